What follows belongs to an exercise in optimizing a design on an open flow for small area and a short achievable clock period; a production flow would make more cautious choices. Function was checked by simulation only, so behaviour that the tests miss may differ from the original. The runs stand in the order in which they began. Some may have run side by side, so a run need not build on the results above it, and the first need not be the original design. Not every run is shown, and edits may drop behaviour that the tests do not exercise.

--- flow/design.v ---
package sfp_pkg;
    localparam int COL_DEF   = 8;
    localparam int BW_DEF    = 8;
    localparam int SHIFT_DEF = 7;
    localparam int DEPTH_DEF = 16;
endpackage
import sfp_pkg::*;
module sfp_sum_fifo
#(
    parameter  int W     = 23,
    parameter  int DEPTH = DEPTH_DEF,
    localparam int AW    = $clog2(DEPTH),
    localparam int CW    = AW + 1
) (
    input  logic          clk,
    input  logic          reset,
    input  logic          push,       
    input  logic          pop_loc,    
    input  logic          pop_ext,    
    input  logic [W-1:0]  din_a,
    input  logic [W-1:0]  din_b,
    output logic [W-1:0]  loc_head,   
    output logic [W-1:0]  ext_head,   
    output logic          loc_empty,
    output logic          ext_valid,
    output logic          ready,      
    output logic [CW-1:0] loc_cnt,
    output logic [CW-1:0] ext_cnt
);
    logic [W-1:0]  mem [DEPTH];
    logic [AW-1:0] wr_ptr;
    logic [AW-1:0] loc_rd;
    logic [AW-1:0] ext_rd;
    logic          ext_pop_ok;
    logic [CW-1:0] loc_cnt_nx;
    logic [CW-1:0] ext_cnt_nx;
    logic [W-1:0]  stg_a;
    logic [W-1:0]  stg_b;
    logic [AW-1:0] stg_ptr;
    logic          stg_v;
    logic          stg_loc;    
    logic          stg_ext;    
    logic [W-1:0]  stg_sum;
    assign loc_empty  = (loc_cnt == '0);
    assign ext_valid  = (ext_cnt != '0);
    assign ready      = !loc_cnt[CW-1] && !ext_cnt[CW-1];
    assign ext_pop_ok = pop_ext && ext_valid;
    assign loc_cnt_nx = loc_cnt + CW'(push) - CW'(pop_loc);
    assign ext_cnt_nx = ext_cnt + CW'(push) - CW'(ext_pop_ok);
    assign stg_sum  = stg_a + stg_b;
    assign loc_head = stg_loc ? stg_sum : mem[loc_rd];
    assign ext_head = !ext_valid ? '0 : (stg_ext ? stg_sum : mem[ext_rd]);
    always_ff @(posedge clk) begin
        stg_a   <= din_a;
        stg_b   <= din_b;
        stg_ptr <= wr_ptr;
        if (stg_v) mem[stg_ptr] <= stg_sum;
    end
    always_ff @(posedge clk or negedge reset) begin
        if (!reset) begin
            wr_ptr  <= '0;
            loc_rd  <= '0;
            ext_rd  <= '0;
            loc_cnt <= '0;
            ext_cnt <= '0;
            stg_v   <= 1'b0;
            stg_loc <= 1'b0;
            stg_ext <= 1'b0;
        end else begin
            if (push)       wr_ptr <= wr_ptr + AW'(1);
            if (pop_loc)    loc_rd <= loc_rd + AW'(1);
            if (ext_pop_ok) ext_rd <= ext_rd + AW'(1);
            loc_cnt <= loc_cnt_nx;
            ext_cnt <= ext_cnt_nx;
            stg_v   <= push;
            stg_loc <= push && (loc_cnt_nx == CW'(1));
            stg_ext <= push && (ext_cnt_nx == CW'(1));
        end
    end
endmodule
import sfp_pkg::*;
module sfp_row_norm
#(
    parameter  int COL     = COL_DEF,
    parameter  int BW      = BW_DEF,
    parameter  int BW_PSUM = 2 * BW + 4,
    parameter  int SHIFT   = SHIFT_DEF,
    parameter  int DEPTH   = DEPTH_DEF,
    localparam int SUM_W   = BW_PSUM + $clog2(COL),
    localparam int CW      = $clog2(DEPTH) + 1
) (
    input  logic                   clk,
    input  logic                   reset,
    input  logic                   acc,
    input  logic                   div,
    input  logic                   sign_mode,
    input  logic [COL*BW_PSUM-1:0] sfp_in,
    input  logic [SUM_W-1:0]       sum_in,
    input  logic                   sum_in_valid,
    input  logic                   ext_rd,
    output logic [SUM_W-1:0]       sum_out,
    output logic                   sum_out_valid,
    output logic                   acc_ready,
    output logic [COL*BW_PSUM-1:0] sfp_out,
    output logic                   out_valid,
    output logic                   dz_flag,
    output logic                   div_err,
    output logic                   ovf,
    output logic [CW-1:0]          loc_cnt,
    output logic [CW-1:0]          ext_cnt
);
    logic [19:0] mag [8];
    logic [22:0] cs_a, cs_b;
    logic [22:0] loc_head;
    logic        loc_empty;
    logic        acc_rdy;
    logic        push;
    logic        div_ok;
    logic [16:0] d_sum;
    for (genvar i = 0; i < 8; i++) begin : g_mag
        sfp_lane_mag u_mag (.x(sfp_in[i*20 +: 20]), .mag(mag[i]));
    end
    sfp_row_csa u_csa (
        .m0(mag[0]), .m1(mag[1]), .m2(mag[2]), .m3(mag[3]),
        .m4(mag[4]), .m5(mag[5]), .m6(mag[6]), .m7(mag[7]),
        .sum_a(cs_a), .sum_b(cs_b)
    );
    assign div_ok = div && !loc_empty && sum_in_valid;
    assign push   = acc && acc_rdy;
    sfp_div_sum u_dsum (.h(loc_head[22:7]), .s(sum_in[22:7]), .d(d_sum));
    sfp_sum_fifo u_fifo (
        .clk      (clk),
        .reset    (reset),
        .push     (push),
        .pop_loc  (div_ok),
        .pop_ext  (ext_rd),
        .din_a    (cs_a),
        .din_b    (cs_b),
        .loc_head (loc_head),
        .ext_head (sum_out),
        .loc_empty(loc_empty),
        .ext_valid(sum_out_valid),
        .ready    (acc_rdy),
        .loc_cnt  (loc_cnt),
        .ext_cnt  (ext_cnt)
    );
    logic div_err_r, ovf_r;
    always_ff @(posedge clk or negedge reset) begin
        if (!reset) begin
            div_err_r <= 1'b0;
            ovf_r     <= 1'b0;
        end else begin
            div_err_r <= div && !div_ok;
            if (acc && !acc_rdy) ovf_r <= 1'b1;
        end
    end
    assign acc_ready = acc_rdy;
    assign div_err   = div_err_r;
    assign ovf       = ovf_r;
    logic [2:0] vld;
    always_ff @(posedge clk or negedge reset) begin
        if (!reset) vld <= '0;
        else        vld <= {vld[1:0], div_ok};
    end
    assign out_valid = vld[2];
    logic [16:0] d0;
    logic [19:0] a0 [8];
    logic [7:0]  ng0;
    always_ff @(posedge clk) begin
        d0 <= d_sum;
        for (int i = 0; i < 8; i++) begin
            a0[i]  <= mag[i];
            ng0[i] <= sign_mode & sfp_in[i*20+19];
        end
    end
    logic [16:0] hz0;
    logic [19:7] qs0 [8];
    logic [12:0] rn0 [8];
    sfp_div_hz u_hz0 (.d(d0), .hz(hz0));
    for (genvar i = 0; i < 8; i++) begin : g_div0
        sfp_div_rows_19_7 u_rows (.d(d0), .hz(hz0), .a(a0[i][19:0]), .r_out(rn0[i]), .q(qs0[i]));
    end
    logic [16:0] d1;
    logic [19:0] a1 [8];    
    logic [19:7] q1 [8];    
    logic [12:0] r1 [8];
    logic [7:0]  ng1, nz1;
    always_ff @(posedge clk) begin
        d1  <= d0;
        ng1 <= ng0;
        for (int i = 0; i < 8; i++) begin
            a1[i] <= a0[i];
            q1[i] <= qs0[i];
            r1[i] <= rn0[i];
            nz1[i] <= |a0[i];
        end
    end
    logic [16:0] hz1;
    logic [6:0] qs1 [8];
    sfp_div_hz u_hz1 (.d(d1), .hz(hz1));
    for (genvar i = 0; i < 8; i++) begin : g_div1
        sfp_div_rows_6_0 u_rows (.d(d1), .hz(hz1), .a(a1[i][6:0]), .r_in(r1[i]), .q(qs1[i]));
    end
    logic        dz;
    logic [19:0] qf [8];
    always_comb begin
        dz = ~|d1;
        for (int i = 0; i < 8; i++)
            qf[i] = dz ? {1'b0, {19{nz1[i]}}} : {q1[i][19:7], qs1[i]};
    end
    logic [19:0] qo [8];
    logic [7:0]  ngo;
    logic        dz_r;
    always_ff @(posedge clk) begin
        dz_r <= dz;
        ngo  <= ng1;
        for (int i = 0; i < 8; i++) qo[i] <= qf[i];
    end
    for (genvar i = 0; i < 8; i++) begin : g_sign
        sfp_res_sign u_sign (.q(qo[i]), .neg(ngo[i]), .y(sfp_out[i*20 +: 20]));
    end
    assign dz_flag = dz_r;
endmodule
module sfp_lane_mag (
    input  logic [19:0] x,
    output logic [19:0] mag
);
    wire lo_l0_1 = x[1] | x[0];
    wire lo_l0_3 = x[3] | x[2];
    wire lo_l0_5 = x[5] | x[4];
    wire lo_l0_7 = x[7] | x[6];
    wire lo_l0_9 = x[9] | x[8];
    wire lo_l0_11 = x[11] | x[10];
    wire lo_l0_13 = x[13] | x[12];
    wire lo_l0_15 = x[15] | x[14];
    wire lo_l0_17 = x[17] | x[16];
    wire lo_l0_19 = x[19] | x[18];
    wire lo_l1_2 = x[2] | lo_l0_1;
    wire lo_l1_3 = lo_l0_3 | lo_l0_1;
    wire lo_l1_6 = x[6] | lo_l0_5;
    wire lo_l1_7 = lo_l0_7 | lo_l0_5;
    wire lo_l1_10 = x[10] | lo_l0_9;
    wire lo_l1_11 = lo_l0_11 | lo_l0_9;
    wire lo_l1_14 = x[14] | lo_l0_13;
    wire lo_l1_15 = lo_l0_15 | lo_l0_13;
    wire lo_l1_18 = x[18] | lo_l0_17;
    wire lo_l1_19 = lo_l0_19 | lo_l0_17;
    wire lo_l2_4 = x[4] | lo_l1_3;
    wire lo_l2_5 = lo_l0_5 | lo_l1_3;
    wire lo_l2_6 = lo_l1_6 | lo_l1_3;
    wire lo_l2_7 = lo_l1_7 | lo_l1_3;
    wire lo_l2_12 = x[12] | lo_l1_11;
    wire lo_l2_13 = lo_l0_13 | lo_l1_11;
    wire lo_l2_14 = lo_l1_14 | lo_l1_11;
    wire lo_l2_15 = lo_l1_15 | lo_l1_11;
    wire lo_l3_8 = x[8] | lo_l2_7;
    wire lo_l3_9 = lo_l0_9 | lo_l2_7;
    wire lo_l3_10 = lo_l1_10 | lo_l2_7;
    wire lo_l3_11 = lo_l1_11 | lo_l2_7;
    wire lo_l3_12 = lo_l2_12 | lo_l2_7;
    wire lo_l3_13 = lo_l2_13 | lo_l2_7;
    wire lo_l3_14 = lo_l2_14 | lo_l2_7;
    wire lo_l3_15 = lo_l2_15 | lo_l2_7;
    wire lo_l4_16 = x[16] | lo_l3_15;
    wire lo_l4_17 = lo_l0_17 | lo_l3_15;
    wire lo_l4_18 = lo_l1_18 | lo_l3_15;
    wire lo_l4_19 = lo_l1_19 | lo_l3_15;
    wire [19:0] lo = {lo_l4_18, lo_l4_17, lo_l4_16, lo_l3_15, lo_l3_14, lo_l3_13, lo_l3_12, lo_l3_11, lo_l3_10, lo_l3_9, lo_l3_8, lo_l2_7, lo_l2_6, lo_l2_5, lo_l2_4, lo_l1_3, lo_l1_2, lo_l0_1, x[0], 1'b0};
    assign mag = x ^ ({20{x[19]}} & lo);
endmodule
module sfp_row_csa (
    input  logic [19:0] m0, m1, m2, m3, m4, m5, m6, m7,
    output logic [22:0] sum_a,
    output logic [22:0] sum_b
);
    wire s0 = m0[0] ^ m1[0] ^ m2[0];
    wire c0 = (m0[0] & m1[0]) | (m0[0] & m2[0]) | (m1[0] & m2[0]);
    wire s1 = m0[1] ^ m1[1] ^ m2[1];
    wire c1 = (m0[1] & m1[1]) | (m0[1] & m2[1]) | (m1[1] & m2[1]);
    wire s2 = m3[1] ^ m4[1];
    wire c2 = m3[1] & m4[1];
    wire s3 = m0[2] ^ m1[2] ^ m2[2];
    wire c3 = (m0[2] & m1[2]) | (m0[2] & m2[2]) | (m1[2] & m2[2]);
    wire s4 = m3[2] ^ m4[2] ^ m5[2];
    wire c4 = (m3[2] & m4[2]) | (m3[2] & m5[2]) | (m4[2] & m5[2]);
    wire s5 = m0[3] ^ m1[3] ^ m2[3];
    wire c5 = (m0[3] & m1[3]) | (m0[3] & m2[3]) | (m1[3] & m2[3]);
    wire s6 = m3[3] ^ m4[3] ^ m5[3];
    wire c6 = (m3[3] & m4[3]) | (m3[3] & m5[3]) | (m4[3] & m5[3]);
    wire s7 = m0[4] ^ m1[4] ^ m2[4];
    wire c7 = (m0[4] & m1[4]) | (m0[4] & m2[4]) | (m1[4] & m2[4]);
    wire s8 = m3[4] ^ m4[4] ^ m5[4];
    wire c8 = (m3[4] & m4[4]) | (m3[4] & m5[4]) | (m4[4] & m5[4]);
    wire s9 = m0[5] ^ m1[5] ^ m2[5];
    wire c9 = (m0[5] & m1[5]) | (m0[5] & m2[5]) | (m1[5] & m2[5]);
    wire s10 = m3[5] ^ m4[5] ^ m5[5];
    wire c10 = (m3[5] & m4[5]) | (m3[5] & m5[5]) | (m4[5] & m5[5]);
    wire s11 = m0[6] ^ m1[6] ^ m2[6];
    wire c11 = (m0[6] & m1[6]) | (m0[6] & m2[6]) | (m1[6] & m2[6]);
    wire s12 = m3[6] ^ m4[6] ^ m5[6];
    wire c12 = (m3[6] & m4[6]) | (m3[6] & m5[6]) | (m4[6] & m5[6]);
    wire s13 = m0[7] ^ m1[7] ^ m2[7];
    wire c13 = (m0[7] & m1[7]) | (m0[7] & m2[7]) | (m1[7] & m2[7]);
    wire s14 = m3[7] ^ m4[7] ^ m5[7];
    wire c14 = (m3[7] & m4[7]) | (m3[7] & m5[7]) | (m4[7] & m5[7]);
    wire s15 = m0[8] ^ m1[8] ^ m2[8];
    wire c15 = (m0[8] & m1[8]) | (m0[8] & m2[8]) | (m1[8] & m2[8]);
    wire s16 = m3[8] ^ m4[8] ^ m5[8];
    wire c16 = (m3[8] & m4[8]) | (m3[8] & m5[8]) | (m4[8] & m5[8]);
    wire s17 = m0[9] ^ m1[9] ^ m2[9];
    wire c17 = (m0[9] & m1[9]) | (m0[9] & m2[9]) | (m1[9] & m2[9]);
    wire s18 = m3[9] ^ m4[9] ^ m5[9];
    wire c18 = (m3[9] & m4[9]) | (m3[9] & m5[9]) | (m4[9] & m5[9]);
    wire s19 = m0[10] ^ m1[10] ^ m2[10];
    wire c19 = (m0[10] & m1[10]) | (m0[10] & m2[10]) | (m1[10] & m2[10]);
    wire s20 = m3[10] ^ m4[10] ^ m5[10];
    wire c20 = (m3[10] & m4[10]) | (m3[10] & m5[10]) | (m4[10] & m5[10]);
    wire s21 = m0[11] ^ m1[11] ^ m2[11];
    wire c21 = (m0[11] & m1[11]) | (m0[11] & m2[11]) | (m1[11] & m2[11]);
    wire s22 = m3[11] ^ m4[11] ^ m5[11];
    wire c22 = (m3[11] & m4[11]) | (m3[11] & m5[11]) | (m4[11] & m5[11]);
    wire s23 = m0[12] ^ m1[12] ^ m2[12];
    wire c23 = (m0[12] & m1[12]) | (m0[12] & m2[12]) | (m1[12] & m2[12]);
    wire s24 = m3[12] ^ m4[12] ^ m5[12];
    wire c24 = (m3[12] & m4[12]) | (m3[12] & m5[12]) | (m4[12] & m5[12]);
    wire s25 = m0[13] ^ m1[13] ^ m2[13];
    wire c25 = (m0[13] & m1[13]) | (m0[13] & m2[13]) | (m1[13] & m2[13]);
    wire s26 = m3[13] ^ m4[13] ^ m5[13];
    wire c26 = (m3[13] & m4[13]) | (m3[13] & m5[13]) | (m4[13] & m5[13]);
    wire s27 = m0[14] ^ m1[14] ^ m2[14];
    wire c27 = (m0[14] & m1[14]) | (m0[14] & m2[14]) | (m1[14] & m2[14]);
    wire s28 = m3[14] ^ m4[14] ^ m5[14];
    wire c28 = (m3[14] & m4[14]) | (m3[14] & m5[14]) | (m4[14] & m5[14]);
    wire s29 = m0[15] ^ m1[15] ^ m2[15];
    wire c29 = (m0[15] & m1[15]) | (m0[15] & m2[15]) | (m1[15] & m2[15]);
    wire s30 = m3[15] ^ m4[15] ^ m5[15];
    wire c30 = (m3[15] & m4[15]) | (m3[15] & m5[15]) | (m4[15] & m5[15]);
    wire s31 = m0[16] ^ m1[16] ^ m2[16];
    wire c31 = (m0[16] & m1[16]) | (m0[16] & m2[16]) | (m1[16] & m2[16]);
    wire s32 = m3[16] ^ m4[16] ^ m5[16];
    wire c32 = (m3[16] & m4[16]) | (m3[16] & m5[16]) | (m4[16] & m5[16]);
    wire s33 = m0[17] ^ m1[17] ^ m2[17];
    wire c33 = (m0[17] & m1[17]) | (m0[17] & m2[17]) | (m1[17] & m2[17]);
    wire s34 = m3[17] ^ m4[17] ^ m5[17];
    wire c34 = (m3[17] & m4[17]) | (m3[17] & m5[17]) | (m4[17] & m5[17]);
    wire s35 = m0[18] ^ m1[18] ^ m2[18];
    wire c35 = (m0[18] & m1[18]) | (m0[18] & m2[18]) | (m1[18] & m2[18]);
    wire s36 = m3[18] ^ m4[18] ^ m5[18];
    wire c36 = (m3[18] & m4[18]) | (m3[18] & m5[18]) | (m4[18] & m5[18]);
    wire s37 = m0[19] ^ m1[19] ^ m2[19];
    wire c37 = (m0[19] & m1[19]) | (m0[19] & m2[19]) | (m1[19] & m2[19]);
    wire s38 = m3[19] ^ m4[19] ^ m5[19];
    wire c38 = (m3[19] & m4[19]) | (m3[19] & m5[19]) | (m4[19] & m5[19]);
    wire s39 = s0 ^ m3[0] ^ m4[0];
    wire c39 = (s0 & m3[0]) | (s0 & m4[0]) | (m3[0] & m4[0]);
    wire s40 = c0 ^ s1 ^ s2;
    wire c40 = (c0 & s1) | (c0 & s2) | (s1 & s2);
    wire s41 = m5[1] ^ m6[1];
    wire c41 = m5[1] & m6[1];
    wire s42 = c1 ^ c2 ^ s3;
    wire c42 = (c1 & c2) | (c1 & s3) | (c2 & s3);
    wire s43 = s4 ^ m6[2] ^ m7[2];
    wire c43 = (s4 & m6[2]) | (s4 & m7[2]) | (m6[2] & m7[2]);
    wire s44 = c3 ^ c4 ^ s5;
    wire c44 = (c3 & c4) | (c3 & s5) | (c4 & s5);
    wire s45 = s6 ^ m6[3] ^ m7[3];
    wire c45 = (s6 & m6[3]) | (s6 & m7[3]) | (m6[3] & m7[3]);
    wire s46 = c5 ^ c6 ^ s7;
    wire c46 = (c5 & c6) | (c5 & s7) | (c6 & s7);
    wire s47 = s8 ^ m6[4] ^ m7[4];
    wire c47 = (s8 & m6[4]) | (s8 & m7[4]) | (m6[4] & m7[4]);
    wire s48 = c7 ^ c8 ^ s9;
    wire c48 = (c7 & c8) | (c7 & s9) | (c8 & s9);
    wire s49 = s10 ^ m6[5] ^ m7[5];
    wire c49 = (s10 & m6[5]) | (s10 & m7[5]) | (m6[5] & m7[5]);
    wire s50 = c9 ^ c10 ^ s11;
    wire c50 = (c9 & c10) | (c9 & s11) | (c10 & s11);
    wire s51 = s12 ^ m6[6] ^ m7[6];
    wire c51 = (s12 & m6[6]) | (s12 & m7[6]) | (m6[6] & m7[6]);
    wire s52 = c11 ^ c12 ^ s13;
    wire c52 = (c11 & c12) | (c11 & s13) | (c12 & s13);
    wire s53 = s14 ^ m6[7] ^ m7[7];
    wire c53 = (s14 & m6[7]) | (s14 & m7[7]) | (m6[7] & m7[7]);
    wire s54 = c13 ^ c14 ^ s15;
    wire c54 = (c13 & c14) | (c13 & s15) | (c14 & s15);
    wire s55 = s16 ^ m6[8] ^ m7[8];
    wire c55 = (s16 & m6[8]) | (s16 & m7[8]) | (m6[8] & m7[8]);
    wire s56 = c15 ^ c16 ^ s17;
    wire c56 = (c15 & c16) | (c15 & s17) | (c16 & s17);
    wire s57 = s18 ^ m6[9] ^ m7[9];
    wire c57 = (s18 & m6[9]) | (s18 & m7[9]) | (m6[9] & m7[9]);
    wire s58 = c17 ^ c18 ^ s19;
    wire c58 = (c17 & c18) | (c17 & s19) | (c18 & s19);
    wire s59 = s20 ^ m6[10] ^ m7[10];
    wire c59 = (s20 & m6[10]) | (s20 & m7[10]) | (m6[10] & m7[10]);
    wire s60 = c19 ^ c20 ^ s21;
    wire c60 = (c19 & c20) | (c19 & s21) | (c20 & s21);
    wire s61 = s22 ^ m6[11] ^ m7[11];
    wire c61 = (s22 & m6[11]) | (s22 & m7[11]) | (m6[11] & m7[11]);
    wire s62 = c21 ^ c22 ^ s23;
    wire c62 = (c21 & c22) | (c21 & s23) | (c22 & s23);
    wire s63 = s24 ^ m6[12] ^ m7[12];
    wire c63 = (s24 & m6[12]) | (s24 & m7[12]) | (m6[12] & m7[12]);
    wire s64 = c23 ^ c24 ^ s25;
    wire c64 = (c23 & c24) | (c23 & s25) | (c24 & s25);
    wire s65 = s26 ^ m6[13] ^ m7[13];
    wire c65 = (s26 & m6[13]) | (s26 & m7[13]) | (m6[13] & m7[13]);
    wire s66 = c25 ^ c26 ^ s27;
    wire c66 = (c25 & c26) | (c25 & s27) | (c26 & s27);
    wire s67 = s28 ^ m6[14] ^ m7[14];
    wire c67 = (s28 & m6[14]) | (s28 & m7[14]) | (m6[14] & m7[14]);
    wire s68 = c27 ^ c28 ^ s29;
    wire c68 = (c27 & c28) | (c27 & s29) | (c28 & s29);
    wire s69 = s30 ^ m6[15] ^ m7[15];
    wire c69 = (s30 & m6[15]) | (s30 & m7[15]) | (m6[15] & m7[15]);
    wire s70 = c29 ^ c30 ^ s31;
    wire c70 = (c29 & c30) | (c29 & s31) | (c30 & s31);
    wire s71 = s32 ^ m6[16] ^ m7[16];
    wire c71 = (s32 & m6[16]) | (s32 & m7[16]) | (m6[16] & m7[16]);
    wire s72 = c31 ^ c32 ^ s33;
    wire c72 = (c31 & c32) | (c31 & s33) | (c32 & s33);
    wire s73 = s34 ^ m6[17] ^ m7[17];
    wire c73 = (s34 & m6[17]) | (s34 & m7[17]) | (m6[17] & m7[17]);
    wire s74 = c33 ^ c34 ^ s35;
    wire c74 = (c33 & c34) | (c33 & s35) | (c34 & s35);
    wire s75 = s36 ^ m6[18] ^ m7[18];
    wire c75 = (s36 & m6[18]) | (s36 & m7[18]) | (m6[18] & m7[18]);
    wire s76 = c35 ^ c36 ^ s37;
    wire c76 = (c35 & c36) | (c35 & s37) | (c36 & s37);
    wire s77 = s38 ^ m6[19] ^ m7[19];
    wire c77 = (s38 & m6[19]) | (s38 & m7[19]) | (m6[19] & m7[19]);
    wire s78 = s39 ^ m5[0];
    wire c78 = s39 & m5[0];
    wire s79 = c39 ^ s40 ^ s41;
    wire c79 = (c39 & s40) | (c39 & s41) | (s40 & s41);
    wire s80 = c40 ^ c41 ^ s42;
    wire c80 = (c40 & c41) | (c40 & s42) | (c41 & s42);
    wire s81 = c42 ^ c43 ^ s44;
    wire c81 = (c42 & c43) | (c42 & s44) | (c43 & s44);
    wire s82 = c44 ^ c45 ^ s46;
    wire c82 = (c44 & c45) | (c44 & s46) | (c45 & s46);
    wire s83 = c46 ^ c47 ^ s48;
    wire c83 = (c46 & c47) | (c46 & s48) | (c47 & s48);
    wire s84 = c48 ^ c49 ^ s50;
    wire c84 = (c48 & c49) | (c48 & s50) | (c49 & s50);
    wire s85 = c50 ^ c51 ^ s52;
    wire c85 = (c50 & c51) | (c50 & s52) | (c51 & s52);
    wire s86 = c52 ^ c53 ^ s54;
    wire c86 = (c52 & c53) | (c52 & s54) | (c53 & s54);
    wire s87 = c54 ^ c55 ^ s56;
    wire c87 = (c54 & c55) | (c54 & s56) | (c55 & s56);
    wire s88 = c56 ^ c57 ^ s58;
    wire c88 = (c56 & c57) | (c56 & s58) | (c57 & s58);
    wire s89 = c58 ^ c59 ^ s60;
    wire c89 = (c58 & c59) | (c58 & s60) | (c59 & s60);
    wire s90 = c60 ^ c61 ^ s62;
    wire c90 = (c60 & c61) | (c60 & s62) | (c61 & s62);
    wire s91 = c62 ^ c63 ^ s64;
    wire c91 = (c62 & c63) | (c62 & s64) | (c63 & s64);
    wire s92 = c64 ^ c65 ^ s66;
    wire c92 = (c64 & c65) | (c64 & s66) | (c65 & s66);
    wire s93 = c66 ^ c67 ^ s68;
    wire c93 = (c66 & c67) | (c66 & s68) | (c67 & s68);
    wire s94 = c68 ^ c69 ^ s70;
    wire c94 = (c68 & c69) | (c68 & s70) | (c69 & s70);
    wire s95 = c70 ^ c71 ^ s72;
    wire c95 = (c70 & c71) | (c70 & s72) | (c71 & s72);
    wire s96 = c72 ^ c73 ^ s74;
    wire c96 = (c72 & c73) | (c72 & s74) | (c73 & s74);
    wire s97 = c74 ^ c75 ^ s76;
    wire c97 = (c74 & c75) | (c74 & s76) | (c75 & s76);
    wire s98 = c76 ^ c77 ^ c37;
    wire c98 = (c76 & c77) | (c76 & c37) | (c77 & c37);
    wire s99 = s78 ^ m6[0];
    wire c99 = s78 & m6[0];
    wire s100 = c78 ^ s79 ^ m7[1];
    wire c100 = (c78 & s79) | (c78 & m7[1]) | (s79 & m7[1]);
    wire s101 = c79 ^ s80 ^ s43;
    wire c101 = (c79 & s80) | (c79 & s43) | (s80 & s43);
    wire s102 = c80 ^ s81 ^ s45;
    wire c102 = (c80 & s81) | (c80 & s45) | (s81 & s45);
    wire s103 = c81 ^ s82 ^ s47;
    wire c103 = (c81 & s82) | (c81 & s47) | (s82 & s47);
    wire s104 = c82 ^ s83 ^ s49;
    wire c104 = (c82 & s83) | (c82 & s49) | (s83 & s49);
    wire s105 = c83 ^ s84 ^ s51;
    wire c105 = (c83 & s84) | (c83 & s51) | (s84 & s51);
    wire s106 = c84 ^ s85 ^ s53;
    wire c106 = (c84 & s85) | (c84 & s53) | (s85 & s53);
    wire s107 = c85 ^ s86 ^ s55;
    wire c107 = (c85 & s86) | (c85 & s55) | (s86 & s55);
    wire s108 = c86 ^ s87 ^ s57;
    wire c108 = (c86 & s87) | (c86 & s57) | (s87 & s57);
    wire s109 = c87 ^ s88 ^ s59;
    wire c109 = (c87 & s88) | (c87 & s59) | (s88 & s59);
    wire s110 = c88 ^ s89 ^ s61;
    wire c110 = (c88 & s89) | (c88 & s61) | (s89 & s61);
    wire s111 = c89 ^ s90 ^ s63;
    wire c111 = (c89 & s90) | (c89 & s63) | (s90 & s63);
    wire s112 = c90 ^ s91 ^ s65;
    wire c112 = (c90 & s91) | (c90 & s65) | (s91 & s65);
    wire s113 = c91 ^ s92 ^ s67;
    wire c113 = (c91 & s92) | (c91 & s67) | (s92 & s67);
    wire s114 = c92 ^ s93 ^ s69;
    wire c114 = (c92 & s93) | (c92 & s69) | (s93 & s69);
    wire s115 = c93 ^ s94 ^ s71;
    wire c115 = (c93 & s94) | (c93 & s71) | (s94 & s71);
    wire s116 = c94 ^ s95 ^ s73;
    wire c116 = (c94 & s95) | (c94 & s73) | (s95 & s73);
    wire s117 = c95 ^ s96 ^ s75;
    wire c117 = (c95 & s96) | (c95 & s75) | (s96 & s75);
    wire s118 = c96 ^ s97 ^ s77;
    wire c118 = (c96 & s97) | (c96 & s77) | (s97 & s77);
    wire s119 = c97 ^ s98 ^ c38;
    wire c119 = (c97 & s98) | (c97 & c38) | (s98 & c38);
    assign sum_a = {1'b0, c119, c118, c117, c116, c115, c114, c113, c112, c111, c110, c109, c108, c107, c106, c105, c104, c103, c102, c101, c100, c99, s99};
    assign sum_b = {1'b0, c98, s119, s118, s117, s116, s115, s114, s113, s112, s111, s110, s109, s108, s107, s106, s105, s104, s103, s102, s101, s100, m7[0]};
endmodule
module sfp_div_hz (
    input  logic [16:0] d,
    output logic [16:0] hz
);
    wire [16:0] dr = {d[0], d[1], d[2], d[3], d[4], d[5], d[6], d[7], d[8], d[9], d[10], d[11], d[12], d[13], d[14], d[15], d[16]};
    wire hzo_l0_1 = dr[1] | dr[0];
    wire hzo_l0_3 = dr[3] | dr[2];
    wire hzo_l0_5 = dr[5] | dr[4];
    wire hzo_l0_7 = dr[7] | dr[6];
    wire hzo_l0_9 = dr[9] | dr[8];
    wire hzo_l0_11 = dr[11] | dr[10];
    wire hzo_l0_13 = dr[13] | dr[12];
    wire hzo_l0_15 = dr[15] | dr[14];
    wire hzo_l1_2 = dr[2] | hzo_l0_1;
    wire hzo_l1_3 = hzo_l0_3 | hzo_l0_1;
    wire hzo_l1_6 = dr[6] | hzo_l0_5;
    wire hzo_l1_7 = hzo_l0_7 | hzo_l0_5;
    wire hzo_l1_10 = dr[10] | hzo_l0_9;
    wire hzo_l1_11 = hzo_l0_11 | hzo_l0_9;
    wire hzo_l1_14 = dr[14] | hzo_l0_13;
    wire hzo_l1_15 = hzo_l0_15 | hzo_l0_13;
    wire hzo_l2_4 = dr[4] | hzo_l1_3;
    wire hzo_l2_5 = hzo_l0_5 | hzo_l1_3;
    wire hzo_l2_6 = hzo_l1_6 | hzo_l1_3;
    wire hzo_l2_7 = hzo_l1_7 | hzo_l1_3;
    wire hzo_l2_12 = dr[12] | hzo_l1_11;
    wire hzo_l2_13 = hzo_l0_13 | hzo_l1_11;
    wire hzo_l2_14 = hzo_l1_14 | hzo_l1_11;
    wire hzo_l2_15 = hzo_l1_15 | hzo_l1_11;
    wire hzo_l3_8 = dr[8] | hzo_l2_7;
    wire hzo_l3_9 = hzo_l0_9 | hzo_l2_7;
    wire hzo_l3_10 = hzo_l1_10 | hzo_l2_7;
    wire hzo_l3_11 = hzo_l1_11 | hzo_l2_7;
    wire hzo_l3_12 = hzo_l2_12 | hzo_l2_7;
    wire hzo_l3_13 = hzo_l2_13 | hzo_l2_7;
    wire hzo_l3_14 = hzo_l2_14 | hzo_l2_7;
    wire hzo_l3_15 = hzo_l2_15 | hzo_l2_7;
    wire hzo_l4_16 = dr[16] | hzo_l3_15;
    wire [16:0] hzo = {hzo_l3_15, hzo_l3_14, hzo_l3_13, hzo_l3_12, hzo_l3_11, hzo_l3_10, hzo_l3_9, hzo_l3_8, hzo_l2_7, hzo_l2_6, hzo_l2_5, hzo_l2_4, hzo_l1_3, hzo_l1_2, hzo_l0_1, dr[0], 1'b0};
    assign hz[16] = ~d[16];
    assign hz[0] = ~(hzo[16] | d[16] | d[0]);
    assign hz[1] = ~(hzo[16] | d[1]);
    assign hz[2] = ~(hzo[15] | d[2]);
    assign hz[3] = ~(hzo[14] | d[3]);
    assign hz[4] = ~(hzo[13] | d[4]);
    assign hz[5] = ~(hzo[12] | d[5]);
    assign hz[6] = ~(hzo[11] | d[6]);
    assign hz[7] = ~(hzo[10] | d[7]);
    assign hz[8] = ~(hzo[9] | d[8]);
    assign hz[9] = ~(hzo[8] | d[9]);
    assign hz[10] = ~(hzo[7] | d[10]);
    assign hz[11] = ~(hzo[6] | d[11]);
    assign hz[12] = ~(hzo[5] | d[12]);
    assign hz[13] = ~(hzo[4] | d[13]);
    assign hz[14] = ~(hzo[3] | d[14]);
    assign hz[15] = ~(hzo[2] | d[15]);
endmodule
module sfp_div_rows_19_7 (
    input  logic [16:0] d,
    input  logic [16:0] hz,
    input  logic [19:0] a,
    output logic [12:0] r_out,
    output logic [19:7] q
);
    wire [0:0] t_19 = a[19];
    wire [0:0] ds_19 = d[0:0];
    logic [1:0] b_19;
    always_comb begin
        b_19[0] = 1'b0;
        for (int k = 0; k < 1; k++)
            b_19[k+1] = (~t_19[k] & ds_19[k]) | ((~t_19[k] | ds_19[k]) & b_19[k]);
    end
    wire g_19 = ~b_19[1] & hz[1];
    assign q[19] = g_19;
    wire [0:0] r_18 = t_19[0:0] ^ ({1{g_19}} & (ds_19[0:0] ^ b_19[0:0]));
    wire [1:0] t_18 = {r_18, a[18]};
    wire [1:0] ds_18 = d[1:0];
    logic [2:0] b_18;
    always_comb begin
        b_18[0] = 1'b0;
        for (int k = 0; k < 2; k++)
            b_18[k+1] = (~t_18[k] & ds_18[k]) | ((~t_18[k] | ds_18[k]) & b_18[k]);
    end
    wire g_18 = ~b_18[2] & hz[2];
    assign q[18] = g_18;
    wire [1:0] r_17 = t_18[1:0] ^ ({2{g_18}} & (ds_18[1:0] ^ b_18[1:0]));
    wire [2:0] t_17 = {r_17, a[17]};
    wire [2:0] ds_17 = d[2:0];
    logic [3:0] b_17;
    always_comb begin
        b_17[0] = 1'b0;
        for (int k = 0; k < 3; k++)
            b_17[k+1] = (~t_17[k] & ds_17[k]) | ((~t_17[k] | ds_17[k]) & b_17[k]);
    end
    wire g_17 = ~b_17[3] & hz[3];
    assign q[17] = g_17;
    wire [2:0] r_16 = t_17[2:0] ^ ({3{g_17}} & (ds_17[2:0] ^ b_17[2:0]));
    wire [3:0] t_16 = {r_16, a[16]};
    wire [3:0] ds_16 = d[3:0];
    logic [4:0] b_16;
    always_comb begin
        b_16[0] = 1'b0;
        for (int k = 0; k < 4; k++)
            b_16[k+1] = (~t_16[k] & ds_16[k]) | ((~t_16[k] | ds_16[k]) & b_16[k]);
    end
    wire g_16 = ~b_16[4] & hz[4];
    assign q[16] = g_16;
    wire [3:0] r_15 = t_16[3:0] ^ ({4{g_16}} & (ds_16[3:0] ^ b_16[3:0]));
    wire [4:0] t_15 = {r_15, a[15]};
    wire [4:0] ds_15 = d[4:0];
    logic [5:0] b_15;
    always_comb begin
        b_15[0] = 1'b0;
        for (int k = 0; k < 5; k++)
            b_15[k+1] = (~t_15[k] & ds_15[k]) | ((~t_15[k] | ds_15[k]) & b_15[k]);
    end
    wire g_15 = ~b_15[5] & hz[5];
    assign q[15] = g_15;
    wire [4:0] r_14 = t_15[4:0] ^ ({5{g_15}} & (ds_15[4:0] ^ b_15[4:0]));
    wire [5:0] t_14 = {r_14, a[14]};
    wire [5:0] ds_14 = d[5:0];
    logic [6:0] b_14;
    always_comb begin
        b_14[0] = 1'b0;
        for (int k = 0; k < 6; k++)
            b_14[k+1] = (~t_14[k] & ds_14[k]) | ((~t_14[k] | ds_14[k]) & b_14[k]);
    end
    wire g_14 = ~b_14[6] & hz[6];
    assign q[14] = g_14;
    wire [5:0] r_13 = t_14[5:0] ^ ({6{g_14}} & (ds_14[5:0] ^ b_14[5:0]));
    wire [6:0] t_13 = {r_13, a[13]};
    wire [6:0] ds_13 = d[6:0];
    logic [7:0] b_13;
    always_comb begin
        b_13[0] = 1'b0;
        for (int k = 0; k < 7; k++)
            b_13[k+1] = (~t_13[k] & ds_13[k]) | ((~t_13[k] | ds_13[k]) & b_13[k]);
    end
    wire g_13 = ~b_13[7] & hz[7];
    assign q[13] = g_13;
    wire [6:0] r_12 = t_13[6:0] ^ ({7{g_13}} & (ds_13[6:0] ^ b_13[6:0]));
    wire [7:0] t_12 = {r_12, a[12]};
    wire [7:0] ds_12 = d[7:0];
    logic [8:0] b_12;
    always_comb begin
        b_12[0] = 1'b0;
        for (int k = 0; k < 8; k++)
            b_12[k+1] = (~t_12[k] & ds_12[k]) | ((~t_12[k] | ds_12[k]) & b_12[k]);
    end
    wire g_12 = ~b_12[8] & hz[8];
    assign q[12] = g_12;
    wire [7:0] r_11 = t_12[7:0] ^ ({8{g_12}} & (ds_12[7:0] ^ b_12[7:0]));
    wire [8:0] t_11 = {r_11, a[11]};
    wire [8:0] ds_11 = d[8:0];
    logic [9:0] b_11;
    always_comb begin
        b_11[0] = 1'b0;
        for (int k = 0; k < 9; k++)
            b_11[k+1] = (~t_11[k] & ds_11[k]) | ((~t_11[k] | ds_11[k]) & b_11[k]);
    end
    wire g_11 = ~b_11[9] & hz[9];
    assign q[11] = g_11;
    wire [8:0] r_10 = t_11[8:0] ^ ({9{g_11}} & (ds_11[8:0] ^ b_11[8:0]));
    wire [9:0] t_10 = {r_10, a[10]};
    wire [9:0] ds_10 = d[9:0];
    logic [10:0] b_10;
    always_comb begin
        b_10[0] = 1'b0;
        for (int k = 0; k < 10; k++)
            b_10[k+1] = (~t_10[k] & ds_10[k]) | ((~t_10[k] | ds_10[k]) & b_10[k]);
    end
    wire g_10 = ~b_10[10] & hz[10];
    assign q[10] = g_10;
    wire [9:0] r_9 = t_10[9:0] ^ ({10{g_10}} & (ds_10[9:0] ^ b_10[9:0]));
    wire [10:0] t_9 = {r_9, a[9]};
    wire [10:0] ds_9 = d[10:0];
    logic [11:0] b_9;
    always_comb begin
        b_9[0] = 1'b0;
        for (int k = 0; k < 11; k++)
            b_9[k+1] = (~t_9[k] & ds_9[k]) | ((~t_9[k] | ds_9[k]) & b_9[k]);
    end
    wire g_9 = ~b_9[11] & hz[11];
    assign q[9] = g_9;
    wire [10:0] r_8 = t_9[10:0] ^ ({11{g_9}} & (ds_9[10:0] ^ b_9[10:0]));
    wire [11:0] t_8 = {r_8, a[8]};
    wire [11:0] ds_8 = d[11:0];
    logic [12:0] b_8;
    always_comb begin
        b_8[0] = 1'b0;
        for (int k = 0; k < 12; k++)
            b_8[k+1] = (~t_8[k] & ds_8[k]) | ((~t_8[k] | ds_8[k]) & b_8[k]);
    end
    wire g_8 = ~b_8[12] & hz[12];
    assign q[8] = g_8;
    wire [11:0] r_7 = t_8[11:0] ^ ({12{g_8}} & (ds_8[11:0] ^ b_8[11:0]));
    wire [12:0] t_7 = {r_7, a[7]};
    wire [12:0] ds_7 = d[12:0];
    logic [13:0] b_7;
    always_comb begin
        b_7[0] = 1'b0;
        for (int k = 0; k < 13; k++)
            b_7[k+1] = (~t_7[k] & ds_7[k]) | ((~t_7[k] | ds_7[k]) & b_7[k]);
    end
    wire g_7 = ~b_7[13] & hz[13];
    assign q[7] = g_7;
    assign r_out = t_7[12:0] ^ ({13{g_7}} & (ds_7[12:0] ^ b_7[12:0]));
endmodule
module sfp_div_rows_6_0 (
    input  logic [16:0] d,
    input  logic [16:0] hz,
    input  logic [6:0] a,
    input  logic [12:0] r_in,
    output logic [6:0] q
);
    wire [13:0] t_6 = {r_in, a[6]};
    wire [13:0] ds_6 = d[13:0];
    logic [14:0] b_6;
    always_comb begin
        b_6[0] = 1'b0;
        for (int k = 0; k < 14; k++)
            b_6[k+1] = (~t_6[k] & ds_6[k]) | ((~t_6[k] | ds_6[k]) & b_6[k]);
    end
    wire g_6 = ~b_6[14] & hz[14];
    assign q[6] = g_6;
    wire [13:0] r_5 = t_6[13:0] ^ ({14{g_6}} & (ds_6[13:0] ^ b_6[13:0]));
    wire [14:0] t_5 = {r_5, a[5]};
    wire [14:0] ds_5 = d[14:0];
    logic [15:0] b_5;
    always_comb begin
        b_5[0] = 1'b0;
        for (int k = 0; k < 15; k++)
            b_5[k+1] = (~t_5[k] & ds_5[k]) | ((~t_5[k] | ds_5[k]) & b_5[k]);
    end
    wire g_5 = ~b_5[15] & hz[15];
    assign q[5] = g_5;
    wire [14:0] r_4 = t_5[14:0] ^ ({15{g_5}} & (ds_5[14:0] ^ b_5[14:0]));
    wire [15:0] t_4 = {r_4, a[4]};
    wire [15:0] ds_4 = d[15:0];
    logic [16:0] b_4;
    always_comb begin
        b_4[0] = 1'b0;
        for (int k = 0; k < 16; k++)
            b_4[k+1] = (~t_4[k] & ds_4[k]) | ((~t_4[k] | ds_4[k]) & b_4[k]);
    end
    wire g_4 = ~b_4[16] & hz[16];
    assign q[4] = g_4;
    wire [15:0] r_3 = t_4[15:0] ^ ({16{g_4}} & (ds_4[15:0] ^ b_4[15:0]));
    wire [16:0] t_3 = {r_3, a[3]};
    wire [16:0] ds_3 = 17'(d);
    logic [17:0] b_3;
    always_comb begin
        b_3[0] = 1'b0;
        for (int k = 0; k < 17; k++)
            b_3[k+1] = (~t_3[k] & ds_3[k]) | ((~t_3[k] | ds_3[k]) & b_3[k]);
    end
    wire g_3 = ~b_3[17] & 1'b1;
    assign q[3] = g_3;
    wire [16:0] r_2 = t_3[16:0] ^ ({17{g_3}} & (ds_3[16:0] ^ b_3[16:0]));
    wire [17:0] t_2 = {r_2, a[2]};
    wire [17:0] ds_2 = 18'(d);
    logic [18:0] b_2;
    always_comb begin
        b_2[0] = 1'b0;
        for (int k = 0; k < 18; k++)
            b_2[k+1] = (~t_2[k] & ds_2[k]) | ((~t_2[k] | ds_2[k]) & b_2[k]);
    end
    wire g_2 = ~b_2[18] & 1'b1;
    assign q[2] = g_2;
    wire [16:0] r_1 = t_2[16:0] ^ ({17{g_2}} & (ds_2[16:0] ^ b_2[16:0]));
    wire [17:0] t_1 = {r_1, a[1]};
    wire [17:0] ds_1 = 18'(d);
    logic [18:0] b_1;
    always_comb begin
        b_1[0] = 1'b0;
        for (int k = 0; k < 18; k++)
            b_1[k+1] = (~t_1[k] & ds_1[k]) | ((~t_1[k] | ds_1[k]) & b_1[k]);
    end
    wire g_1 = ~b_1[18] & 1'b1;
    assign q[1] = g_1;
    wire [16:0] r_0 = t_1[16:0] ^ ({17{g_1}} & (ds_1[16:0] ^ b_1[16:0]));
    wire [17:0] t_0 = {r_0, a[0]};
    wire [17:0] ds_0 = 18'(d);
    logic [18:0] b_0;
    always_comb begin
        b_0[0] = 1'b0;
        for (int k = 0; k < 18; k++)
            b_0[k+1] = (~t_0[k] & ds_0[k]) | ((~t_0[k] | ds_0[k]) & b_0[k]);
    end
    wire g_0 = ~b_0[18] & 1'b1;
    assign q[0] = g_0;
endmodule
module sfp_res_sign (
    input  logic [19:0] q,
    input  logic        neg,
    output logic [19:0] y
);
    wire po_l0_1 = q[1] | q[0];
    wire po_l0_3 = q[3] | q[2];
    wire po_l0_5 = q[5] | q[4];
    wire po_l0_7 = q[7] | q[6];
    wire po_l0_9 = q[9] | q[8];
    wire po_l0_11 = q[11] | q[10];
    wire po_l0_13 = q[13] | q[12];
    wire po_l0_15 = q[15] | q[14];
    wire po_l0_17 = q[17] | q[16];
    wire po_l0_19 = q[19] | q[18];
    wire po_l1_2 = q[2] | po_l0_1;
    wire po_l1_3 = po_l0_3 | po_l0_1;
    wire po_l1_6 = q[6] | po_l0_5;
    wire po_l1_7 = po_l0_7 | po_l0_5;
    wire po_l1_10 = q[10] | po_l0_9;
    wire po_l1_11 = po_l0_11 | po_l0_9;
    wire po_l1_14 = q[14] | po_l0_13;
    wire po_l1_15 = po_l0_15 | po_l0_13;
    wire po_l1_18 = q[18] | po_l0_17;
    wire po_l1_19 = po_l0_19 | po_l0_17;
    wire po_l2_4 = q[4] | po_l1_3;
    wire po_l2_5 = po_l0_5 | po_l1_3;
    wire po_l2_6 = po_l1_6 | po_l1_3;
    wire po_l2_7 = po_l1_7 | po_l1_3;
    wire po_l2_12 = q[12] | po_l1_11;
    wire po_l2_13 = po_l0_13 | po_l1_11;
    wire po_l2_14 = po_l1_14 | po_l1_11;
    wire po_l2_15 = po_l1_15 | po_l1_11;
    wire po_l3_8 = q[8] | po_l2_7;
    wire po_l3_9 = po_l0_9 | po_l2_7;
    wire po_l3_10 = po_l1_10 | po_l2_7;
    wire po_l3_11 = po_l1_11 | po_l2_7;
    wire po_l3_12 = po_l2_12 | po_l2_7;
    wire po_l3_13 = po_l2_13 | po_l2_7;
    wire po_l3_14 = po_l2_14 | po_l2_7;
    wire po_l3_15 = po_l2_15 | po_l2_7;
    wire po_l4_16 = q[16] | po_l3_15;
    wire po_l4_17 = po_l0_17 | po_l3_15;
    wire po_l4_18 = po_l1_18 | po_l3_15;
    wire po_l4_19 = po_l1_19 | po_l3_15;
    wire [19:0] po = {po_l4_18, po_l4_17, po_l4_16, po_l3_15, po_l3_14, po_l3_13, po_l3_12, po_l3_11, po_l3_10, po_l3_9, po_l3_8, po_l2_7, po_l2_6, po_l2_5, po_l2_4, po_l1_3, po_l1_2, po_l0_1, q[0], 1'b0};
    assign y = q ^ ({20{neg}} & po);
endmodule
module sfp_div_sum (
    input  logic [15:0] h,
    input  logic [15:0] s,
    output logic [16:0] d
);
    wire dd_g0 = h[0] & s[0];
    wire dd_p0 = h[0] ^ s[0];
    wire dd_g1 = h[1] & s[1];
    wire dd_p1 = h[1] ^ s[1];
    wire dd_g2 = h[2] & s[2];
    wire dd_p2 = h[2] ^ s[2];
    wire dd_g3 = h[3] & s[3];
    wire dd_p3 = h[3] ^ s[3];
    wire dd_g4 = h[4] & s[4];
    wire dd_p4 = h[4] ^ s[4];
    wire dd_g5 = h[5] & s[5];
    wire dd_p5 = h[5] ^ s[5];
    wire dd_g6 = h[6] & s[6];
    wire dd_p6 = h[6] ^ s[6];
    wire dd_g7 = h[7] & s[7];
    wire dd_p7 = h[7] ^ s[7];
    wire dd_g8 = h[8] & s[8];
    wire dd_p8 = h[8] ^ s[8];
    wire dd_g9 = h[9] & s[9];
    wire dd_p9 = h[9] ^ s[9];
    wire dd_g10 = h[10] & s[10];
    wire dd_p10 = h[10] ^ s[10];
    wire dd_g11 = h[11] & s[11];
    wire dd_p11 = h[11] ^ s[11];
    wire dd_g12 = h[12] & s[12];
    wire dd_p12 = h[12] ^ s[12];
    wire dd_g13 = h[13] & s[13];
    wire dd_p13 = h[13] ^ s[13];
    wire dd_g14 = h[14] & s[14];
    wire dd_p14 = h[14] ^ s[14];
    wire dd_g15 = h[15] & s[15];
    wire dd_p15 = h[15] ^ s[15];
    wire dd_g16 = 1'b0 & 1'b0;
    wire dd_p16 = 1'b0 ^ 1'b0;
    wire dd_G0_1 = dd_g1 | (dd_p1 & dd_g0);
    wire dd_P0_1 = dd_p1 & dd_p0;
    wire dd_G0_3 = dd_g3 | (dd_p3 & dd_g2);
    wire dd_P0_3 = dd_p3 & dd_p2;
    wire dd_G0_5 = dd_g5 | (dd_p5 & dd_g4);
    wire dd_P0_5 = dd_p5 & dd_p4;
    wire dd_G0_7 = dd_g7 | (dd_p7 & dd_g6);
    wire dd_P0_7 = dd_p7 & dd_p6;
    wire dd_G0_9 = dd_g9 | (dd_p9 & dd_g8);
    wire dd_P0_9 = dd_p9 & dd_p8;
    wire dd_G0_11 = dd_g11 | (dd_p11 & dd_g10);
    wire dd_P0_11 = dd_p11 & dd_p10;
    wire dd_G0_13 = dd_g13 | (dd_p13 & dd_g12);
    wire dd_P0_13 = dd_p13 & dd_p12;
    wire dd_G0_15 = dd_g15 | (dd_p15 & dd_g14);
    wire dd_P0_15 = dd_p15 & dd_p14;
    wire dd_G1_2 = dd_g2 | (dd_p2 & dd_G0_1);
    wire dd_P1_2 = dd_p2 & dd_P0_1;
    wire dd_G1_3 = dd_G0_3 | (dd_P0_3 & dd_G0_1);
    wire dd_P1_3 = dd_P0_3 & dd_P0_1;
    wire dd_G1_6 = dd_g6 | (dd_p6 & dd_G0_5);
    wire dd_P1_6 = dd_p6 & dd_P0_5;
    wire dd_G1_7 = dd_G0_7 | (dd_P0_7 & dd_G0_5);
    wire dd_P1_7 = dd_P0_7 & dd_P0_5;
    wire dd_G1_10 = dd_g10 | (dd_p10 & dd_G0_9);
    wire dd_P1_10 = dd_p10 & dd_P0_9;
    wire dd_G1_11 = dd_G0_11 | (dd_P0_11 & dd_G0_9);
    wire dd_P1_11 = dd_P0_11 & dd_P0_9;
    wire dd_G1_14 = dd_g14 | (dd_p14 & dd_G0_13);
    wire dd_P1_14 = dd_p14 & dd_P0_13;
    wire dd_G1_15 = dd_G0_15 | (dd_P0_15 & dd_G0_13);
    wire dd_P1_15 = dd_P0_15 & dd_P0_13;
    wire dd_G2_4 = dd_g4 | (dd_p4 & dd_G1_3);
    wire dd_P2_4 = dd_p4 & dd_P1_3;
    wire dd_G2_5 = dd_G0_5 | (dd_P0_5 & dd_G1_3);
    wire dd_P2_5 = dd_P0_5 & dd_P1_3;
    wire dd_G2_6 = dd_G1_6 | (dd_P1_6 & dd_G1_3);
    wire dd_P2_6 = dd_P1_6 & dd_P1_3;
    wire dd_G2_7 = dd_G1_7 | (dd_P1_7 & dd_G1_3);
    wire dd_P2_7 = dd_P1_7 & dd_P1_3;
    wire dd_G2_12 = dd_g12 | (dd_p12 & dd_G1_11);
    wire dd_P2_12 = dd_p12 & dd_P1_11;
    wire dd_G2_13 = dd_G0_13 | (dd_P0_13 & dd_G1_11);
    wire dd_P2_13 = dd_P0_13 & dd_P1_11;
    wire dd_G2_14 = dd_G1_14 | (dd_P1_14 & dd_G1_11);
    wire dd_P2_14 = dd_P1_14 & dd_P1_11;
    wire dd_G2_15 = dd_G1_15 | (dd_P1_15 & dd_G1_11);
    wire dd_P2_15 = dd_P1_15 & dd_P1_11;
    wire dd_G3_8 = dd_g8 | (dd_p8 & dd_G2_7);
    wire dd_P3_8 = dd_p8 & dd_P2_7;
    wire dd_G3_9 = dd_G0_9 | (dd_P0_9 & dd_G2_7);
    wire dd_P3_9 = dd_P0_9 & dd_P2_7;
    wire dd_G3_10 = dd_G1_10 | (dd_P1_10 & dd_G2_7);
    wire dd_P3_10 = dd_P1_10 & dd_P2_7;
    wire dd_G3_11 = dd_G1_11 | (dd_P1_11 & dd_G2_7);
    wire dd_P3_11 = dd_P1_11 & dd_P2_7;
    wire dd_G3_12 = dd_G2_12 | (dd_P2_12 & dd_G2_7);
    wire dd_P3_12 = dd_P2_12 & dd_P2_7;
    wire dd_G3_13 = dd_G2_13 | (dd_P2_13 & dd_G2_7);
    wire dd_P3_13 = dd_P2_13 & dd_P2_7;
    wire dd_G3_14 = dd_G2_14 | (dd_P2_14 & dd_G2_7);
    wire dd_P3_14 = dd_P2_14 & dd_P2_7;
    wire dd_G3_15 = dd_G2_15 | (dd_P2_15 & dd_G2_7);
    wire dd_P3_15 = dd_P2_15 & dd_P2_7;
    wire dd_G4_16 = dd_g16 | (dd_p16 & dd_G3_15);
    wire dd_P4_16 = dd_p16 & dd_P3_15;
    wire [16:0] dd = {(dd_p16 ^ dd_G3_15), (dd_p15 ^ dd_G3_14), (dd_p14 ^ dd_G3_13), (dd_p13 ^ dd_G3_12), (dd_p12 ^ dd_G3_11), (dd_p11 ^ dd_G3_10), (dd_p10 ^ dd_G3_9), (dd_p9 ^ dd_G3_8), (dd_p8 ^ dd_G2_7), (dd_p7 ^ dd_G2_6), (dd_p6 ^ dd_G2_5), (dd_p5 ^ dd_G2_4), (dd_p4 ^ dd_G1_3), (dd_p3 ^ dd_G1_2), (dd_p2 ^ dd_G0_1), (dd_p1 ^ dd_g0), dd_p0};
    assign d = dd;
endmodule
--- flow/run.sh ---
#!/bin/bash
# synth_recipe.tcl (not shown) runs the flow's synth.tcl, then flattens the netlist and writes it again
# the make line also repeats each setting of config.mk as NAME=value (left out here)
make -C /OpenROAD-flow-scripts/flow DESIGN_CONFIG=/design/flow/config.mk WORK_HOME=/design/flow/orfs CLKGATE_MAP_FILE= SYNTH_SCRIPT=/design/flow/synth_recipe.tcl finish
--- flow/config.mk ---
export PLATFORM = sky130hd
export DESIGN_NAME = sfp_row_norm
export DESIGN_NICKNAME = sfp_row_norm
export VERILOG_FILES = /design/flow/design.v
export SDC_FILE = /design/flow/constraint.sdc
export NUM_CORES = 4
export LEC_CHECK = 0
export ABC_AREA = 1
export CAP_MARGIN = 20
export CORE_MARGIN = 2
export CORE_UTILIZATION = 50
export SLEW_MARGIN = 20
export SYNTH_HIERARCHICAL = 1
--- flow/constraint.sdc ---
create_clock -name core_clock -period 75.0 [get_ports {clk}]
set_input_delay 15.0000 -clock core_clock [delete_from_list [all_inputs] [get_ports {clk}]]
set_output_delay 15.0000 -clock core_clock [all_outputs]
set_load 0.01 [all_outputs]
==> reports/metrics.cfg, run 1 <==
[timing]
tightest_slew_ns = 1.172
hold_viol_final = 0
drv_slew = 0
slew_headroom_pct = 21.32
grt_setup_unrepaired = false
skew_ns = 0.09880
min_period_ns = 19.41
fmax_ghz = 0.05151
finalSetupViolations = 0
layout_worst_path_cycle_share_pct = 25.88
tns_ns = 0

[global_routing]
antenna_found_initial = 39
grt_pass1_wl_um = 646700
gr-total-overflow = 0
grt_pass1_vias = 112400
gr-usage-all-layers_pct = 31.26
grt_max_degree = 103

[route]
drtIter0Drc = 9648
drtPass1Iterations = 8
via_count = 124100
avgRoutedWirePerCell_um = 17.68
routed_wl_um = 419000
route.detailed.drc = 0
via_per_inst = 5.237
ant_nets = 0

[die]
core-area_sq_mm = 0.2567
start_util_pct = 50.25
dieArea_sq_mm = 0.2621
die_w_um = 511.9
io_pins = 389
fp.dieH_um = 511.9
std_cell_rows = 186

[synthesis]
syn_area_per_cell_sq_um = 6.305
netlist_area_sq_mm = 0.1290
ys_warn_count = 26
syn_inst = 20460

[clocking]
cts_made_buffers = 138
clk_pin_slew_ns = 0.06
root_buffer = clkbuf_16
worstSkewPairLatency_ns = 0.87
clock_sinks = 1099
cts_resized = 0
clockBufferDepth = 3
cts_tree = done
htree_levels = 4
cts_hold_buf = 0
cts_setup_buffers = 0

[hold_path]
hp-class = flop to flop

[setup_path]
path_cells = buf_4, buf_4, a21oi_1, o21ai_0, nand3_1, nand3_1, nand2_1, nand2_1, nand2_1, nor2_1, clkdlybuf4s50_1
cpMostUsedCell = nand2_1
cp_data_required_time_ns = 60.00
cp.arrival_ns = 4.41
path_class = flop to output pin
max_stage_delay_ns = 0.84
cp_max_fo = 94
worstSetupEndpointType = output pin
start_kind = flop
crit_slowest_cell = buf_4

[layout]
nets = 20550
drive_gt1_share_pct = 12.34
layout_common_cells = nand2_1 (6,551), nand3_1 (2,744), inv_1 (2,566)
final_common_cell = nand2_1
syn2layout_area_growth_pct = 6.598

[run_status]
status = no timing/DRC/antenna violations

[placed_design]
dpl.hpwl_um = 318000
port_buffers = 381
globalplace.congestion = 0.9847

[flow_run]
cap_violations = 0

==> registers in the layout, summed over array words and instances, names as in the netlist, 3 cells and up <==
| name | flops |
|---|---|
| u_fifo.stg_b | 23 |
| qo | 160 |
| ng0 | 8 |
| u_fifo.stg_a | 23 |
| ng1 | 8 |
| r1 | 104 |
| u_fifo.loc_rd | 4 |
| u_fifo.ext_rd | 4 |
| u_fifo.stg_ptr | 4 |
| vld | 3 |
| nz1 | 8 |
| u_fifo.wr_ptr | 4 |
| u_fifo.mem | 368 |
| u_fifo.loc_cnt | 5 |
| a0 | 160 |
| d1 | 17 |
| u_fifo.ext_cnt | 5 |
| ngo | 8 |
| d0 | 17 |
| a1 | 56 |
| q1 | 104 |
==> metal layers <==
metal  global-route usage, %  vias up  wire length (um)  share of wire [%]
met3                   3.670      612             26410                6.3
met1                   41.73    56540            186800                 45
met2                   50.66     3223            185100                 44
li1                        -    63720                 -                  -
met5                       0        -               120              0.029
met4                   13.69       20             20600                4.9
==> stage by stage <==
stage | utilization (%) | hold WS, ns | cell area [sq um] | instances | worst slack, ns
floorplan | - | 0.3096 | 129000 | 20460 | 56.91
global placement | 51.63 | 0.3097 | 132500 | 23430 | 55.31
detailed placement | 51.64 | 0.3121 | 132600 | 23430 | 55.27
CTS | 53.54 | 0.3224 | 137400 | 23680 | 55.63
global route | 53.57 | 0.3287 | 137500 | 23700 | 55.34
finish | 53.57 | 0.3232 | 137500 | 23700 | 55.59
==> worst max-delay path: cells and delay by family (launching register included) <==
family                 cells  cell delay, ns
flip-flops                 1            0.43
AO/OA/AOI/OAI              2            0.25
buffers and inverters      3            1.99
AND/OR/NAND/NOR            6            0.84
==> final timing paths <==
| kind | start | endpoint | slack, ns | cells after the start |
|---|---|---|---|---|
| max | u_fifo.ext_rd[0]$_DFFE_PN0P_ | sum_out[11] | 55.59 | 11 |
| min | ng1[7]$_DFF_P_ | ngo[7]$_DFF_P_ | 0.32 | 0 |
| max reg2reg | d1[1]$_DFF_P_ | qo[0][0]$_DFF_P_ | 59.08 | 127 |
| min reg2reg | ng1[7]$_DFF_P_ | ngo[7]$_DFF_P_ | 0.32 | 0 |
| max in group asynchronous | reset | u_fifo.loc_rd[1]$_DFFE_PN0P_ | 60.11 | 2 |
| min in group asynchronous | reset | u_fifo.wr_ptr[2]$_DFFE_PN0P_ | 14.52 | 2 |
==> area by class of cell <==
cell class | count | area [sq um]
antenna | 13 | 32.53
clock buffer | 175 | 3814
clock inverter | 82 | 1071
fill | 26490 | 119200
inverter | 2908 | 11020
multi-input combinational | 15510 | 86400
sequential | 1099 | 25950
tap | 3384 | 4234
timing repair buffer | 530 | 4990
Power of run 1 is left out: the tool's default activity adds up to more than one toggle a clock period on the data nets, which glitch-free logic cannot reach.
==> inputs of run 2 (changes only) <==
--- a/flow/design.v
+++ b/flow/design.v
@@ -27,29 +27,35 @@
     output logic [CW-1:0] loc_cnt,
     output logic [CW-1:0] ext_cnt
 );
-    logic [W-1:0]  mem [DEPTH];
-    logic [AW-1:0] wr_ptr;
-    logic [AW-1:0] loc_rd;
-    logic [AW-1:0] ext_rd;
-    logic          ext_pop_ok;
-    logic [CW-1:0] loc_cnt_nx;
-    logic [CW-1:0] ext_cnt_nx;
-    logic [W-1:0]  stg_a;
-    logic [W-1:0]  stg_b;
-    logic [AW-1:0] stg_ptr;
-    logic          stg_v;
-    logic          stg_loc;    
-    logic          stg_ext;    
-    logic [W-1:0]  stg_sum;
+    logic [W-1:0]     mem [DEPTH];
+    logic [AW-1:0]    wr_ptr;
+    logic [AW-1:0]    loc_rd;
+    logic [DEPTH-1:0] ext_rd_oh;
+    logic             ext_pop_ok;
+    logic [CW-1:0]    loc_cnt_nx;
+    logic [CW-1:0]    ext_cnt_nx;
+    logic [W-1:0]     stg_a;
+    logic [W-1:0]     stg_b;
+    logic [AW-1:0]    stg_ptr;
+    logic             stg_v;
+    logic             stg_loc;    
+    logic             stg_ext;    
+    logic [W-1:0]     stg_sum;
+    logic [W-1:0]     ext_mem;
     assign loc_empty  = (loc_cnt == '0);
     assign ext_valid  = (ext_cnt != '0);
     assign ready      = !loc_cnt[CW-1] && !ext_cnt[CW-1];
     assign ext_pop_ok = pop_ext && ext_valid;
     assign loc_cnt_nx = loc_cnt + CW'(push) - CW'(pop_loc);
     assign ext_cnt_nx = ext_cnt + CW'(push) - CW'(ext_pop_ok);
-    assign stg_sum  = stg_a + stg_b;
+    sfp_cpa u_cpa (.a(stg_a), .b(stg_b), .s(stg_sum));
+    always_comb begin
+        ext_mem = '0;
+        for (int e = 0; e < DEPTH; e++)
+            ext_mem = ext_mem | (mem[e] & {W{ext_rd_oh[e] & ext_valid}});
+    end
     assign loc_head = stg_loc ? stg_sum : mem[loc_rd];
-    assign ext_head = !ext_valid ? '0 : (stg_ext ? stg_sum : mem[ext_rd]);
+    assign ext_head = (stg_sum & {W{stg_ext}}) | (ext_mem & {W{!stg_ext}});
     always_ff @(posedge clk) begin
         stg_a   <= din_a;
         stg_b   <= din_b;
@@ -58,18 +64,18 @@
     end
     always_ff @(posedge clk or negedge reset) begin
         if (!reset) begin
-            wr_ptr  <= '0;
-            loc_rd  <= '0;
-            ext_rd  <= '0;
-            loc_cnt <= '0;
-            ext_cnt <= '0;
-            stg_v   <= 1'b0;
-            stg_loc <= 1'b0;
-            stg_ext <= 1'b0;
+            wr_ptr    <= '0;
+            loc_rd    <= '0;
+            ext_rd_oh <= DEPTH'(1);
+            loc_cnt   <= '0;
+            ext_cnt   <= '0;
+            stg_v     <= 1'b0;
+            stg_loc   <= 1'b0;
+            stg_ext   <= 1'b0;
         end else begin
-            if (push)       wr_ptr <= wr_ptr + AW'(1);
-            if (pop_loc)    loc_rd <= loc_rd + AW'(1);
-            if (ext_pop_ok) ext_rd <= ext_rd + AW'(1);
+            if (push)       wr_ptr    <= wr_ptr + AW'(1);
+            if (pop_loc)    loc_rd    <= loc_rd + AW'(1);
+            if (ext_pop_ok) ext_rd_oh <= {ext_rd_oh[DEPTH-2:0], ext_rd_oh[DEPTH-1]};
             loc_cnt <= loc_cnt_nx;
             ext_cnt <= ext_cnt_nx;
             stg_v   <= push;
@@ -78,6 +84,13 @@
         end
     end
 endmodule
+module sfp_cpa (
+    input  logic [22:0] a,
+    input  logic [22:0] b,
+    output logic [22:0] s
+);
+    assign s = a + b;
+endmodule
 import sfp_pkg::*;
 module sfp_row_norm
 #(
@@ -184,7 +197,7 @@
     logic [19:0] a1 [8];    
     logic [19:7] q1 [8];    
     logic [12:0] r1 [8];
-    logic [7:0]  ng1, nz1;
+    logic [7:0]  ng1;
     always_ff @(posedge clk) begin
         d1  <= d0;
         ng1 <= ng0;
@@ -192,7 +205,6 @@
             a1[i] <= a0[i];
             q1[i] <= qs0[i];
             r1[i] <= rn0[i];
-            nz1[i] <= |a0[i];
         end
     end
     logic [16:0] hz1;
@@ -206,7 +218,7 @@
     always_comb begin
         dz = ~|d1;
         for (int i = 0; i < 8; i++)
-            qf[i] = dz ? {1'b0, {19{nz1[i]}}} : {q1[i][19:7], qs1[i]};
+            qf[i] = dz ? {1'b0, {19{(|r1[i] | |a1[i][6:0])}}} : {q1[i][19:7], qs1[i]};
     end
     logic [19:0] qo [8];
     logic [7:0]  ngo;
@@ -813,47 +825,40 @@
     input  logic        neg,
     output logic [19:0] y
 );
-    wire po_l0_1 = q[1] | q[0];
-    wire po_l0_3 = q[3] | q[2];
-    wire po_l0_5 = q[5] | q[4];
-    wire po_l0_7 = q[7] | q[6];
-    wire po_l0_9 = q[9] | q[8];
-    wire po_l0_11 = q[11] | q[10];
-    wire po_l0_13 = q[13] | q[12];
-    wire po_l0_15 = q[15] | q[14];
-    wire po_l0_17 = q[17] | q[16];
-    wire po_l0_19 = q[19] | q[18];
-    wire po_l1_2 = q[2] | po_l0_1;
-    wire po_l1_3 = po_l0_3 | po_l0_1;
-    wire po_l1_6 = q[6] | po_l0_5;
-    wire po_l1_7 = po_l0_7 | po_l0_5;
-    wire po_l1_10 = q[10] | po_l0_9;
-    wire po_l1_11 = po_l0_11 | po_l0_9;
-    wire po_l1_14 = q[14] | po_l0_13;
-    wire po_l1_15 = po_l0_15 | po_l0_13;
-    wire po_l1_18 = q[18] | po_l0_17;
-    wire po_l1_19 = po_l0_19 | po_l0_17;
-    wire po_l2_4 = q[4] | po_l1_3;
-    wire po_l2_5 = po_l0_5 | po_l1_3;
-    wire po_l2_6 = po_l1_6 | po_l1_3;
-    wire po_l2_7 = po_l1_7 | po_l1_3;
-    wire po_l2_12 = q[12] | po_l1_11;
-    wire po_l2_13 = po_l0_13 | po_l1_11;
-    wire po_l2_14 = po_l1_14 | po_l1_11;
-    wire po_l2_15 = po_l1_15 | po_l1_11;
-    wire po_l3_8 = q[8] | po_l2_7;
-    wire po_l3_9 = po_l0_9 | po_l2_7;
-    wire po_l3_10 = po_l1_10 | po_l2_7;
-    wire po_l3_11 = po_l1_11 | po_l2_7;
-    wire po_l3_12 = po_l2_12 | po_l2_7;
-    wire po_l3_13 = po_l2_13 | po_l2_7;
-    wire po_l3_14 = po_l2_14 | po_l2_7;
-    wire po_l3_15 = po_l2_15 | po_l2_7;
-    wire po_l4_16 = q[16] | po_l3_15;
-    wire po_l4_17 = po_l0_17 | po_l3_15;
-    wire po_l4_18 = po_l1_18 | po_l3_15;
-    wire po_l4_19 = po_l1_19 | po_l3_15;
-    wire [19:0] po = {po_l4_18, po_l4_17, po_l4_16, po_l3_15, po_l3_14, po_l3_13, po_l3_12, po_l3_11, po_l3_10, po_l3_9, po_l3_8, po_l2_7, po_l2_6, po_l2_5, po_l2_4, po_l1_3, po_l1_2, po_l0_1, q[0], 1'b0};
+    wire po_n0 = q[1] | q[0];
+    wire po_n1 = q[3] | q[2];
+    wire po_n2 = q[5] | q[4];
+    wire po_n3 = q[7] | q[6];
+    wire po_n4 = q[9] | q[8];
+    wire po_n5 = q[11] | q[10];
+    wire po_n6 = q[13] | q[12];
+    wire po_n7 = q[15] | q[14];
+    wire po_n8 = q[17] | q[16];
+    wire po_n9 = q[19] | q[18];
+    wire po_n10 = po_n1 | po_n0;
+    wire po_n11 = po_n3 | po_n2;
+    wire po_n12 = po_n5 | po_n4;
+    wire po_n13 = po_n7 | po_n6;
+    wire po_n14 = po_n9 | po_n8;
+    wire po_n15 = po_n11 | po_n10;
+    wire po_n16 = po_n13 | po_n12;
+    wire po_n17 = po_n16 | po_n15;
+    wire po_n18 = po_n12 | po_n15;
+    wire po_n19 = po_n14 | po_n17;
+    wire po_n20 = po_n2 | po_n10;
+    wire po_n21 = po_n4 | po_n15;
+    wire po_n22 = po_n6 | po_n18;
+    wire po_n23 = po_n8 | po_n17;
+    wire po_n24 = q[2] | po_n0;
+    wire po_n25 = q[4] | po_n10;
+    wire po_n26 = q[6] | po_n20;
+    wire po_n27 = q[8] | po_n15;
+    wire po_n28 = q[10] | po_n21;
+    wire po_n29 = q[12] | po_n18;
+    wire po_n30 = q[14] | po_n22;
+    wire po_n31 = q[16] | po_n17;
+    wire po_n32 = q[18] | po_n23;
+    wire [19:0] po = {po_n32, po_n23, po_n31, po_n17, po_n30, po_n22, po_n29, po_n18, po_n28, po_n21, po_n27, po_n15, po_n26, po_n20, po_n25, po_n10, po_n24, po_n0, q[0], 1'b0};
     assign y = q ^ ({20{neg}} & po);
 endmodule
 module sfp_div_sum (
==> flow/flow/run.sh (new file) <==
#!/bin/bash
# Own flow: the standard layout (standard.sh), run unchanged from synthesis
# to the final layout at the design's constraints, except that the port
# buffers the standard flow inserts are buf_2 cells (buffer_ports -buffer_cell)
# rather than the delay cells it picks by default.
set -euo pipefail
cd "$(dirname "$0")/.."
bash standard.sh synth > synth.log 2>&1
export BUFFER_PORTS_ARGS="-buffer_cell sky130_fd_sc_hd__buf_2"
bash standard.sh "BUFFER_PORTS_ARGS=${BUFFER_PORTS_ARGS}" finish > layout.log 2>&1
==> flow/standard.sh (new file) <==
#!/bin/bash
# synth_recipe.tcl (not shown) runs the flow's synth.tcl, then flattens the netlist and writes it again
# the make line also repeats each setting of config.mk as NAME=value (left out here)
make -C /OpenROAD-flow-scripts/flow DESIGN_CONFIG=/design/flow/config.mk WORK_HOME=/design/flow/orfs CLKGATE_MAP_FILE= SYNTH_SCRIPT=/design/flow/synth_recipe.tcl "${@:-finish}"
--- a/flow/config.mk
+++ b/flow/config.mk
@@ -9,5 +9,7 @@
 export CAP_MARGIN = 20
 export CORE_MARGIN = 2
 export CORE_UTILIZATION = 50
+export CTS_CLUSTER_DIAMETER = 80
+export CTS_CLUSTER_SIZE = 24
 export SLEW_MARGIN = 20
 export SYNTH_HIERARCHICAL = 1
removed: flow/run.sh
==> run 2 against run 1 <==
First-iteration DRC count decreased by 1.1%. Final area decreased by 2.5%. Critical path depth increased by 2. Still clean.
==> reports/metrics.cfg, run 2 <==
[setup_path]
cp_data_required_time_ns = 60.00  ; about the same
cp.arrival_ns = 4.15  ; -0.26 ns
cp_max_fo = 220  ; +130%
path_class = flop to output pin
worstSetupEndpointType = output pin
r2r_setup_slack_ns = 59.20  ; +0.12 ns
start_kind = flop

[die]
std_cell_rows = 186  ; unchanged
core-area_sq_mm = 0.2562  ; -0.18%
io_pins = 389  ; unchanged
fp.dieH_um = 510.9  ; -0.20%
die_w_um = 510.9  ; -0.20%
dieArea_sq_mm = 0.2610  ; -0.40%
start_util_pct = 50.14  ; -0.11 points

[placed_design]
globalplace.congestion = 0.9409  ; -4.4%
dpl.hpwl_um = 319600  ; +0.51%
dpl_cell_area_sq_mm = 0.1304  ; -1.6%
port_buffers = 381  ; unchanged

[clocking]
clock_sinks = 1103  ; +0.36%
cts_resized = 0  ; unchanged
cts_hold_buf = 0  ; unchanged
htree_levels = 3  ; -1
clk_pin_slew_ns = 0.10  ; +0.04 ns
root_buffer = clkbuf_16
cts_tree = done
worstSkewPairLatency_ns = 0.83  ; -0.04 ns
cts_made_buffers = 91  ; -34%
clockBufferDepth = 3  ; unchanged
cts_setup_buffers = 0  ; unchanged

[timing]
hold_viol_final = 0  ; unchanged
grt_setup_unrepaired = false
min_period_ns = 19.15  ; -0.2629 ns
slew_headroom_pct = 14.40  ; -6.9 points
tightest_slew_ns = 1.275  ; +0.1031 ns
layout_worst_path_cycle_share_pct = 25.53  ; -0.35 points
tns_ns = 0  ; unchanged
drv_slew = 0  ; unchanged
skew_ns = 0.1016  ; +0.002763 ns
fmax_ghz = 0.05222  ; +1.4%
finalSetupViolations = 0  ; unchanged

[global_routing]
antenna_found_initial = 43  ; +10%
grt_max_degree = 221  ; +110%
gr-usage-all-layers_pct = 31.33  ; +0.068 points
gr-total-overflow = 0  ; unchanged
grt_pass1_vias = 112100  ; -0.29%
grt_pass1_wl_um = 647900  ; +0.19%

[layout]
drive_gt1_share_pct = 13.79  ; +1.4 points
final_common_cell = nand2_1
multi_input_area_sq_mm = 0.08618  ; -0.25%
layout_common_cells = nand2_1 (6,760), nand3_1 (3,032), inv_1 (2,474)
fin_area_sq_mm = 0.1340  ; -2.5%
nets = 20590  ; +0.16%
reg.largest.list = u_fifo.mem: 368 flops, a0: 160 flops, qo: 160 flops
syn2layout_area_growth_pct = 4.318
n_fill_cell = 26580  ; +0.36%
largest_reg_flops = 368  ; unchanged
register_area_sq_mm = 0.02610  ; +0.55%
largest_register = u_fifo.mem

[route]
via_per_inst = 5.241  ; about the same
routed_wl_um = 418800  ; about the same
ant_nets = 0  ; unchanged
avgRoutedWirePerCell_um = 17.66  ; -0.12%
drtIter0Drc = 9544  ; -1.1%
route.detailed.drc = 0  ; unchanged
via_count = 124300  ; +0.13%
drtPass1Iterations = 9  ; +1

[synthesis]
syn_area_per_cell_sq_um = 6.261  ; -0.70%
netlist_area_sq_mm = 0.1285  ; -0.40%
ys_warn_count = 26  ; unchanged
syn_inst = 20520  ; +0.30%

[hold_path]
hp-class = flop to flop

[flow_run]
cap_violations = 0  ; unchanged

[run_status]
status = no timing/DRC/antenna violations

## run 2: metrics by stage
stage          instances  worst slack (ns)  util (%)  hold WS [ns]
2_1_floorplan      20520             56.91         -        0.3096
3_3_place_gp       23510             55.85     50.90        0.3097
3_5_place_dp       23510             55.85     50.90        0.3121
4_1_cts            23680             55.83     52.26        0.2901
5_1_grt            23700             55.62     52.29        0.2999
6_report           23710             55.85     52.31        0.2787
## run 2: final timing paths
path	start	to	cells past startpoint
setup / recovery	u_fifo.ext_cnt[2]$_DFF_PN0_	sum_out[17]	13
hold / removal	ng1[4]$_DFF_P_	ngo[4]$_DFF_P_	0
hold reg to reg	ng1[4]$_DFF_P_	ngo[4]$_DFF_P_	0
min in group asynchronous	reset	u_fifo.wr_ptr[0]$_DFFE_PN0P_	2
max in group asynchronous	reset	u_fifo.loc_rd[0]$_DFFE_PN0P_	2
setup reg to reg	d1[0]$_DFF_P_	qo[2][0]$_DFF_P_	129
## run 2: per-layer routing
| layer | vias up | part of all wire (%) | wire length (um) | global-route usage [%] |
|---|---|---|---|---|
| met4 | 4 | 5.2 | 21610 | 14.05 |
| li1 | 63640 | - | - | - |
| met2 | 3348 | 44 | 185100 | 50.96 |
| met3 | 599 | 5.8 | 24200 | 2.938 |
| met1 | 56690 | 45 | 187800 | 42.02 |
| met5 | - | 0.0050 | 21 | 0 |
## run 2: final cells by class
class | count | share of cell area, %
inverters | 2816 | 7.964
multi-input cells | 15660 | 64.30
clock buffers | 101 | 1.755
clock inverters | 68 | 0.8449
well taps | 3384 | 3.159
diodes | 34 | 0.06348
repair buffers | 548 | 2.438
flip-flops and latches | 1103 | 19.47
## run 2: worst max-delay path, cell delays in order, from the launching register on
cell and delay [ns]:
dfrtp_1 0.39, inv_1 0.07, ha_1 0.19, inv_1 0.06, nor2_2 0.06, nand2_8 0.30, buf_12 0.68, nand2_2 0.52
nor2_1 0.21, nor2_1 0.07, nand3_1 0.10, nor2_1 0.05, nor2_1 0.27, buf_2 0.20
Power of run 2 is left out for the same reason.
==> inputs of run 3 (changes only) <==
==> flow/run.sh (new file) <==
#!/bin/bash
# synth_recipe.tcl (not shown) runs the flow's synth.tcl, then flattens the netlist and writes it again
# the make line also repeats each setting of config.mk as NAME=value (left out here)
make -C /OpenROAD-flow-scripts/flow DESIGN_CONFIG=/design/flow/config.mk WORK_HOME=/design/flow/orfs CLKGATE_MAP_FILE= SYNTH_SCRIPT=/design/flow/synth_recipe.tcl finish
removed: flow/flow/run.sh
removed: flow/standard.sh
==> run 3 against run 2 <==
Area after synthesis stayed put. Die area unchanged. First-iteration DRC count rose by 14%. Cell count about the same. Fmax fell by 6.3%. Clock-buffer cell count increased by 2. Critical path type unchanged. Still clean. Synthesized cell count stayed put. Worst hold slack better by 0.033 ns. Sequential share of layout area shrank 0.28 points. Global-route usage down 0.071 points.
==> reports/metrics.cfg, run 3 <==
[die]
std_cell_rows = 186  ; unchanged
start_util_pct = 50.14  ; unchanged
die_w_um = 510.9  ; unchanged
io_pins = 389  ; unchanged
fp.dieH_um = 510.9  ; unchanged
core-area_sq_mm = 0.2562  ; unchanged
dieArea_sq_mm = 0.2610  ; unchanged

[placed_design]
globalplace.congestion = 0.9488  ; +0.84%
dpl.hpwl_um = 323300  ; +1.1%
place_inst = 23530  ; +0.072%
port_buffers = 381  ; unchanged

[route]
via_per_inst = 5.238  ; about the same
drtPass1Iterations = 9  ; unchanged
ant_nets = 0  ; unchanged
drtIter0Drc = 10850  ; +14%
routed_wl_um = 419700  ; +0.21%
via_count = 124300  ; +0.00080%
avgRoutedWirePerCell_um = 17.69  ; +0.16%
route.detailed.drc = 0  ; unchanged

[setup_path]
cp_data_required_time_ns = 60.00  ; about the same
path_class = flop to output pin
crit_family = buffers and inverters
path_cells = inv_1, ha_1, inv_1, nor2_2, nand2_8, buf_4, buf_4, nand3_1, nand2_1, nor2_1, nand3_1, nor2_1, nor2_1, clkdlybuf4s50_1
crit_slowest_cell = buf_4
crit_buf_inv = 5  ; +1
cpMostUsedCell = nor2_1
cp.arrival_ns = 5.44  ; +1.29 ns
r2r_setup_slack_ns = 59.41  ; +0.21 ns
start_kind = flop
cp_max_fo = 105  ; -52%
max_stage_delay_ns = 0.75  ; +0.07 ns
worstSetupEndpointType = output pin

[clocking]
worstSkewPairLatency_ns = 0.82  ; about the same
clockBufferDepth = 3  ; unchanged
root_buffer = clkbuf_16
clock_sinks = 1103  ; unchanged
cts_hold_buf = 0  ; unchanged
cts_made_buffers = 90  ; -1.1%
cts_resized = 0  ; unchanged
cts_setup_buffers = 0  ; unchanged
cts_tree = done
htree_levels = 3  ; unchanged
clk_pin_slew_ns = 0.09  ; about the same

[hold_path]
hp-class = flop to flop

[timing]
tightest_slew_ns = 1.229  ; -0.04584 ns
layout_worst_path_cycle_share_pct = 27.26  ; +1.7 points
slew_headroom_pct = 17.78  ; +3.4 points
finalSetupViolations = 0  ; unchanged
min_period_ns = 20.44  ; +1.293 ns
hold_viol_final = 0  ; unchanged
skew_ns = 0.08645  ; -0.01511 ns
fmax_ghz = 0.04892  ; -6.3%
drv_slew = 0  ; unchanged
grt_setup_unrepaired = false
tns_ns = 0  ; unchanged

[global_routing]
grt_max_degree = 106  ; -52%
grt_pass1_vias = 110900  ; -1.1%
gr-total-overflow = 0  ; unchanged
antenna_found_initial = 40  ; -7.0%
grt_pass1_wl_um = 645100  ; -0.44%
gr-usage-all-layers_pct = 31.26  ; -0.071 points

[synthesis]
syn_area_per_cell_sq_um = 6.261  ; unchanged
netlist_area_sq_mm = 0.1285  ; unchanged
ys_warn_count = 26  ; unchanged
syn_inst = 20520  ; unchanged

[layout]
drive_gt1_share_pct = 11.95  ; -1.8 points
nets = 20600  ; +0.073%
reg.largest.list = u_fifo.mem: 368 flops, a0: 160 flops, qo: 160 flops
layout_common_cells = nand2_1 (6,760), nand3_1 (3,032), inv_1 (2,474)
stdcell_count = 23720  ; +0.051%
syn2layout_area_growth_pct = 5.834
final_common_cell = nand2_1
largest_reg_flops = 368  ; unchanged
utilization_pct = 53.07  ; +0.76 points
largest_register = u_fifo.mem

[run_status]
status = no timing/DRC/antenna violations

[flow_run]
cap_violations = 0  ; unchanged

-- run 3: cell types whose count changed in the layout (fill, tap and decap cells not counted), moves of 9 or more --
cell	change
inv_16	+9
clkdlybuf4s50_1	+379
buf_4	+21
buf_2	-380
-- run 3: routing by layer --
metal / part of all wire [%] / wire length [um] / track usage [%]
met1: 45 / 188100 / 42.71
met2: 44 / 184600 / 50.24
met3: 6.6 / 27710 / 2.835
met4: 4.6 / 19240 / 13.40
met5: 0.0064 / 27 / 0
-- run 3: through the flow --
step	cell area [sq um]	hold slack, ns	worst slack (ns)
floorplan	128500	0.3096	56.91
global placement	132400	0.3096	55.39
detailed placement	132400	0.3121	55.38
CTS	135900	0.3173	54.54
global route	135900	0.3170	54.31
finish	136000	0.3120	54.56
-- run 3: layout make-up --
class                   instances  area, sq um
fillers                     26470       120300
inverters                    2816        10670
repair buffers                564         5213
multi-input cells           15660        86170
flip-flops and latches       1103        26090
well taps                    3384         4234
clock inverters                67         1150
clock buffers                 103         2365
diodes                         29        72.57
-- run 3: path summary, 6_finish.rpt --
kind	start	to	depth (start not counted)
worst max-delay path	u_fifo.ext_cnt[2]$_DFF_PN0_	sum_out[19]	14
worst min-delay path	a0[2][6]$_DFF_P_	a1[2][6]$_DFF_P_	0
worst max register to register	d1[1]$_DFF_P_	qo[2][0]$_DFF_P_	127
worst min register to register	a0[2][6]$_DFF_P_	a1[2][6]$_DFF_P_	0
max in group asynchronous	reset	u_fifo.loc_rd[0]$_DFFE_PN0P_	1
min in group asynchronous	reset	u_fifo.ext_rd_oh[6]$_DFFE_PN0P_	1
Power of run 3 is left out for the same reason.

separate check: timing with driven ports:
Ports are ideal in the flow. The routed layouts listed here were re-timed in OpenROAD.
Step 1 sets driving cells, clkbuf_16 on the clock port and buf_2 on the other inputs (assumed; they add their load-dependent delay and slew).
Step 2 also shifts input and output timing later by t, the mid clock arrival at the registers, as if the neighbouring blocks saw the same clock.
Three values: ideal ports, drivers, drivers and shift; two values: the first two.
| run | t (ns) | setup slack, ns | clock arrival spread, ns | worst register clock-pin slew, ns | cell pins on the clock port's net |
|---|---|---|---|---|---|
| run 1 | 0.928 | 55.588 / 55.487 / 55.118 | 0.107 / 0.107 | 0.07 / 0.07 | 1 |
| run 2 | 0.883 | 55.850 / 55.748 / 55.753 | 0.112 / 0.112 | 0.10 / 0.10 | 1 |
| run 3 | 0.899 | 54.558 / 54.453 / 55.300 | 0.125 / 0.126 | 0.10 / 0.10 | 1 |
After both steps setup and hold are still met in every run listed. The setup slack of run 1, which loses most, moves by -0.101 ns with the drivers and by -0.470 ns with both steps.
